What follows belongs to an exercise in optimizing a design on an open flow for small area; a production flow would make more cautious choices. Where RTL was checked, it was by simulation tests only, not by an equivalence proof against the original. Order is by start time. A run may have started before the one above it ended, and the first run may already hold edits. Some runs may be left out. An edit can pass the tests and still lose a function that they never use. No functional check of the RTL was part of runs 2 and 4. Power and IR drop assume default switching activity. No driver is modelled on the clock port, so clocking that relies on it looks cheaper here than on a real chip.

File: flow/run.sh
#!/bin/bash
# synth_recipe.tcl (not shown) runs the flow's synth.tcl, then flattens the netlist and writes it again
# the make line also repeats each setting of config.mk as NAME=value (left out here)
make -C /OpenROAD-flow-scripts/flow DESIGN_CONFIG=/design/flow/config.mk WORK_HOME=/design/flow/orfs CLKGATE_MAP_FILE= SYNTH_SCRIPT=/design/flow/synth_recipe.tcl finish
File: flow/config.mk
export PLATFORM = sky130hd
export DESIGN_NAME = noc_router
export DESIGN_NICKNAME = noc_router
export VERILOG_FILES = /design/flow/design.v
export SDC_FILE = /design/flow/constraint.sdc
export NUM_CORES = 4
export LEC_CHECK = 0
export CAP_MARGIN = 20
export CORE_MARGIN = 2
export CORE_UTILIZATION = 40
export SLEW_MARGIN = 20
export SYNTH_HIERARCHICAL = 1
File: flow/constraint.sdc
create_clock -name core_clock -period 5.5 [get_ports {clock}]
set_input_delay 1.1000 -clock core_clock [delete_from_list [all_inputs] [get_ports {clock}]]
set_output_delay 1.1000 -clock core_clock [all_outputs]
set_load 0.01 [all_outputs]
File: flow/design.v
package noc_pkg;
    localparam int num_ports   = 4;
    localparam int num_sources = num_ports - 1;
    localparam int fifo_depth  = 8;
    localparam int fifo_ptr_w  = $clog2(fifo_depth);
    localparam int fifo_cnt_w  = fifo_ptr_w + 1;
    typedef logic [7:0] byte_t;
    typedef logic [3:0] node_t;
    typedef logic [1:0] port_t;
    typedef struct packed {
        node_t       src;
        node_t       dest;
        logic [23:0] data;
    } pkt_t;
    function automatic port_t route_port(input int router_id, input node_t dest);
        port_t p;
        p = 2'd0;
        if (router_id == 0) begin
            case (dest)
                4'd0:    p = 2'd0;
                4'd1:    p = 2'd2;
                4'd2:    p = 2'd3;
                default: p = 2'd1;
            endcase
        end else begin
            case (dest)
                4'd3:    p = 2'd0;
                4'd4:    p = 2'd1;
                4'd5:    p = 2'd2;
                default: p = 2'd3;
            endcase
        end
        route_port = p;
    endfunction
    function automatic port_t queue_slot(input port_t arrival, input port_t out_port);
        queue_slot = (arrival < out_port) ? arrival : port_t'(arrival - 2'd1);
    endfunction
endpackage
`timescale 1ns/1ps
module packet_fifo #(
    parameter int low_w     = 8,     
    parameter int low_const = 0      
) (
    input  logic        clock,
    input  logic        reset_n,
    input  logic [31:0] data_in,
    input  logic [3:0]  shift,       
    input  logic        read,
    input  logic [7:0]  rd_pos,      
    output logic [3:0][7:0] rd_bytes,    
    output logic [3:0]  count_next,
    output logic        full,
    output logic        empty
);
    logic [3:0] count;
    logic [7:0] col0 [8];
    logic [7:0] col1 [8];
    logic [7:0] col2 [8];
    logic [7:0] col3 [8];
    assign full  = count[3];
    assign empty = (count == 4'd0);
    always_comb begin
        count_next = count;
        case ({shift[0], read})
            2'b10:   count_next = count + 4'd1;
            2'b01:   count_next = count - 4'd1;
            default: count_next = count;
        endcase
    end
    always_ff @(posedge clock, negedge reset_n) begin
        if (!reset_n) count <= '0;
        else          count <= count_next;
    end
    always_ff @(posedge clock) begin
        if (shift[0]) begin
            col0[0] <= {data_in[31:24]};
            for (int i = 1; i < 8; i++) col0[i] <= col0[i-1];
        end
        if (shift[1]) begin
            col1[0] <= data_in[23:16];
            for (int i = 1; i < 8; i++) col1[i] <= col1[i-1];
        end
        if (shift[2]) begin
            col2[0] <= data_in[15:8];
            for (int i = 1; i < 8; i++) col2[i] <= col2[i-1];
        end
        if (shift[3]) begin
            col3[0] <= data_in[7:0];
            for (int i = 1; i < 8; i++) col3[i] <= col3[i-1];
        end
    end
    always_comb begin
        rd_bytes = '0;
        for (int i = 0; i < 8; i++) begin
            rd_bytes[0] = rd_bytes[0] | (col0[i] & {8{rd_pos[i]}});
            rd_bytes[1] = rd_bytes[1] | (col1[i] & {8{rd_pos[i]}});
            rd_bytes[2] = rd_bytes[2] | (col2[i] & {8{rd_pos[i]}});
            rd_bytes[3] = rd_bytes[3] | (col3[i] & {8{rd_pos[i]}});
        end
        if (low_w == 4) rd_bytes[0][3:0] = 4'(low_const);
    end
endmodule
`timescale 1ns/1ps
module input_port #(
    parameter int router_id  = 0,
    parameter int port_index = 0
) (
    input  logic  clock,
    input  logic  reset_n,
    input  logic  put_inbound,
    input  noc_pkg::byte_t payload_inbound,
    input  logic [3:0] queue_full,      
    output logic  free_inbound,
    output logic [31:0] packet,
    output logic [3:0][3:0] shift       
);
    logic [1:0]     state;
    logic           held;
    logic           write;
    noc_pkg::port_t route;
    noc_pkg::port_t tgt;
    logic [3:1]     lag;
    assign route        = noc_pkg::route_port(router_id, packet[27:24]);
    assign free_inbound = (state == 2'd0) && !held;
    assign write        = held && !queue_full[route];
    always_ff @(posedge clock, negedge reset_n) begin
        if (!reset_n) begin
            state <= 2'd0;
            held  <= 1'b0;
        end else begin
            if (write) held <= 1'b0;
            case (state)
                2'd0: if (put_inbound && free_inbound) state <= 2'd1;
                2'd1: state <= 2'd2;
                2'd2: state <= 2'd3;
                default: begin
                    state <= 2'd0;
                    if (route != noc_pkg::port_t'(port_index)) held <= 1'b1;
                end
            endcase
        end
    end
    always_ff @(posedge clock) begin
        if (free_inbound)  packet[31:24] <= payload_inbound;
        if (state == 2'd1) packet[23:16] <= payload_inbound;
        if (state == 2'd2) packet[15:8]  <= payload_inbound;
        if (state == 2'd3) packet[7:0]   <= payload_inbound;
        if (held) tgt <= route;
        lag <= {lag[2:1], write};
    end
    always_comb begin
        for (int o = 0; o < 4; o++) begin
            shift[o][0] = write && (route == noc_pkg::port_t'(o));
            for (int k = 1; k < 4; k++)
                shift[o][k] = lag[k] && (tgt == noc_pkg::port_t'(o));
        end
    end
endmodule
`timescale 1ns/1ps
module output_port (
    input  logic                         clock,
    input  logic                         reset_n,
    input  logic                         free_outbound,
    input  logic [noc_pkg::num_sources-1:0]       queue_empty,
    input  logic [noc_pkg::num_sources-1:0][3:0]  queue_count_next,
    input  logic [noc_pkg::num_sources-1:0][3:0][7:0] queue_bytes,
    output logic [noc_pkg::num_sources-1:0]       queue_read,
    output logic [7:0]                   rd_pos,
    output logic                         put_outbound,
    output noc_pkg::byte_t                        payload_outbound
);
    logic           busy;
    logic [1:0]     col;
    noc_pkg::port_t rr_ptr;
    noc_pkg::port_t pick;
    noc_pkg::port_t cand;
    noc_pkg::port_t cur;
    logic           found;
    logic           start;
    logic [2:0]     pos;
    always_comb begin
        found = 1'b0;
        pick  = rr_ptr;
        cand  = rr_ptr;
        for (int k = 0; k < noc_pkg::num_sources; k++) begin
            cand = noc_pkg::port_t'((int'(rr_ptr) + k) % noc_pkg::num_sources);
            if (!found && !queue_empty[cand]) begin
                found = 1'b1;
                pick  = cand;
            end
        end
    end
    assign start = !busy && free_outbound && found;
    always_comb begin
        queue_read = '0;
        if (start) queue_read[pick] = 1'b1;
    end
    always_ff @(posedge clock, negedge reset_n) begin
        if (!reset_n) begin
            rr_ptr <= '0;
            busy   <= 1'b0;
            col    <= 2'd0;
        end else begin
            if (start) begin
                rr_ptr <= (pick == 2'd2) ? 2'd0 : pick + 2'd1;
                busy   <= 1'b1;
                col    <= 2'd0;
            end else if (busy) begin
                col <= col + 2'd1;
                if (col == 2'd3) busy <= 1'b0;
            end
        end
    end
    always_ff @(posedge clock) begin
        if (start) pos <= queue_count_next[pick][2:0];
    end
    assign cur    = (rr_ptr == 2'd0) ? 2'd2 : rr_ptr - 2'd1;
    always_comb begin
        rd_pos = '0;
        rd_pos[pos] = 1'b1;
    end
    assign put_outbound = busy && (col == 2'd0);
    always_comb begin
        payload_outbound = '0;
        for (int q = 0; q < noc_pkg::num_sources; q++)
            for (int k = 0; k < 4; k++)
                payload_outbound = payload_outbound |
                    (queue_bytes[q][k] & {8{cur == noc_pkg::port_t'(q) && col == 2'(k)}});
    end
endmodule
`timescale 1ns/1ps
module noc_router #(
    parameter int router_id = 0
) (
    input  logic                    clock,
    input  logic                    reset_n,
    input  logic  [noc_pkg::num_ports-1:0]   put_inbound,
    input  noc_pkg::byte_t [noc_pkg::num_ports-1:0]   payload_inbound,
    input  logic  [noc_pkg::num_ports-1:0]   free_outbound,
    output logic  [noc_pkg::num_ports-1:0]   free_inbound,
    output logic  [noc_pkg::num_ports-1:0]   put_outbound,
    output noc_pkg::byte_t [noc_pkg::num_ports-1:0]   payload_outbound
);
    logic [noc_pkg::num_ports-1:0][31:0]       in_packet;
    logic [noc_pkg::num_ports-1:0][3:0][3:0]   in_shift;    
    logic [noc_pkg::num_ports-1:0][3:0]        in_full;     
    logic [noc_pkg::num_ports-1:0][noc_pkg::num_sources-1:0]      q_read;
    logic [noc_pkg::num_ports-1:0][noc_pkg::num_sources-1:0]      q_full;
    logic [noc_pkg::num_ports-1:0][noc_pkg::num_sources-1:0]      q_empty;
    logic [noc_pkg::num_ports-1:0][noc_pkg::num_sources-1:0][3:0] q_count_next;
    logic [noc_pkg::num_ports-1:0][noc_pkg::num_sources-1:0][3:0][7:0] q_bytes;
    logic [noc_pkg::num_ports-1:0][7:0] rd_pos;
    for (genvar i = 0; i < noc_pkg::num_ports; i++) begin : g_in
        input_port #(
            .router_id  (router_id),
            .port_index (i)
        ) i_input_port (
            .clock           (clock),
            .reset_n         (reset_n),
            .put_inbound     (put_inbound[i]),
            .payload_inbound (payload_inbound[i]),
            .queue_full      (in_full[i]),
            .free_inbound    (free_inbound[i]),
            .packet          (in_packet[i]),
            .shift           (in_shift[i])
        );
    end
    for (genvar o = 0; o < noc_pkg::num_ports; o++) begin : g_out
        for (genvar s = 0; s < noc_pkg::num_sources; s++) begin : g_slot
            localparam int src = (s < o) ? s : s + 1;
            packet_fifo #(
                .low_w     ((router_id == 0 && o != 1) ? 4 : 8),
                .low_const ((o == 0) ? 0 : o - 1)
            ) i_packet_fifo (
                .clock      (clock),
                .reset_n    (reset_n),
                .data_in    (in_packet[src]),
                .shift      (in_shift[src][o]),
                .read       (q_read[o][s]),
                .rd_pos     (rd_pos[o]),
                .rd_bytes   (q_bytes[o][s]),
                .count_next (q_count_next[o][s]),
                .full       (q_full[o][s]),
                .empty      (q_empty[o][s])
            );
            assign in_full[src][o] = q_full[o][s];
        end
        assign in_full[o][o] = 1'b0;
        output_port i_output_port (
            .clock            (clock),
            .reset_n          (reset_n),
            .free_outbound    (free_outbound[o]),
            .queue_empty      (q_empty[o]),
            .queue_count_next (q_count_next[o]),
            .queue_bytes      (q_bytes[o]),
            .queue_read       (q_read[o]),
            .rd_pos           (rd_pos[o]),
            .put_outbound     (put_outbound[o]),
            .payload_outbound (payload_outbound[o])
        );
    end
endmodule
==> results of run 1 <==
==> flip-flops by register name, indices dropped and copies added (netlist names), 12 cells and up <==
register / flops
g_out.g_slot.i_packet_fifo.col1: 768
g_out.g_slot.i_packet_fifo.col2: 768
g_out.g_slot.i_packet_fifo.col3: 768
g_out.g_slot.i_packet_fifo.col0: 480
g_in.i_input_port.packet: 128
g_out.g_slot.i_packet_fifo.count: 48
g_in.i_input_port.lag: 12
g_out.i_output_port.pos: 12
==> per-layer routing <==
metal | vias to the layer above | track usage
li1 | 26990 | -
met1 | 33620 | 0.3121
met2 | 3733 | 0.3017
met3 | 511 | 0.04138
met4 | 10 | 0.06305
met5 | - | 0
==> final timing paths <==
kind / from / end / slack [ps] / cells after the start
setup / recovery: g_out[1].i_output_port.pos[1] / payload_outbound[13] / 80 / 13
hold / removal: reset_n / g_in[3].i_input_port.state[1] / 250 / 1
setup reg to reg: g_out[1].i_output_port.rr_ptr[1] / g_out[1].i_output_port.pos[2] / 900 / 17
hold reg to reg: g_in[2].i_input_port.lag[2] / g_in[2].i_input_port.lag[3] / 380 / 0
max in group asynchronous: reset_n / g_out[3].i_output_port.busy / 4110 / 2
min in group core_clock: g_in[2].i_input_port.lag[2] / g_in[2].i_input_port.lag[3] / 380 / 0
==> cells in the final DEF (no fill, tap or decap), types with 15 or more instances in the layout <==
master and n:
clkinv_1 77, ha_1 79, nor3_1 18, mux2_2 18
and2b_1 24, or3_1 25, nand4_1 348, clkbuf_1 53
buf_12 60, a21oi_2 25, nor2_1 41, a22oi_2 27
buf_4 247, and3_4 15, a222oi_1 20, nand2_1 46
conb_1 40, a21oi_1 104, clkdlybuf4s50_1 66, edfxtp_1 2932
xor2_1 48, nor2b_1 34, mux2i_1 15, bufinv_16 30
inv_1 70, a22o_1 26, dfrtp_1 80, and2_2 35
clkinv_2 42, xnor2_1 16, clkbuf_16 321, a22oi_1 1501
==> power by group through the flow <==
stage | sequential, mW | combinational, mW | clock (mW)
final | 30.7 | 21.7 | 20.8
after global routing | 30.9 | 23.0 | 22.0
after CTS | 30.7 | 21.1 | 21.2
after detailed placement | 31.1 | 19.7 | 0
after global placement | 31.0 | 19.5 | 0
after floorplan | 29.9 | 11.5 | 0
==> final cells by class <==
class / instances / area [um^2] / share of cell area
diodes: 10 / 25.02 / 0.0001913
clock buffers: 378 / 8287 / 0.06335
clock inverters: 166 / 1592 / 0.01217
inverters: 81 / 304.0 / 0.002324
multi-input cells: 2806 / 21470 / 0.1642
flip-flops and latches: 3024 / 90290 / 0.6902
well taps: 3724 / 4659 / 0.03562
repair buffers: 400 / 4183 / 0.03198
==> metrics by stage <==
step,utilization,setup WS [ps]
final,0.4674,77.01
after global routing,0.4673,-116.2
after CTS,0.4661,0.03508
after detailed placement,0.4263,497.3
after global placement,0.4263,446.0
after floorplan,-,-54.30
==> repair_timing <==
action / in CTS / in global routing
cloned: 25 / 1
setup endpoints to repair: 32 / 29
pin swaps: 44 / 24
setup buffers: 61 / 12
hold buffers: 0 / 0
resized for setup: 102 / 42
==> worst reg2reg max path: cells and delay by family, from the launching register on <==
kind                       cells  cell delay (ps)
muxes                          1              110
buffers and inverters          2              660
xor gates and xnor gates       3              530
DFF                            1              400
and+or+nand+nor                3              430
adders and majority gates      3             1170
AOI/OAI and AO/OA              5             1140
==> results.cfg, run 1 <==
[clock_tree]
clock_sinks = 3024
h-tree-depth = 5
cts_root_buffer = clkbuf_16
cts_buffer_depth = 4
clock_latency_ps = 950
clk_pin_slew_worst_paths_ps = 60
cts_tree = built
cts_made_buffers = 314

[final_layout]
fill_cells = 23280
stdcell_count = 10590
final_area_um2 = 130800
drive_gt1_frac = 0.1453
fin_nets = 6757
synthToLayoutAreaGrowth_pct = 16.03

[power]
swShare = 0.3378
internal-power_mw = 48.48
power.net_switching_mw = 24.73
sequentialPowerShare = 0.419
power_per_cell_area_nw_per_um2 = 559.6
ir_drop_v = 0.0003565
clkPwrFrac = 0.284
comb_power_share = 0.297
p_leak_nw = 41.04
report.power.total_mw = 73.21

[timing]
slew_viol_final = 0
period_minus_slack_ps = 5423
rsz0062_at_grt = true
post-route-period-util = 0.9860
tightestPinTransition_ps = 1047
setup_viol_count_final = 0
relSlewSlack = 0.3019
hold_violations = 0
holdWs_ps = 245.9
tns_ps = 0
clock-skew-final_ps = 58.41
max_clock_freq_mhz = 184.4

[grt]
grt_max_degree = 65
antenna_found_initial = 34
grt_pass1_vias = 62260
gr-total-overflow = 0
track_usage = 0.2070
grt_pass1_wl_um = 440600

[place]
dp.cells = 9936
placed_area_um2 = 119300
place_congestion = 0.8341
portBuffers = 81
place_hpwl_um = 180000

[job]
drv_cap = 0

[logic_synthesis]
synthCells = 6256
avgSynthCellArea_um2 = 18.02
syn_area_um2 = 112700
ys.warnings.count = 31

[critical_path]
crit_arrival_ps = 4320
worstPathMaxFanout = 8
slowest_delay_ps = 490
worstPathBufferInverterCount = 5
cp.required_ps = 4400
crit_chain = inv_2 > ha_4 > nand2b_4 > buf_4 > and3_4 > buf_16 > buf_4 > a22oi_1 > nand4_1 > a22oi_1 > a21oi_1 > or3_4 > clkdlybuf4s50_1
start_kind = register
cp_top_family = buffers and inverters
criticalPathCategory = register to primary output
cp-end-kind = primary output
crit_slowest_cell = clkdlybuf4s50_1

[drt]
vias_per_cell = 6.126
dr_wl_met2_um = 134600
top_layer_used = met5
drt_iter0_drc = 9642
first_pass_iters = 7
detail-route-antenna-nets = 0
routedWlPerCell_um = 28.91
wl_um = 306100
routed-wl-met3_um = 32130
vias = 64870
wl_met1_um = 129800
drc = 0

[floorplan]
core_um2 = 279900
start_util = 0.4028
num_rows = 194
die_y_um = 534.9
die_x_um = 534.9
die-area_um2 = 286100
io_pins = 82

[run_status]
outcome = no timing/DRC/antenna violations

[hold_path]
hold_path.class = input pin to async pin
==> run 2: changes to the inputs <==
--- a/flow/design.v
+++ b/flow/design.v
@@ -172,22 +172,18 @@
     logic           busy;
     logic [1:0]     col;
-    noc_pkg::port_t rr_ptr;
+    noc_pkg::port_t last;        
     noc_pkg::port_t pick;
-    noc_pkg::port_t cand;
-    noc_pkg::port_t cur;
     logic           found;
     logic           start;
     logic [2:0]     pos;
-    always_comb begin
-        found = 1'b0;
-        pick  = rr_ptr;
-        cand  = rr_ptr;
-        for (int k = 0; k < noc_pkg::num_sources; k++) begin
-            cand = noc_pkg::port_t'((int'(rr_ptr) + k) % noc_pkg::num_sources);
-            if (!found && !queue_empty[cand]) begin
-                found = 1'b1;
-                pick  = cand;
-            end
-        end
+    logic [2:0]     ne;
+    assign ne    = ~queue_empty;
+    assign found = |ne;
+    always_comb begin
+        case (last)
+            2'd0:    pick = ne[1] ? 2'd1 : (ne[2] ? 2'd2 : 2'd0);
+            2'd1:    pick = ne[2] ? 2'd2 : (ne[0] ? 2'd0 : 2'd1);
+            default: pick = ne[0] ? 2'd0 : (ne[1] ? 2'd1 : 2'd2);
+        endcase
     end
     assign start = !busy && free_outbound && found;
@@ -198,12 +194,12 @@
     always_ff @(posedge clock, negedge reset_n) begin
         if (!reset_n) begin
-            rr_ptr <= '0;
-            busy   <= 1'b0;
-            col    <= 2'd0;
+            last <= 2'd2;
+            busy <= 1'b0;
+            col  <= 2'd0;
         end else begin
             if (start) begin
-                rr_ptr <= (pick == 2'd2) ? 2'd0 : pick + 2'd1;
-                busy   <= 1'b1;
-                col    <= 2'd0;
+                last <= pick;
+                busy <= 1'b1;
+                col  <= 2'd0;
             end else if (busy) begin
                 col <= col + 2'd1;
@@ -215,5 +211,4 @@
         if (start) pos <= queue_count_next[pick][2:0];
     end
-    assign cur    = (rr_ptr == 2'd0) ? 2'd2 : rr_ptr - 2'd1;
     always_comb begin
         rd_pos = '0;
@@ -226,5 +221,5 @@
             for (int k = 0; k < 4; k++)
                 payload_outbound = payload_outbound |
-                    (queue_bytes[q][k] & {8{cur == noc_pkg::port_t'(q) && col == 2'(k)}});
+                    (queue_bytes[q][k] & {8{last == noc_pkg::port_t'(q) && col == 2'(k)}});
     end
 endmodule
--- a/flow/config.mk
+++ b/flow/config.mk
@@ -9,4 +9,6 @@
 export CORE_MARGIN = 2
 export CORE_UTILIZATION = 40
+export CTS_BUF_LIST = sky130_fd_sc_hd__clkbuf_8
+export CTS_CLUSTER_SIZE = 20
 export SLEW_MARGIN = 20
 export SYNTH_HIERARCHICAL = 1
==> results.cfg, run 2 <==
[logic_synthesis]
synthCells = 6142
syn_area_um2 = 112000
ys.warnings.count = 31
avgSynthCellArea_um2 = 18.23

[critical_path]
rrSetupSlack_ps = 1530
crit_arrival_ps = 4290
criticalPathCategory = register to primary output
rr_startpoint = g_out[2].g_slot[1].i_packet_fifo.count[3]
worstPathMaxFanout = 8
start_kind = register
worstReg2RegEnd = g_out[2].i_output_port.pos[2]
cp.required_ps = 4400
cp-endpoint = payload_outbound[14]
cp-end-kind = primary output
rr_worst_depth = 15
worstSetupStartpoint = g_out[1].i_output_port.pos[1]

[drt]
routedWlPerCell_um = 29.07
detail-route-antenna-nets = 0
drc = 0
vias_per_cell = 6.027
drt_iter0_drc = 8835
wl_um = 314800
first_pass_iters = 7
vias = 65270

[timing]
hold_violations = 0
holdWs_ps = 138.1
period_minus_slack_ps = 5392
relSlewSlack = 0.2670
slew_viol_final = 0
post-route-period-util = 0.9804
clock-skew-final_ps = 65.48
tightestPinTransition_ps = 1094
max_clock_freq_mhz = 185.5
setup_viol_count_final = 0
layout_setup_ws_ps = 108.0

[clock_tree]
clock_latency_ps = 1070
h-tree-depth = 5
clk_pin_slew_worst_paths_ps = 70
clock_sinks = 3024
cts_tree = built
cts_root_buffer = clkbuf_8
cts_buffer_depth = 4
cts_made_buffers = 454

[grt]
gr-total-overflow = 0
grt_pass1_vias = 63480
grt_max_degree = 69
antenna_found_initial = 29
grt_pass1_wl_um = 450500
track_usage = 0.2126

[power]
ir_drop_v = 0.0003309
p_leak_nw = 41.28
power_per_cell_area_nw_per_um2 = 530.7
report.power.total_mw = 68.52

[floorplan]
die_x_um = 533.1
die_y_um = 533.1
io_pins = 82
start_util = 0.4014
core_um2 = 278900
die-area_um2 = 284100
num_rows = 194

[final_layout]
drive_gt1_frac = 0.1673
stdcell_count = 10830
fin_nets = 6835
top_regs = g_out.g_slot.i_packet_fifo.col1: 768 flops, g_out.g_slot.i_packet_fifo.col2: 768 flops, g_out.g_slot.i_packet_fifo.col3: 768 flops
mostFrequentLayoutCell = edfxtp_1
fill_cells = 23470
final_area_um2 = 129100
synthToLayoutAreaGrowth_pct = 15.32
final_cell_mix = edfxtp_1 (2932), a22oi_1 (1426), clkbuf_8 (482), nand4_1 (348), buf_4 (286)

[run_status]
outcome = no timing/DRC/antenna violations

[place]
dp_slack_ps = 570.8
dp.cells = 9815
place_congestion = 0.8124
place_hpwl_um = 182200
placed_area_um2 = 118200
portBuffers = 81

[hold_path]
hold_path.class = input pin to async pin

[job]
drv_cap = 0
-- run 2: worst min path at each step --
stage                                 from                                   endpoint  slack (ps)  cells after the start
6_report                           reset_n  g_out[3].g_slot[2].i_packet_fifo.count[0]         140                      1
5_1_grt                            reset_n  g_out[3].g_slot[2].i_packet_fifo.count[0]         110                      1
2_1_floorplan  g_in[3].i_input_port.lag[1]                g_in[3].i_input_port.lag[2]         350                      0
3_3_place_gp   g_in[0].i_input_port.lag[2]                g_in[0].i_input_port.lag[3]         370                      0
4_1_cts                            reset_n  g_out[3].g_slot[2].i_packet_fifo.count[0]          50                      1
3_5_place_dp   g_in[0].i_input_port.lag[1]                g_in[0].i_input_port.lag[2]         370                      0
-- run 2: routing by layer --
layer	global-route usage	routed length, um	up-vias
met5	0	103	-
met4	0.06891	9839	14
met3	0.04166	31700	554
met2	0.3281	145300	3946
met1	0.3034	127900	33720
li1	-	-	27040
-- run 2: repair_timing --
item | in CTS | in global routing
endpoints found under the setup margin | 32 | 23
setup buffers | 105 | 24
pin swaps | 85 | 36
cloned | 34 | 3
hold buffers | 0 | 0
gates resized for setup | 139 | 35
-- run 2: worst max-delay path: stages, from the launching register on --
cell and delay [ps]:
edfxtp_1 440, inv_2 110, ha_4 200, buf_12 120
xnor2_4 70, buf_12 150, and2_4 230, buf_4 160
buf_4 140, a22oi_1 160, nand4_1 140, a222oi_1 360
a21oi_1 200, a31oi_2 300, a31oi_1 130, dlygate4sd2_1 360
-- run 2: report_power, final --
part / internal (mW) / total [mW] / leakage [nW] / switching, mW
registers: 28.2 / 30.6 / 27.6 / 2.37
clock network: 8.69 / 17.5 / 4.89 / 8.85
logic: 7.44 / 20.4 / 8.80 / 13.0
-- run 2: final cells by class --
cell class	count	area, um^2	area share
diodes	18	45.04	0.0003489
clock buffers	482	6634	0.05138
clock inverters	349	1837	0.01423
inverters	58	217.7	0.001686
multi-input cells	2721	20730	0.1606
flip-flops and latches	3024	90290	0.6993
well taps	3724	4659	0.03609
repair buffers	454	4700	0.03640
-- run 2: metrics by stage --
stage / TNS [ps] / utilization
floorplan: -64.67 / -
global placement: 0 / 0.4237
detailed placement: 0 / 0.4237
CTS: -12.10 / 0.4615
global route: -26.41 / 0.4628
finish: 0 / 0.4629
==> run 3: changes to the inputs <==
--- a/flow/design.v
+++ b/flow/design.v
@@ -49,5 +49,5 @@
     input  logic [7:0]  rd_pos,      
     output logic [3:0][7:0] rd_bytes,    
-    output logic [3:0]  count_next,
+    output logic [2:0]  head,        
     output logic        full,
     output logic        empty
@@ -60,4 +60,6 @@
     assign full  = count[3];
     assign empty = (count == 4'd0);
+    logic [3:0] count_next;
+    assign head = 3'(count - 4'd1);
     always_comb begin
         count_next = count;
@@ -163,5 +165,5 @@
     input  logic                         free_outbound,
     input  logic [noc_pkg::num_sources-1:0]       queue_empty,
-    input  logic [noc_pkg::num_sources-1:0][3:0]  queue_count_next,
+    input  logic [noc_pkg::num_sources-1:0][2:0]  queue_head,
     input  logic [noc_pkg::num_sources-1:0][3:0][7:0] queue_bytes,
     output logic [noc_pkg::num_sources-1:0]       queue_read,
@@ -209,18 +211,39 @@
     end
     always_ff @(posedge clock) begin
-        if (start) pos <= queue_count_next[pick][2:0];
+        if (!busy) pos <= queue_head[pick];
     end
+    noc_pkg::port_t rq;
+    logic [1:0]     rk;
+    logic [2:0]     rpos;
     always_comb begin
+        if (busy) begin
+            rq   = last;
+            rk   = col + 2'd1;
+            rpos = pos;
+        end else begin
+            rq   = pick;
+            rk   = 2'd0;
+            rpos = queue_head[pick];
+        end
         rd_pos = '0;
-        rd_pos[pos] = 1'b1;
+        rd_pos[rpos] = 1'b1;
     end
-    assign put_outbound = busy && (col == 2'd0);
+    logic [noc_pkg::num_sources-1:0][3:0] rsel;
     always_comb begin
-        payload_outbound = '0;
         for (int q = 0; q < noc_pkg::num_sources; q++)
             for (int k = 0; k < 4; k++)
-                payload_outbound = payload_outbound |
-                    (queue_bytes[q][k] & {8{last == noc_pkg::port_t'(q) && col == 2'(k)}});
+                rsel[q][k] = (rq == noc_pkg::port_t'(q)) && (rk == 2'(k));
+    end
+    noc_pkg::byte_t payload_q;
+    always_ff @(posedge clock) begin
+        noc_pkg::byte_t b;
+        b = '0;
+        for (int q = 0; q < noc_pkg::num_sources; q++)
+            for (int k = 0; k < 4; k++)
+                b = b | (queue_bytes[q][k] & {8{rsel[q][k]}});
+        payload_q <= b;
     end
+    assign put_outbound     = busy && (col == 2'd0);
+    assign payload_outbound = payload_q;
 endmodule
 `timescale 1ns/1ps
@@ -243,5 +266,5 @@
     logic [noc_pkg::num_ports-1:0][noc_pkg::num_sources-1:0]      q_full;
     logic [noc_pkg::num_ports-1:0][noc_pkg::num_sources-1:0]      q_empty;
-    logic [noc_pkg::num_ports-1:0][noc_pkg::num_sources-1:0][3:0] q_count_next;
+    logic [noc_pkg::num_ports-1:0][noc_pkg::num_sources-1:0][2:0] q_head;
     logic [noc_pkg::num_ports-1:0][noc_pkg::num_sources-1:0][3:0][7:0] q_bytes;
     logic [noc_pkg::num_ports-1:0][7:0] rd_pos;
@@ -275,5 +298,5 @@
                 .rd_pos     (rd_pos[o]),
                 .rd_bytes   (q_bytes[o][s]),
-                .count_next (q_count_next[o][s]),
+                .head       (q_head[o][s]),
                 .full       (q_full[o][s]),
                 .empty      (q_empty[o][s])
@@ -287,5 +310,5 @@
             .free_outbound    (free_outbound[o]),
             .queue_empty      (q_empty[o]),
-            .queue_count_next (q_count_next[o]),
+            .queue_head       (q_head[o]),
             .queue_bytes      (q_bytes[o]),
             .queue_read       (q_read[o]),
--- a/flow/config.mk
+++ b/flow/config.mk
@@ -9,6 +9,6 @@
 export CORE_MARGIN = 2
 export CORE_UTILIZATION = 40
-export CTS_BUF_LIST = sky130_fd_sc_hd__clkbuf_8
-export CTS_CLUSTER_SIZE = 20
+export CTS_CLUSTER_DIAMETER = 100
+export CTS_CLUSTER_SIZE = 30
 export SLEW_MARGIN = 20
 export SYNTH_HIERARCHICAL = 1
==> results.cfg, run 3 <==
[critical_path]
worstSetupStartpoint = g_out[3].g_slot[2].i_packet_fifo.count[0]
start_kind = register
criticalPathCategory = register to register
cp.required_ps = 6190
worstReg2RegEnd = g_out[3].i_output_port.payload_q[0]
rrSetupSlack_ps = 340
cp-end-kind = register
worstPathMaxFanout = 17
crit_arrival_ps = 5850
rr_startpoint = g_out[3].g_slot[2].i_packet_fifo.count[0]
cp-endpoint = g_out[3].i_output_port.payload_q[0]
rr_worst_depth = 21

[timing]
post-route-period-util = 0.9387
tns_ps = 0
period_minus_slack_ps = 5163
rsz0062_at_grt = false
slew_viol_final = 0
clock-skew-final_ps = 53.07
layout_setup_ws_ps = 337.0
tightestPinTransition_ps = 1134
max_clock_freq_mhz = 193.7
hold_violations = 0
setup_viol_count_final = 0
relSlewSlack = 0.2442

[grt]
met3_usage = 0.03050
busiest_layer = met1
grt_pass1_vias = 59810
antenna_found_initial = 46
grt_pass1_wl_um = 431200
gr-total-overflow = 0
met2_usage = 0.2994
met1_usage = 0.2998
grt_max_degree = 66
track_usage = 0.1982

[clock_tree]
cts_made_buffers = 116
cts_hold_buffers = 0
clk_pin_slew_worst_paths_ps = 110
clock_sinks = 3056
cts_buffer_depth = 3
cts_tree = built
clock_latency_ps = 840
cts_root_buffer = clkbuf_16
h-tree-depth = 3

[place]
place_congestion = 0.8342
portBuffers = 81
dp_slack_ps = 305.9
placed_area_um2 = 120300
place_hpwl_um = 190700

[logic_synthesis]
synthCells = 6438
syn_area_um2 = 114400
avgSynthCellArea_um2 = 17.76
ys.warnings.count = 31

[run_status]
outcome = no timing/DRC/antenna violations

[drt]
drc = 0
vias_per_cell = 6.156
drt_iter0_drc = 9350
vias = 63650
wl_um = 299800
routedWlPerCell_um = 29.00
first_pass_iters = 6
detail-route-antenna-nets = 0

[hold_path]
hold_path.class = input pin to async pin

[final_layout]
top_regs = g_out.g_slot.i_packet_fifo.col1: 768 flops, g_out.g_slot.i_packet_fifo.col2: 768 flops, g_out.g_slot.i_packet_fifo.col3: 768 flops
drive_gt1_frac = 0.08645
final_area_um2 = 123900
final_cell_mix = edfxtp_1 (2920), a22oi_1 (1452), nand4_1 (348), buf_4 (179), clkbuf_16 (120)
mostFrequentLayoutCell = edfxtp_1
fill_cells = 24470
fin_nets = 6579
multi_input_area_um2 = 21610
regArea_um2 = 90810
synthToLayoutAreaGrowth_pct = 8.363

[floorplan]
die_x_um = 538.7
io_pins = 82
core_um2 = 284700
start_util = 0.4017
num_rows = 196
die_y_um = 538.7
die-area_um2 = 290200

[job]
drv_cap = 0
[run 3: cell type report]
cell class | count | share of cell area
sequential | 3056 | 0.7328
inverter | 102 | 0.003089
antenna | 19 | 0.0003836
tap | 3762 | 0.03798
clock inverter | 18 | 0.002150
clock buffer | 194 | 0.02647
timing repair buffer | 293 | 0.02280
multi-input combinational | 2896 | 0.1743
[run 3: worst min-delay path by stage]
stage                                          to  slack, ps  depth (start not counted)
floorplan             g_in[3].i_input_port.lag[2]        350                          0
global placement      g_in[0].i_input_port.lag[3]        360                          0
detailed placement    g_in[2].i_input_port.lag[3]        370                          0
CTS                 g_in[1].i_input_port.state[0]        300                          1
global route        g_in[1].i_input_port.state[0]        350                          1
finish              g_in[1].i_input_port.state[0]        340                          1
[run 3: worst max-delay path: stages (launching register included)]
cell and delay, ps:
dfrtp_1 450, inv_1 100, ha_1 240, nor3b_1 150, buf_4 170, o21bai_2 210
o21ai_2 250, a2111oi_2 130, nor2_2 240, inv_1 100, ha_1 260, xnor2_1 510
nor2b_4 250, buf_12 240, buf_4 210, a22oi_1 170, nand4_1 200, and3_1 240
a21oi_1 270, o21ai_0 120, a222oi_1 310, o21ai_1 190
[run 3: repair_timing]
action	in CTS	in global routing
setup buffers	0	0
setup endpoints to repair	0	5
resized for setup	0	5
[run 3: metal layers]
layer / wire length, um / vias to the layer above
met1: 127100 / 33310
li1: - / 26620
met5: 32 / -
met4: 7093 / 6
met3: 28790 / 303
met2: 136800 / 3419
[run 3: per-stage QoR]
step	utilization	std cells	hold WS [ps]
6_report	0.4353	10340	337.1
5_1_grt	0.4351	10320	351.8
4_1_cts	0.4350	10320	303.4
3_5_place_dp	0.4225	10110	371.0
3_3_place_gp	0.4225	10110	361.2
2_1_floorplan	-	6462	348.4
Power of run 3 is not shown: the default activity estimate is doubtful for this run.
==> run 4: changes to the inputs <==
==> flow/design.v: back to that of run 2 <==
==> results.cfg, run 4 <==
[grt]
antenna_found_initial = 25
gr-total-overflow = 0
grt_max_degree = 69
grt_pass1_wl_um = 432400
track_usage = 0.2044
grt_pass1_vias = 59790

[hold_path]
hold_path.class = input pin to async pin

[timing]
tightestPinTransition_ps = 1246
rsz0062_at_grt = true
relSlewSlack = 0.1694
max_clock_freq_mhz = 184.1
hold_violations = 0
slew_viol_final = 0
period_minus_slack_ps = 5430
holdWs_ps = 323.2
clock-skew-final_ps = 38.88
layout_setup_ws_ps = 69.50
setup_viol_count_final = 0
post-route-period-util = 0.9874

[final_layout]
mostFrequentLayoutCell = edfxtp_1
final_cell_mix = edfxtp_1 (2932), a22oi_1 (1427), nand4_1 (348), buf_4 (245), clkbuf_16 (112)
top_regs = g_out.g_slot.i_packet_fifo.col1: 768 flops, g_out.g_slot.i_packet_fifo.col2: 768 flops, g_out.g_slot.i_packet_fifo.col3: 768 flops
stdcell_count = 10150
drive_gt1_frac = 0.09947
final_area_um2 = 123000
synthToLayoutAreaGrowth_pct = 9.859
fin_nets = 6426

[drt]
vias_per_cell = 6.140
drc = 0
wl_um = 302000
routedWlPerCell_um = 29.76
vias = 62290
drt_iter0_drc = 8932
detail-route-antenna-nets = 0
first_pass_iters = 7

[critical_path]
criticalPathCategory = register to primary output
worstSetupStartpoint = g_out[2].i_output_port.pos[0]
crit_slowest_cell = clkdlybuf4s50_1
crit_arrival_ps = 4330
rr_startpoint = g_out[2].g_slot[1].i_packet_fifo.count[3]
cpMostUsedCell = buf_4
cp-end-kind = primary output
start_kind = register
cp-endpoint = payload_outbound[16]
cp.required_ps = 4400
worst-path-stages = 15
rr_worst_depth = 15
worstPathMaxFanout = 23
worstReg2RegEnd = g_out[2].i_output_port.pos[2]
slowest_delay_ps = 480
crit_chain = inv_2 > ha_4 > nor3_1 > a21oi_2 > nor3_4 > buf_4 > bufbuf_16 > a22oi_1 > nand4_1 > a22oi_2 > nand2_1 > o21ai_0 > o22ai_1 > buf_4 > clkdlybuf4s50_1
rrSetupSlack_ps = 1490
worstPathBufferInverterCount = 5
cp_top_family = buffers and inverters

[clock_tree]
cts_root_buffer = clkbuf_16
cts_hold_buffers = 0
clock_sinks = 3024
clk_pin_slew_worst_paths_ps = 120
h-tree-depth = 3
cts_tree = built
cts_buffer_depth = 3
clock_latency_ps = 830
cts_made_buffers = 112

[power]
ir_drop_v = 0.0003867
p_leak_nw = 37.49
report.power.total_mw = 60.88
power_per_cell_area_nw_per_um2 = 494.9

[place]
dp.cells = 9815
place_congestion = 0.8124
place_hpwl_um = 182200
dp_slack_ps = 570.8
portBuffers = 81
placed_area_um2 = 118200

[logic_synthesis]
syn_area_um2 = 112000
synthCells = 6142
avgSynthCellArea_um2 = 18.23
ys.warnings.count = 31

[job]
drv_cap = 0

[floorplan]
die_x_um = 533.1
core_um2 = 278900
die_y_um = 533.1
io_pins = 82
start_util = 0.4014
num_rows = 194
die-area_um2 = 284100

[run_status]
outcome = no timing/DRC/antenna violations
run 4: how the worst min path moves through the flow:
stage / start / endpoint / slack, ps / depth (start not counted)
3_5_place_dp: g_in[0].i_input_port.lag[1] / g_in[0].i_input_port.lag[2] / 370 / 0
4_1_cts: reset_n / g_out[3].g_slot[2].i_packet_fifo.count[1] / 260 / 1
2_1_floorplan: g_in[3].i_input_port.lag[1] / g_in[3].i_input_port.lag[2] / 350 / 0
6_report: reset_n / g_in[1].i_input_port.state[0] / 320 / 1
5_1_grt: reset_n / g_in[1].i_input_port.state[0] / 330 / 1
3_3_place_gp: g_in[0].i_input_port.lag[2] / g_in[0].i_input_port.lag[3] / 370 / 0
run 4: cell type report:
cell class	instances	area, um^2
Multi-Input combinational cell	2717	20510
Antenna cell	17	42.54
Fill cell	23830	155900
Timing Repair Buffer	391	3980
Sequential cell	3024	90290
Inverter	58	217.7
Clock inverter	13	160.2
Clock buffer	201	3137
Tap cell	3724	4659
run 4: per-layer routing:
metal	track usage	up-vias	wire length, um
met5	0	-	57
met4	0.06139	10	8920
met3	0.02946	335	25670
met2	0.3185	3186	140800
met1	0.2982	32820	126600
li1	-	25940	-
run 4: what timing repair did:
| action | in CTS | in global routing |
|---|---|---|
| pin swaps | 39 | 27 |
| setup endpoints to repair | 32 | 29 |
| setup buffers | 60 | 12 |
| gates cloned | 26 | 1 |
| resized for setup | 61 | 30 |
| hold endpoints to repair | 0 | 0 |
run 4: power breakdown:
| group | internal [mW] | switching (mW) | total (mW) |
|---|---|---|---|
| logic | 7.02 | 12.5 | 19.5 |
| registers | 28.2 | 2.38 | 30.5 |
| clock network | 3.98 | 6.83 | 10.8 |
| total | 39.2 | 21.7 | 60.9 |
run 4: stage by stage:
stage | setup TNS, ps | util
3_3_place_gp | 0 | 0.4237
5_1_grt | -55.56 | 0.4409
6_report | 0 | 0.4410
4_1_cts | 0 | 0.4399
3_5_place_dp | 0 | 0.4237
2_1_floorplan | -64.67 | -
==> run 5: changes to the inputs <==
==> flow/design.v: back to that of run 3 <==
==> flow/flow/run.sh (new file) <==
#!/bin/bash
# The standard layout (standard.sh) with three changes:
#  - synthesis maps with an area-recovering ABC script (flow/abc_area.script, Yosys's
#    default liberty script) in place of ORFS's delay-driven abc_speed.script; the rest of
#    the synthesis, and so every register's name and cell, is the standard one;
#  - clock tree synthesis inserts no dummy loads;
#  - the port buffers are buf_1 cells.
# Each step's full output goes to a log file in this folder (and ORFS's own logs to orfs/logs).
set -euo pipefail
W=$(pwd)

rm -rf "$W/orfs_scripts"
cp -r "$FLOW_HOME/scripts" "$W/orfs_scripts"
cp "$W/flow/abc_area.script" "$W/orfs_scripts/abc_speed.script"

SCRIPTS_DIR="$W/orfs_scripts" bash "$W/standard.sh" synth > "$W/synth.log" 2>&1

export CTS_ARGS="-sink_clustering_enable -repair_clock_nets -sink_clustering_size 30 -sink_clustering_max_diameter 100 -dont_use_dummy_load"
export BUFFER_PORTS_ARGS="-buffer_cell sky130_fd_sc_hd__buf_1"
bash "$W/standard.sh" > "$W/layout.log" 2>&1
==> flow/flow/abc_area.script (new file) <==
strash
&get -n
&fraig -x
&put
scorr
dc2
dretime
strash
&get -n
&dch -f
&nf
&put
==> flow/standard.sh (new file) <==
#!/bin/bash
# synth_recipe.tcl (not shown) runs the flow's synth.tcl, then flattens the netlist and writes it again
# the make line also repeats each setting of config.mk as NAME=value (left out here)
make -C /OpenROAD-flow-scripts/flow DESIGN_CONFIG=/design/flow/config.mk WORK_HOME=/design/flow/orfs CLKGATE_MAP_FILE= SYNTH_SCRIPT=/design/flow/synth_recipe.tcl "${@:-finish}"
removed: flow/run.sh
==> results.cfg, run 5 <==
[timing]
setup_viol_count_final = 0
relSlewSlack = 0.2210
slew_viol_final = 0
post-route-period-util = 0.9471
period_minus_slack_ps = 5209
hold_violations = 0
clock-skew-final_ps = 93.47
max_clock_freq_mhz = 192.0
tightestPinTransition_ps = 1162
holdWs_ps = 267.8
rsz0062_at_grt = false

[final_layout]
fill_cells = 23330
drive_gt1_frac = 0.09130
final_area_um2 = 120600
regArea_um2 = 90810
mostFrequentLayoutCell = edfxtp_1
finish.utilization = 0.4421
multi_input_area_um2 = 19000
stdcell_count = 9651
final_cell_mix = edfxtp_1 (2920), a222oi_1 (658), a22oi_1 (553), nand3_1 (303), buf_4 (226)
fin_nets = 6151
synthToLayoutAreaGrowth_pct = 10.25
top_regs = g_out.g_slot.i_packet_fifo.col1: 768 flops, g_out.g_slot.i_packet_fifo.col2: 768 flops, g_out.g_slot.i_packet_fifo.col3: 768 flops

[drt]
routedWlPerCell_um = 30.88
drt_iter0_drc = 11960
vias = 61420
drc = 0
detail-route-antenna-nets = 0
wl_um = 298000
vias_per_cell = 6.364
first_pass_iters = 11

[clock_tree]
cts_tree = built
clk_pin_slew_worst_paths_ps = 110
post_cts_buffers = 0
cts_root_buffer = clkbuf_16
clock_latency_ps = 820
cts_hold_buffers = 0
cts_made_buffers = 118
clock_sinks = 3056
h-tree-depth = 3
cts_buffer_depth = 3

[critical_path]
rr_worst_depth = 18
start_kind = register
criticalPathCategory = register to register
cp.required_ps = 6120
crit_arrival_ps = 5830
cp-end-kind = register
rr_startpoint = g_out[2].g_slot[2].i_packet_fifo.count[0]
rrSetupSlack_ps = 290
worstPathMaxFanout = 27
worstReg2RegEnd = g_out[2].i_output_port.payload_q[3]

[floorplan]
die-area_um2 = 277800
num_rows = 192
io_pins = 82
die_x_um = 527.1
start_util = 0.4010
core_um2 = 272900
die_y_um = 527.1

[hold_path]
hold_path.class = input pin to async pin

[logic_synthesis]
ys.warnings.count = 31
syn_area_um2 = 109400
avgSynthCellArea_um2 = 19.63
synthCells = 5576

[place]
dp.cells = 9506
place_congestion = 0.8417
portBuffers = 81
place_hpwl_um = 190800
placed_area_um2 = 117600

[grt]
grt_max_degree = 85
track_usage = 0.2067
gr-total-overflow = 0
antenna_found_initial = 44
grt_pass1_wl_um = 424700
grt_pass1_vias = 57970

[run_status]
outcome = no timing/DRC/antenna violations

[job]
drv_cap = 0
run 5: cell type report:
| class | count | area share |
|---|---|---|
| repair buffers | 353 | 0.02425 |
| flip-flops and latches | 3056 | 0.7527 |
| multi-input cells | 2410 | 0.1575 |
| inverters | 98 | 0.003267 |
| clock buffers | 118 | 0.02447 |
| diodes | 27 | 0.0005600 |
| well taps | 3589 | 0.03722 |
run 5: what timing repair did:
action                                  4_1_cts  5_1_grt
gates resized for setup                       1        4
pin swaps                                     1        2
endpoints found under the setup margin        1       12
cloned                                        0        0
run 5: how the worst max path moves through the flow:
stage | start | endpoint | slack [ps] | cells past startpoint
after floorplan | g_out[0].g_slot[1].i_packet_fifo.count[0] | g_out[0].i_output_port.payload_q[0] | -640 | 17
after global placement | g_out[0].g_slot[1].i_packet_fifo.count[0] | g_out[0].i_output_port.payload_q[5] | 10 | 18
after detailed placement | g_out[0].g_slot[1].i_packet_fifo.count[0] | g_out[0].i_output_port.payload_q[5] | 20 | 18
after CTS | g_out[0].g_slot[1].i_packet_fifo.count[0] | g_out[0].i_output_port.payload_q[5] | 130 | 18
after global routing | g_out[2].g_slot[2].i_packet_fifo.count[0] | g_out[2].i_output_port.payload_q[3] | 9 | 18
final | g_out[2].g_slot[2].i_packet_fifo.count[0] | g_out[2].i_output_port.payload_q[3] | 290 | 18
run 5: per-stage QoR:
stage / setup TNS [ps] / setup WS (ps)
finish: 0 / 290.7
global route: 0 / 9.108
CTS: 0 / 131.7
detailed placement: 0 / 18.53
global placement: 0 / 9.542
floorplan: -9053 / -641.6
run 5: critical path, stage by stage, from the launching register on:
cell,delay (ps)
dfrtp_1,430
clkinv_1,110
ha_1,170
nor3b_2,310
nand3_1,140
a21oi_2,360
nor2_4,90
mux2i_1,180
o211ai_1,110
o21ai_1,560
clkinv_1,230
ha_1,260
and2_4,300
buf_12,250
a222oi_1,340
nand4_1,150
a222oi_1,610
and3_1,320
nand3_1,130
run 5: routing by layer:
| layer | track usage | vias up | part of all wire |
|---|---|---|---|
| met1 | 0.3075 | 31780 | 0.41 |
| li1 | - | 25370 | - |
| met4 | 0.05364 | 34 | 0.025 |
| met5 | 0 | - | 0.00074 |
| met2 | 0.3110 | 3885 | 0.45 |
| met3 | 0.04057 | 350 | 0.11 |
Power of run 5 is not shown: the default activity estimate is doubtful for this run.
==> run 6: changes to the inputs <==
--- a/flow/design.v
+++ b/flow/design.v
@@ -39,6 +39,5 @@
 `timescale 1ns/1ps
 module packet_fifo #(
-    parameter int low_w     = 8,     
-    parameter int low_const = 0      
+    parameter int low_w = 8      
 ) (
     input  logic        clock,
@@ -53,24 +52,27 @@
     output logic        empty
 );
-    logic [3:0] count;
+    logic [3:0] last;
+    logic [3:0] last_next;
     logic [7:0] col0 [8];
     logic [7:0] col1 [8];
     logic [7:0] col2 [8];
     logic [7:0] col3 [8];
-    assign full  = count[3];
-    assign empty = (count == 4'd0);
-    logic [3:0] count_next;
-    assign head = 3'(count - 4'd1);
+    assign full  = (last == 4'd7);
+    assign empty = last[3];
+    assign head  = last[2:0];
+    logic       up, down;
+    logic [3:0] tgl;
+    assign up   = shift[0] && !read;
+    assign down = read && !shift[0];
     always_comb begin
-        count_next = count;
-        case ({shift[0], read})
-            2'b10:   count_next = count + 4'd1;
-            2'b01:   count_next = count - 4'd1;
-            default: count_next = count;
-        endcase
+        tgl[0] = up || down;
+        tgl[1] = (up && last[0]) || (down && !last[0]);
+        tgl[2] = (up && &last[1:0]) || (down && !(|last[1:0]));
+        tgl[3] = (up && &last[2:0]) || (down && !(|last[2:0]));
+        last_next = last ^ tgl;
     end
     always_ff @(posedge clock, negedge reset_n) begin
-        if (!reset_n) count <= '0;
-        else          count <= count_next;
+        if (!reset_n) last <= 4'hf;
+        else          last <= last_next;
     end
     always_ff @(posedge clock) begin
@@ -100,5 +102,5 @@
             rd_bytes[3] = rd_bytes[3] | (col3[i] & {8{rd_pos[i]}});
         end
-        if (low_w == 4) rd_bytes[0][3:0] = 4'(low_const);
+        if (low_w == 4) rd_bytes[0][3:0] = 4'd0;
     end
 endmodule
@@ -160,5 +162,7 @@
 endmodule
 `timescale 1ns/1ps
-module output_port (
+module output_port #(
+    parameter int low_const = -1     
+) (
     input  logic                         clock,
     input  logic                         reset_n,
@@ -180,4 +184,6 @@
     logic [2:0]     pos;
     logic [2:0]     ne;
+    logic [1:0]     col_inc;
+    assign col_inc = {col[1] ^ col[0], !col[0]};
     assign ne    = ~queue_empty;
     assign found = |ne;
@@ -205,5 +211,5 @@
                 col  <= 2'd0;
             end else if (busy) begin
-                col <= col + 2'd1;
+                col <= col_inc;
                 if (col == 2'd3) busy <= 1'b0;
             end
@@ -219,5 +225,5 @@
         if (busy) begin
             rq   = last;
-            rk   = col + 2'd1;
+            rk   = col_inc;
             rpos = pos;
         end else begin
@@ -241,5 +247,9 @@
         for (int q = 0; q < noc_pkg::num_sources; q++)
             for (int k = 0; k < 4; k++)
-                b = b | (queue_bytes[q][k] & {8{rsel[q][k]}});
+                if (low_const >= 0 && k == 0)
+                    b[7:4] = b[7:4] | (queue_bytes[q][k][7:4] & {4{rsel[q][k]}});
+                else
+                    b = b | (queue_bytes[q][k] & {8{rsel[q][k]}});
+        if (low_const >= 0 && rk == 2'd0) b[3:0] = 4'(low_const);
         payload_q <= b;
     end
@@ -288,6 +298,5 @@
             localparam int src = (s < o) ? s : s + 1;
             packet_fifo #(
-                .low_w     ((router_id == 0 && o != 1) ? 4 : 8),
-                .low_const ((o == 0) ? 0 : o - 1)
+                .low_w ((router_id == 0 && o != 1) ? 4 : 8)
             ) i_packet_fifo (
                 .clock      (clock),
@@ -305,5 +314,7 @@
         end
         assign in_full[o][o] = 1'b0;
-        output_port i_output_port (
+        output_port #(
+            .low_const ((router_id == 0 && o != 1) ? ((o == 0) ? 0 : o - 1) : -1)
+        ) i_output_port (
             .clock            (clock),
             .reset_n          (reset_n),
==> results.cfg, run 6 <==
[run_status]
outcome = no timing/DRC/antenna violations

[logic_synthesis]
avgSynthCellArea_um2 = 19.93
syn_area_um2 = 108600
synthCells = 5449
ys.warnings.count = 24

[grt]
grt_pass1_wl_um = 419000
track_usage = 0.2054
gr-total-overflow = 0
antenna_found_initial = 34
grt_max_degree = 73
grt_pass1_vias = 56690

[place]
place_congestion = 0.8453
placed_area_um2 = 116200
place_hpwl_um = 189700
portBuffers = 81

[drt]
vias = 60370
first_pass_iters = 10
detail-route-antenna-nets = 0
drt_iter0_drc = 12250
routedWlPerCell_um = 31.00
drc = 0
wl_um = 294500
vias_per_cell = 6.355

[critical_path]
worstPathBufferInverterCount = 4
cp.required_ps = 6190
crit_chain = nand3_1 > a21oi_1 > nor4_1 > o41ai_1 > buf_4 > clkinv_1 > ha_1 > xor2_1 > buf_4 > and3b_4 > buf_4 > a222oi_1 > nand3_1 > a222oi_1 > and3_1 > nand4_1
cp_top_family = compound AO/OA/AOI/OAI gates
cp-end-kind = register
criticalPathCategory = register to register
worstPathMaxFanout = 27
start_kind = register
rr_startpoint = g_out[1].g_slot[0].i_packet_fifo.last[3]
cpMostUsedCell = buf_4
crit_slowest_cell = a222oi_1
worstReg2RegEnd = g_out[1].i_output_port.payload_q[6]
rrSetupSlack_ps = 480
rr_worst_depth = 16
crit_arrival_ps = 5710
slowest_delay_ps = 680

[clock_tree]
h-tree-depth = 3
cts_buffer_depth = 3
clk_pin_slew_worst_paths_ps = 120
post_cts_buffers = 0
cts_tree = built
clock_sinks = 3056
ctsResizeCount = 0
clock_latency_ps = 830
cts_hold_buffers = 0
cts_root_buffer = clkbuf_16
cts_made_buffers = 116

[final_layout]
synthToLayoutAreaGrowth_pct = 9.754
final_cell_mix = edfxtp_1 (2920), a222oi_1 (637), a22oi_1 (533), nand3_1 (302), buf_4 (219)
fin_nets = 6008
mostFrequentLayoutCell = edfxtp_1
final_area_um2 = 119200
drive_gt1_frac = 0.08875
top_regs = g_out.g_slot.i_packet_fifo.col1: 768 flops, g_out.g_slot.i_packet_fifo.col2: 768 flops, g_out.g_slot.i_packet_fifo.col3: 768 flops

[hold_path]
holdPathStages = 0
hold_start = g_out[1].g_slot[2].i_packet_fifo.col2[2][2]
hold_path.class = register to register
holdPathEnd = g_out[1].g_slot[2].i_packet_fifo.col2[3][2]

[timing]
max_clock_freq_mhz = 199.3
relSlewSlack = 0.2512
rsz0062_at_grt = false
period_minus_slack_ps = 5018
slew_viol_final = 0
hold_violations = 0
clock-skew-final_ps = 123.0
post-route-period-util = 0.9124
setup_viol_count_final = 0
tns_ps = 0
tightestPinTransition_ps = 1117

[floorplan]
die_x_um = 525.1
num_rows = 191
die-area_um2 = 275700
die_y_um = 525.1
start_util = 0.4015
io_pins = 82
core_um2 = 270500

[job]
drv_cap = 0
-- run 6: cell type report --
class                      count  area (um^2)
timing repair buffer         336         2673
sequential                  3056        90870
tap                         3570         4467
antenna                       26        65.06
multi-input combinational   2329        17980
clock buffer                 116         2903
fill                       23030       151300
inverter                      67        251.5
-- run 6: metal layers --
metal / global-route usage / vias to the layer above / routed length (um)
met2: 0.3041 / 3736 / 132200
met3: 0.04211 / 376 / 33040
met4: 0.07306 / 22 / 10640
met1: 0.3009 / 31320 / 118500
met5: 0 / - / 130
li1: - / 24920 / -
-- run 6: stage by stage --
stage	utilization	hold slack, ps	setup slack, ps	instances
2_1_floorplan	-	351.9	73.73	5452
3_3_place_gp	0.4296	362.7	616.8	9357
3_5_place_dp	0.4297	368.4	570.7	9358
4_1_cts	0.4404	350.3	495.6	9474
5_1_grt	0.4405	347.7	304.9	9478
6_report	0.4407	355.0	481.7	9500
-- run 6: worst max path at each step --
| stage | endpoint | slack [ps] | cells after the start | start |
|---|---|---|---|---|
| CTS | g_out[1].i_output_port.payload_q[6] | 500 | 16 | g_out[1].g_slot[2].i_packet_fifo.last[3] |
| detailed placement | g_out[1].i_output_port.payload_q[6] | 570 | 16 | g_out[1].g_slot[0].i_packet_fifo.last[3] |
| global route | g_out[1].i_output_port.payload_q[6] | 300 | 16 | g_out[1].g_slot[2].i_packet_fifo.last[3] |
| global placement | g_out[1].i_output_port.payload_q[6] | 620 | 16 | g_out[1].g_slot[0].i_packet_fifo.last[3] |
| finish | g_out[1].i_output_port.payload_q[6] | 480 | 16 | g_out[1].g_slot[0].i_packet_fifo.last[3] |
| floorplan | g_out[1].i_output_port.payload_q[0] | 70 | 12 | g_out[1].g_slot[0].i_packet_fifo.last[3] |
Power of run 6 is not shown: the default activity estimate is doubtful for this run.
==> run 7: changes to the inputs <==
--- a/flow/flow/run.sh
+++ b/flow/flow/run.sh
@@ -2,5 +2,5 @@
 # The standard layout (standard.sh) with three changes:
 #  - synthesis maps with an area-recovering ABC script (flow/abc_area.script, Yosys's
-#    default liberty script) in place of ORFS's delay-driven abc_speed.script; the rest of
+#    default liberty script with more area-recovery rounds) in place of ORFS's delay-driven abc_speed.script; the rest of
 #    the synthesis, and so every register's name and cell, is the standard one;
 #  - clock tree synthesis inserts no dummy loads;
==> flow/flow/abc_area.script (replaced) <==
strash
&get -n
&fraig -x
&put
scorr
dc2
dretime
strash
&get -n
&dch -f
&nf -R 1000
&put
--- a/flow/config.mk
+++ b/flow/config.mk
@@ -8,5 +8,5 @@
 export CAP_MARGIN = 20
 export CORE_MARGIN = 2
-export CORE_UTILIZATION = 40
+export CORE_UTILIZATION = 55
 export CTS_CLUSTER_DIAMETER = 100
 export CTS_CLUSTER_SIZE = 30
==> results.cfg, run 7 <==
[run_status]
outcome = no timing/DRC/antenna violations

[timing]
post-route-period-util = 0.9169
tightestPinTransition_ps = 1091
relSlewSlack = 0.2701
hold_violations = 0
max_clock_freq_mhz = 198.3
holdWs_ps = 336.8
slew_viol_final = 0
setup_viol_count_final = 0
period_minus_slack_ps = 5043
clock-skew-final_ps = 70.48
rsz0062_at_grt = false

[clock_tree]
clk_pin_slew_worst_paths_ps = 120
clock_sinks = 3056
cts_hold_buffers = 0
clock_latency_ps = 820
h-tree-depth = 3
ctsResizeCount = 0
cts_buffer_depth = 3
cts_made_buffers = 113
cts_tree = built
post_cts_buffers = 0
cts_root_buffer = clkbuf_16

[place]
place_congestion = 0.8422
portBuffers = 81
place_hpwl_um = 185100

[final_layout]
drive_gt1_frac = 0.08264
mostFrequentLayoutCell = edfxtp_1
fin_nets = 5961
fill_cells = 13970
final_cell_mix = edfxtp_1 (2920), a222oi_1 (637), a22oi_1 (525), nand3_1 (297), nand2_1 (212)
top_regs = g_out.g_slot.i_packet_fifo.col1: 768 flops, g_out.g_slot.i_packet_fifo.col2: 768 flops, g_out.g_slot.i_packet_fifo.col3: 768 flops
synthToLayoutAreaGrowth_pct = 8.455

[hold_path]
hold_path.class = input pin to async pin

[critical_path]
criticalPathCategory = register to register
worstPathMaxFanout = 17
worst-path-stages = 15
worstPathBufferInverterCount = 2
rr_worst_depth = 15
worstReg2RegEnd = g_out[3].i_output_port.payload_q[0]
rrSetupSlack_ps = 460
cp-end-kind = register
rr_startpoint = g_out[3].g_slot[1].i_packet_fifo.last[3]
crit_slowest_cell = o41ai_2
crit_arrival_ps = 5670
start_kind = register
cp-endpoint = g_out[3].i_output_port.payload_q[0]
cpMostUsedCell = nand3_1
slowest_delay_ps = 640
cp_top_family = compound AO/OA/AOI/OAI gates
crit_chain = nor2_1 > a31oi_1 > o22a_1 > a21boi_0 > o41ai_2 > clkinv_1 > ha_1 > xor2_2 > nor2b_4 > buf_4 > a222oi_1 > nand3_1 > a22o_1 > a21oi_1 > nand3_1
worstSetupStartpoint = g_out[3].g_slot[1].i_packet_fifo.last[3]
cp.required_ps = 6120

[drt]
detail-route-antenna-nets = 0
wl_um = 286600
vias = 59470
drc = 0
first_pass_iters = 9
drt_iter0_drc = 12050
vias_per_cell = 6.996
routedWlPerCell_um = 33.72

[logic_synthesis]
syn_area_um2 = 108200
avgSynthCellArea_um2 = 19.88
synthCells = 5445
ys.warnings.count = 24

[floorplan]
io_pins = 82
num_rows = 162
die_x_um = 447.6
start_util = 0.5546
die-area_um2 = 200400
die_y_um = 447.6
core_um2 = 195200

[grt]
track_usage = 0.2815
gr-total-overflow = 0
grt_pass1_wl_um = 407300
antenna_found_initial = 18
grt_pass1_vias = 54910
grt_max_degree = 65

[job]
drv_cap = 0
[run 7: worst min-delay path by stage]
stage	start	to	slack, ps	cells past startpoint
6_report	reset_n	g_in[1].i_input_port.held	340	1
5_1_grt	reset_n	g_in[1].i_input_port.held	290	1
2_1_floorplan	g_in[0].i_input_port.lag[1]	g_in[0].i_input_port.lag[2]	350	0
3_3_place_gp	g_in[2].i_input_port.lag[2]	g_in[2].i_input_port.lag[3]	360	0
4_1_cts	reset_n	g_in[1].i_input_port.state[1]	290	1
3_5_place_dp	g_in[2].i_input_port.lag[2]	g_in[2].i_input_port.lag[3]	370	0
[run 7: routing by layer]
layer  vias to the layer above  wire length, um  track usage
li1                      24650                -            -
met1                     30660           117000       0.4331
met2                      3845           130900       0.4193
met3                       301            30810      0.05243
met4                         8             7851      0.07020
met5                         -               68            0
[run 7: stage by stage]
stage / setup TNS, ps / cells / setup slack [ps] / cell area (um^2) / utilization
2_1_floorplan: -46.42 / 5448 / -46.42 / 108500 / -
3_3_place_gp: 0 / 8367 / 664.5 / 114500 / 0.5867
4_1_cts: 0 / 8480 / 481.3 / 117300 / 0.6012
5_1_grt: 0 / 8482 / 163.3 / 117400 / 0.6012
6_report: 0 / 8500 / 457.2 / 117400 / 0.6015
3_5_place_dp: 0 / 8367 / 535.8 / 114500 / 0.5867
[run 7: layout make-up]
| class | count | area, um^2 | area share |
|---|---|---|---|
| diodes | 19 | 47.55 | 0.0004050 |
| clock buffers | 113 | 2828 | 0.02409 |
| inverters | 76 | 286.5 | 0.002441 |
| multi-input cells | 2316 | 17610 | 0.1500 |
| flip-flops and latches | 3056 | 90870 | 0.7740 |
| well taps | 2624 | 3283 | 0.02797 |
| repair buffers | 296 | 2472 | 0.02106 |
[run 7: worst register-to-register path: stages, from the launching register on]
cell      delay (ps)
dfstp_2          610
nor2_1            80
a31oi_1          210
o22a_1           220
a21boi_0         110
o41ai_2          640
clkinv_1         220
ha_1             270
xor2_2           440
nor2b_4          250
buf_4            290
a222oi_1         390
nand3_1          130
a22o_1           260
a21oi_1          560
nand3_1          200
Power of run 7 is not shown: the default activity estimate is doubtful for this run.
==> run 8: changes to the inputs <==
--- a/flow/design.v
+++ b/flow/design.v
@@ -54,8 +54,10 @@
     logic [3:0] last;
     logic [3:0] last_next;
+    logic [3:0] last_n;      
     logic [7:0] col0 [8];
     logic [7:0] col1 [8];
     logic [7:0] col2 [8];
     logic [7:0] col3 [8];
+    assign last  = ~last_n;
     assign full  = (last == 4'd7);
     assign empty = last[3];
@@ -73,6 +75,6 @@
     end
     always_ff @(posedge clock, negedge reset_n) begin
-        if (!reset_n) last <= 4'hf;
-        else          last <= last_next;
+        if (!reset_n) last_n <= 4'h0;
+        else          last_n <= ~last_next;
     end
     always_ff @(posedge clock) begin
--- a/flow/config.mk
+++ b/flow/config.mk
@@ -11,4 +11,5 @@
 export CTS_CLUSTER_DIAMETER = 100
 export CTS_CLUSTER_SIZE = 30
+export GPL_TIMING_DRIVEN = 0
 export SLEW_MARGIN = 20
 export SYNTH_HIERARCHICAL = 1
==> results.cfg, run 8 <==
[timing]
clock-skew-final_ps = 53.55
layout_setup_ws_ps = 162.7
period_minus_slack_ps = 5337
relSlewSlack = 0.1662
slew_viol_final = 0
rsz0062_at_grt = true
hold_violations = 0
max_clock_freq_mhz = 187.4
setup_viol_count_final = 0
tns_ps = 0
post-route-period-util = 0.9704
tightestPinTransition_ps = 1246

[critical_path]
start_kind = register
worstReg2RegEnd = g_out[0].i_output_port.payload_q[5]
crit_slowest_cell = a222oi_1
criticalPathCategory = register to register
cpMostUsedCell = buf_6
cp-end-kind = register
crit_arrival_ps = 5910
slowest_delay_ps = 750
cp_top_family = compound AO/OA/AOI/OAI gates
rr_worst_depth = 20
rr_startpoint = g_out[0].g_slot[1].i_packet_fifo.last_n[3]
worstPathMaxFanout = 9
crit_chain = clkinv_1 > nor2_1 > a31oi_2 > o22ai_2 > nor3_1 > o41ai_4 > clkinv_1 > ha_1 > xor2_2 > clkinv_1 > nor4_4 > buf_6 > buf_6 > buf_6 > buf_6 > buf_6 > a222oi_1 > nand3_1 > a222oi_1 > nand3_1
rrSetupSlack_ps = 160
cp.required_ps = 6080
worstPathBufferInverterCount = 8

[hold_path]
hold_path.class = input pin to async pin

[floorplan]
die_x_um = 447.6
start_util = 0.5544
num_rows = 162
io_pins = 82
core_um2 = 195200
die-area_um2 = 200300
die_y_um = 447.6

[grt]
antenna_found_initial = 25
met2_usage = 0.4175
busiest_layer = met1
track_usage = 0.2771
gr-total-overflow = 0
grt_max_degree = 64
met3_usage = 0.04385
grt_pass1_wl_um = 402500
met1_usage = 0.4246
grt_pass1_vias = 56040

[drt]
detail-route-antenna-nets = 0
wl_um = 281400
first_pass_iters = 10
vias = 59560
routedWlPerCell_um = 32.88
vias_per_cell = 6.960
drt_iter0_drc = 11050
drc = 0

[clock_tree]
cts_root_buffer = clkbuf_16
cts_made_buffers = 112
clk_pin_slew_worst_paths_ps = 120
cts_tree = built
clock_latency_ps = 810
h-tree-depth = 3
clock_sinks = 3056
cts_buffer_depth = 3

[logic_synthesis]
ys.warnings.count = 24
avgSynthCellArea_um2 = 19.80
synthCells = 5466
syn_area_um2 = 108200

[final_layout]
finish.utilization = 0.6142
final_cell_mix = edfxtp_1 (2920), a222oi_1 (676), a22oi_1 (484), nand3_1 (323), nand2_1 (185)
top_regs = g_out.g_slot.i_packet_fifo.col1: 768 flops, g_out.g_slot.i_packet_fifo.col2: 768 flops, g_out.g_slot.i_packet_fifo.col3: 768 flops
fin_nets = 6021
fill_cells = 13810
final_area_um2 = 119900
mostFrequentLayoutCell = edfxtp_1
drive_gt1_frac = 0.08552
synthToLayoutAreaGrowth_pct = 10.78

[job]
drv_cap = 0

[place]
portBuffers = 81
place_hpwl_um = 187100
dp_slack_ps = -378.2
place_congestion = 0.8011
placed_area_um2 = 116800

[run_status]
outcome = no timing/DRC/antenna violations
[run 8: repair_timing]
item	4_1_cts	5_1_grt
pin swaps	5	10
hold buffers	0	0
gates resized for setup	2	18
setup buffers	6	3
endpoints found under the setup margin	11	20
[run 8: worst register-to-register path: stages (launching register included)]
cell and delay (ps):
dfrtp_1 370, clkinv_1 200, nor2_1 240, a31oi_2 80, o22ai_2 280, nor3_1 140, o41ai_4 380, clkinv_1 180
ha_1 270, xor2_2 260, clkinv_1 190, nor4_4 80, buf_6 160, buf_6 160, buf_6 160, buf_6 160
buf_6 150, a222oi_1 310, nand3_1 260, a222oi_1 750, nand3_1 390
[run 8: worst max-delay path by stage]
| stage | depth (start not counted) | slack [ps] | from | to |
|---|---|---|---|---|
| 5_1_grt | 18 | -130 | g_out[0].g_slot[2].i_packet_fifo.last_n[3] | g_out[0].i_output_port.payload_q[5] |
| 2_1_floorplan | 18 | -30 | g_out[1].g_slot[1].i_packet_fifo.last_n[3] | g_out[1].i_output_port.payload_q[5] |
| 3_3_place_gp | 16 | -4670 | g_out[1].g_slot[1].i_packet_fifo.last_n[3] | g_out[1].i_output_port.payload_q[3] |
| 4_1_cts | 16 | 0.5 | g_out[2].g_slot[2].i_packet_fifo.last_n[3] | g_out[2].i_output_port.payload_q[3] |
| 3_5_place_dp | 22 | -380 | g_out[0].g_slot[1].i_packet_fifo.last_n[3] | g_out[0].i_output_port.payload_q[7] |
| 6_report | 20 | 160 | g_out[0].g_slot[1].i_packet_fifo.last_n[3] | g_out[0].i_output_port.payload_q[5] |
[run 8: final cells by class]
type | instances | area (um^2) | area share
antenna | 17 | 42.54 | 0.0003548
clock buffer | 112 | 2803 | 0.02338
inverter | 124 | 466.7 | 0.003893
multi-input combinational | 2289 | 17730 | 0.1478
sequential | 3056 | 90810 | 0.7574
tap | 2624 | 3283 | 0.02738
timing repair buffer | 336 | 4762 | 0.03972
[run 8: layer usage]
layer	vias up	share of wire
met2	3611	0.46
met3	306	0.10
li1	24830	-
met5	-	0
met4	0	0.032
met1	30810	0.41
[run 8: through the flow]
step	hold WS [ps]	cells
5_1_grt	265.5	8545
3_5_place_dp	383.8	8416
3_3_place_gp	366.9	8174
6_report	292.2	8558
2_1_floorplan	351.9	5469
4_1_cts	241.7	8534
Power of run 8 is not shown: the default activity estimate is doubtful for this run.
==> run 9: changes to the inputs <==
--- a/flow/config.mk
+++ b/flow/config.mk
@@ -8,8 +8,7 @@
 export CAP_MARGIN = 20
 export CORE_MARGIN = 2
-export CORE_UTILIZATION = 55
+export CORE_UTILIZATION = 65
 export CTS_CLUSTER_DIAMETER = 100
 export CTS_CLUSTER_SIZE = 30
-export GPL_TIMING_DRIVEN = 0
 export SLEW_MARGIN = 20
 export SYNTH_HIERARCHICAL = 1
==> results.cfg, run 9 <==
[run_status]
outcome = no timing/DRC/antenna violations

[place]
dp.cells = 7937
portBuffers = 81
place_congestion = 0.8774
place_hpwl_um = 180300
dp_slack_ps = 558.4

[drt]
detail-route-antenna-nets = 0
vias = 60100
vias_per_cell = 7.451
first_pass_iters = 14
wl_um = 278900
drc = 0
drt_iter0_drc = 13020
routedWlPerCell_um = 34.58

[timing]
post-route-period-util = 0.9238
tightestPinTransition_ps = 1115
clock-skew-final_ps = 48.54
setup_viol_count_final = 0
rsz0062_at_grt = false
period_minus_slack_ps = 5081
hold_violations = 0
max_clock_freq_mhz = 196.8
slew_viol_final = 0
layout_setup_ws_ps = 419.2
relSlewSlack = 0.2523
holdWs_ps = 301.5

[clock_tree]
clk_pin_slew_worst_paths_ps = 120
cts_buffer_depth = 3
h-tree-depth = 3
clock_latency_ps = 790
ctsResizeCount = 0
cts_tree = built
cts_root_buffer = clkbuf_16
clock_sinks = 3056
post_cts_buffers = 0
cts_made_buffers = 111
cts_hold_buffers = 0

[critical_path]
crit_arrival_ps = 5690
start_kind = register
cp-end-kind = register
crit_chain = clkinv_1 > nor2_1 > a31oi_1 > o22a_1 > a21boi_0 > o41ai_2 > clkinv_1 > ha_1 > xor2_2 > nor2b_4 > buf_12 > a222oi_1 > nand3_1 > a222oi_1 > nand4_1
worstPathBufferInverterCount = 3
cp.required_ps = 6110
criticalPathCategory = register to register
crit_slowest_cell = a222oi_1
cp_top_family = compound AO/OA/AOI/OAI gates
worstPathMaxFanout = 48
slowest_delay_ps = 780

[logic_synthesis]
syn_area_um2 = 108200
avgSynthCellArea_um2 = 19.80
synthCells = 5466
ys.warnings.count = 24

[final_layout]
drive_gt1_frac = 0.07168
final_cell_mix = edfxtp_1 (2920), a222oi_1 (676), a22oi_1 (486), nand3_1 (324), nand2_1 (185)
finish.utilization = 0.7062
synthToLayoutAreaGrowth_pct = 7.774
mostFrequentLayoutCell = edfxtp_1
fin_nets = 5963
top_regs = g_out.g_slot.i_packet_fifo.col1: 768 flops, g_out.g_slot.i_packet_fifo.col2: 768 flops, g_out.g_slot.i_packet_fifo.col3: 768 flops
stdcell_count = 8066

[floorplan]
core_um2 = 165200
die_x_um = 412.0
start_util = 0.6552
die-area_um2 = 169800
num_rows = 149
io_pins = 82
die_y_um = 412.0

[job]
drv_cap = 0

[grt]
grt_pass1_wl_um = 399400
gr-total-overflow = 0
track_usage = 0.3255
antenna_found_initial = 27
grt_pass1_vias = 55870
grt_max_degree = 85

[hold_path]
hold_path.class = input pin to async pin
run 9: per-stage QoR:
step	cell area, um^2	setup TNS [ps]
floorplan	108500	-31.35
global placement	113800	0
detailed placement	113800	0
CTS	116600	0
global route	116600	0
finish	116600	0
run 9: worst paths after layout:
path,from,to,slack [ps],depth (start not counted)
setup / recovery,g_out[2].g_slot[1].i_packet_fifo.last_n[3],g_out[2].i_output_port.payload_q[6],420,15
hold / removal,reset_n,g_in[1].i_input_port.state[0],300,1
setup reg to reg,g_out[2].g_slot[1].i_packet_fifo.last_n[3],g_out[2].i_output_port.payload_q[6],420,15
hold reg to reg,g_in[1].i_input_port.lag[2],g_in[1].i_input_port.lag[3],390,0
max in group asynchronous,reset_n,g_in[3].i_input_port.state[1],4160,2
min in group core_clock,g_in[1].i_input_port.lag[2],g_in[1].i_input_port.lag[3],390,0
run 9: layout make-up:
class                      instances  area (um^2)
antenna                           18        45.04
clock buffer                     111         2778
fill                           10380        48540
inverter                         124        466.7
multi-input combinational       2289        17480
sequential                      3056        90810
tap                             2189         2739
timing repair buffer             279         2320
run 9: routing by layer:
layer	GRT usage	vias to the layer above	wire length [um]
li1	-	24690	-
met1	0.5076	30680	108200
met2	0.4765	4340	125800
met3	0.06149	372	34870
met4	0.09841	20	9940
met5	0	-	129
Power of run 9 is not shown: the default activity estimate is doubtful for this run.

-- re-timing with driven ports --
Ports are ideal in the flow. The routed layouts listed here were re-timed in OpenROAD.
Step 1 sets driving cells, clkbuf_16 on the clock port and buf_2 on the other inputs (assumed; they add their load-dependent delay and slew).
Step 2 adds t to the input delays and takes it off the output delays; t is the mean of the earliest and latest rising clock arrival at the registers after step 1. Input paths then give back, and output paths get back, about the clock's delay inside the block.
Three values: ideal ports, drivers, drivers and shift; two values: the first two.
| run | t, ns | setup WS [ns] | worst setup path after step 2 |
|---|---|---|---|
| run 1 | 1.018 | 0.077 / -0.020 / 0.897 | register to register |
| run 2 | 1.103 | 0.108 / 0.024 / 1.101 | input to register |
| run 3 | 0.909 | 0.337 / 0.337 / 0.337 | register to register |
| run 4 | 0.900 | 0.070 / -0.023 / 0.877 | register to output |
| run 5 | 0.878 | 0.291 / 0.291 / 0.291 | register to register |
| run 6 | 0.867 | 0.482 / 0.482 / 0.482 | register to register |
| run 7 | 0.871 | 0.457 / 0.457 / 0.457 | register to register |
| run 8 | 0.871 | 0.163 / 0.163 / 0.163 | register to register |
| run 9 | 0.849 | 0.419 / 0.419 / 0.419 | register to register |
After both steps every run listed still meets setup and hold.
